Source: an optimization exercise on an open RTL-to-GDS flow (aim: small area, a short achievable clock period and few clock cycles per item). Production flows keep margins and buffers that such runs may drop. At most, simulation tests tie the RTL to the original design; equivalence was not proved. Runs are listed by start time; runs that overlapped did not see each other's results, and the first one shown may already differ from the original design. Some runs may be left out. An edit can pass the tests and still lose a function that they never use. For run 9, only the layout was checked, not whether the RTL still works. Power figures rest on the tool's default switching activity, not on a simulated workload.

`design/flow/run.sh`:
```
#!/bin/bash
# synth_recipe.tcl (not shown) runs the flow's synth.tcl, then flattens the netlist and writes it again
# the make line also repeats each setting of config.mk as NAME=value (left out here)
make -C /OpenROAD-flow-scripts/flow DESIGN_CONFIG=/design/flow/config.mk WORK_HOME=/design/flow/orfs CLKGATE_MAP_FILE= SYNTH_SCRIPT=/design/flow/synth_recipe.tcl finish
```
`design/flow/design.v`:
```
module mc_mem_responder #(
  parameter int unsigned ADDR_WIDTH = 6,
  parameter int unsigned LATENCY    = 2
) (
  input  logic        clk,
  input  logic        reset,
  input  logic        req,
  input  logic        we,
  input  logic [31:0] addr,
  input  logic [31:0] wdata,
  output logic [31:0] rdata,
  output logic        ack,
  output logic        err,
  output logic        busy
);
  logic [31:0] mem [2**ADDR_WIDTH];
  logic [ADDR_WIDTH-1:0] idx;
  logic                  misal;
  logic                  wr;
  logic unused_addr_hi;
  assign unused_addr_hi = ^addr[31:ADDR_WIDTH+2];
  assign idx   = addr[ADDR_WIDTH+1:2];
  assign misal = |addr[1:0];
  assign wr    = reset && req && we && !misal;
  assign ack   = req && reset;
  assign busy  = req && reset;
  assign err   = misal;
  assign rdata = mem[idx];
  always_ff @(posedge clk) begin
    if (wr)
      mem[idx] <= wdata;
  end
endmodule
```
`design/flow/config.mk`:
```
export PLATFORM = sky130hd
export DESIGN_NAME = mc_mem_responder
export DESIGN_NICKNAME = mc_mem_responder
export VERILOG_FILES = /design/flow/design.v
export SDC_FILE = /design/flow/constraint.sdc
export NUM_CORES = 4
export LEC_CHECK = 0
export CAP_MARGIN = 20
export CORE_MARGIN = 2
export CORE_UTILIZATION = 40
export SLEW_MARGIN = 20
```
`design/flow/constraint.sdc`:
```
create_clock -name core_clock -period 5.0 [get_ports {clk}]
set_input_delay 1.0000 -clock core_clock [delete_from_list [all_inputs] [get_ports {clk}]]
set_output_delay 1.0000 -clock core_clock [all_outputs]
set_load 0.01 [all_outputs]
```
==> impl_metrics.yaml, run 1 <==
outcome:
  status: "timing/DRC/antenna clean"
logic_synthesis:
  postSynthCellCount: 4398
  ys_ff_latch: 2048
  synth_cell_types: 60
  synth_area_um2: 79400
  synth-main-ff-cell: "edfxtp_1"
  syn_nets: 4466
  syn_avg_cell_area_um2: 18.1
  yosysSeqAreaShare_pct: 77.4
  synth-edff-count: 2048
  synthArstFlopShare_pct: 0
  yosys_warnings: 1
critical_path:
  critPathRequiredTime_ps: 4000
  arrival_ps: 3970
  crit_path_max_fanout: 58
  startpoint: "addr[2]"
  crit_end: "rdata[30]"
  endpoint_kind: "output port"
  cp-start-kind: "input port"
  critPathKind: "input port to output port"
sta:
  rsz0062_at_grt: "no"
  relSlewSlack_pct: 45.3
  min_period_ps: 4970
  period_share_pct: 99.4
  fin_setup_tns_ps: 0
  tightest_slew_ps: 818
  fin_ws_ps: 30.7
  fmax_mhz: 201
  hold_violations: 0
  hold-worst-slack_ps: 514
  slew_violations: 0
  finalSetupViolCount: 0
clock_network:
  ctsHtreeMaxLevel: 4
  clk_pin_slew_worst_paths_ps: 60
  numCtsBuffers: 201
  cts_tree: "built"
  cts-hold-fix-buffers: 0
  clockBufferDepth: 3
  clock-sinks: 2048
  cts_root_buf: "clkbuf_16"
floorplanning:
  core_area_um2: 197000
  ios: 103
  die_h_um: 450
  die_x_um: 450
  die_area_um2: 202000
  start_util_pct: 40.2
  rows: 163
global_routing:
  grt_pass1_vias: 44900
  grt_max_degree: 65
  grt_pass1_wl_mm: 323
  grt_antenna_before_repair: 10
  grt-ovfl-total: 0
  grt_usage_pct: 21.9
placement:
  hpwl_mm: 135
  portBuffers: 78
  dp.cells: 7221
  pre_cts_ws_ps: -294
  gp_congestion: 0.881
  placed_area_um2: 86800
power_and_ir_drop:
  total_power_mw: 35.4
  p_int_mw: 27.6
  p_clk_share_pct: 40.5
  p_comb_share_pct: 6.0
  p_sw_mw: 7.74
  leakage_nw: 29.4
  sequentialPowerShare_pct: 53.4
  p_sw_share_pct: 21.9
  ir_worst_vdd_v: 0.000323
  power_density_nw_per_um2: 380
detailed_routing:
  wl_per_cell_um: 29.6
  drt_iter0_drc: 5250
  remaining_drc_errors: 0
  num_vias: 45500
  avgViaCountPerCell: 5.99
  ant_nets: 0
  wl_mm: 225
  dr.pass1.iters: 8
finish:
  design_area_um2: 93000
  layoutNonFillerInstCount: 7589
  fin_util_pct: 47.1
  largest_reg_flops: 2048
  layout_common_cells: "edfxtp_1, buf_4, a221oi_1, a22oi_1, clkbuf_16"
  largestRegisters: "mem (2048)"
  drive_gt1_share_pct: 21.8
  areaGrowthSynthToFinish_pct: 17.1
  final_common_cell: "edfxtp_1"
  fin_nets: 4852
  fill_cells: 16700
  largest_register: "mem"
run:
  max-cap-violations: 0
hold_path:
  hp-class: "input port to flop"
-- synth_stat cells, types with 22 or more instances --
cell	count	area share, %
a211oi_1	30	0.28
a21oi_1	94	0.59
a221o_1	29	0.37
a221oi_1	289	3.2
a222oi_1	30	0.38
a22oi_1	249	2.4
a31oi_1	41	0.32
and3b_1	57	0.63
buf_2	109	0.69
buf_4	32	0.30
clkbuf_1	167	0.79
edfxtp_1	2048	77
mux2_2	147	2.1
mux2i_1	137	1.7
mux4_2	91	2.6
nand2_1	123	0.58
nand2b_1	111	0.87
nand4_1	29	0.23
nor2_1	156	0.74
o211ai_1	22	0.21
o21ai_0	56	0.35
o221ai_1	34	0.37
o22ai_1	80	0.63
-- worst max-delay path, cell delays in order --
cell	delay [ps]
buf_8	260
nor2_4	90
buf_12	150
buf_12	170
a221oi_1	360
o21ai_0	300
a222oi_1	530
nand4b_1	210
buf_4	220
clkdlybuf4s50_1	480
-- cell type report --
class                      count  area (µm²)  area share (%)
inverter                       5        30.0          0.0323
tap                         2640        3300            3.55
clock buffer                 255        5300            5.69
multi-input combinational   2002       16800            18.1
sequential                  2048       61500            66.1
antenna                        2        5.00         0.00538
timing repair buffer         526        5190            5.58
clock inverter               111         882           0.948
-- logic make-up (layout without fill, tap and decap cells) --
kind of cell | after synthesis | count (layout) | share of synthesized area (%)
other cells | 0 | 2 | 0
flops | 2048 | 2048 | 77.4
compound gates | 1026 | 1026 | 9.81
simple gates | 584 | 584 | 3.97
mux | 392 | 392 | 6.63
buf+inv | 348 | 897 | 2.16
-- power by group through the flow --
| stage | Clock, mW | Sequential, mW | Combinational [mW] |
|---|---|---|---|
| 6_report | 14.3 | 18.9 | 2.13 |
| 5_1_grt | 15.2 | 18.9 | 2.26 |
| 4_1_cts | 14.6 | 18.9 | 2.14 |
| 3_5_place_dp | 0 | 19.3 | 2.13 |
| 3_3_place_gp | 0 | 19.3 | 2.11 |
| 2_1_floorplan | 0 | 19.3 | 0.965 |
-- metal layers --
layer	global-route usage, %	wire length [µm]	vias to the layer above
li1	-	-	19200
met1	29.5	90100	23800
met2	35.4	108000	2100
met3	3.40	17300	433
met4	9.31	9690	10
met5	0	53	-
-- worst min path at each step --
stage	to	start	cells after the start
2_1_floorplan	mem[0][0]	wdata[0]	0
3_3_place_gp	mem[46][22]	wdata[22]	1
3_5_place_dp	mem[46][22]	wdata[22]	1
4_1_cts	mem[50][22]	wdata[22]	1
5_1_grt	mem[52][22]	wdata[22]	1
6_report	mem[46][22]	wdata[22]	1
-- timing repair --
action	4_1_cts	5_1_grt
gates resized for setup	4	2
setup endpoints to repair	3	2
setup buffers	0	0
Testbench counts, summed over its fixed seeds: cycles 8,192, accesses 8,192.
==> inputs of run 2 (changes only) <==
==> design/flow/design.v (replaced) <==
module mc_mem_bit (
  input  logic clk,
  input  logic sel,
  input  logic keep,
  input  logic d,
  output logic q
);
  always_ff @(posedge clk)
    q <= (q | sel) & (d | keep);
endmodule
module mc_mem_rdbit (
  input  logic [63:0] sel,
  input  logic [63:0] d,
  output logic        y
);
  assign y = |(sel & d);
endmodule
module mc_mem_responder #(
  parameter int unsigned ADDR_WIDTH = 6,
  parameter int unsigned LATENCY    = 2
) (
  input  logic        clk,
  input  logic        reset,
  input  logic        req,
  input  logic        we,
  input  logic [31:0] addr,
  input  logic [31:0] wdata,
  output logic [31:0] rdata,
  output logic        ack,
  output logic        err,
  output logic        busy
);
  localparam int WORDS = 2**ADDR_WIDTH;
  logic [31:0]           mem [WORDS];
  logic [ADDR_WIDTH-1:0] idx;
  logic                  misal;
  logic                  wr;
  logic [WORDS-1:0]      dec;
  logic unused_addr_hi;
  assign unused_addr_hi = ^addr[31:ADDR_WIDTH+2];
  assign idx   = addr[ADDR_WIDTH+1:2];
  assign misal = |addr[1:0];
  assign wr    = reset && req && we && !misal;
  assign ack   = req && reset;
  assign busy  = req && reset;
  assign err   = misal;
  always_comb
    for (int r = 0; r < WORDS; r++)
      dec[r] = (idx == ADDR_WIDTH'(r));
  for (genvar b = 0; b < 32; b++) begin : g_rd
    logic [WORDS-1:0] col;
    for (genvar r = 0; r < WORDS; r++) begin : g_col
      assign col[r] = mem[r][b];
    end
    mc_mem_rdbit u_rd (
      .sel(dec),
      .d  (col),
      .y  (rdata[b])
    );
  end
  for (genvar r = 0; r < WORDS; r++) begin : g_word
    logic sel;
    assign sel = wr && dec[r];
    for (genvar b = 0; b < 32; b++) begin : g_bit
      mc_mem_bit u_bit (
        .clk (clk),
        .sel (sel),
        .keep(!sel),
        .d   (wdata[b]),
        .q   (mem[r][b])
      );
    end
  end
endmodule
--- a/design/flow/config.mk
+++ b/design/flow/config.mk
@@ -9,3 +9,5 @@
 export CORE_MARGIN = 2
 export CORE_UTILIZATION = 40
 export SLEW_MARGIN = 20
+export SYNTH_HIERARCHICAL = 1
+export SYNTH_MINIMUM_KEEP_SIZE = 0
==> run 2 against run 1 <==
Against the previous run:
- now fails the layout checks on negative setup slack
- routed wire length rose by 23%
- core utilization rose by 3.9 points
- critical endpoint is now rdata[19]
- largest cell class unchanged
- total power fell by 4.0%
- largest power group unchanged
==> impl_metrics.yaml, run 2 <==
outcome:
  status: "complete, but fails checks"
  so_faults: "negative setup slack"
placement:
  pre_cts_ws_ps: -1070
  portBuffers: 78
  hpwl_mm: 168
  dp.cells: 8714
  gp_congestion: 0.936
  placed_area_um2: 82800
finish:
  regArea_um2: 41000
  layout_common_cells: "o22a_1, dfxtp_1, buf_4, a22o_1, a221oi_2"
  largest_register: "g_word.g_bit.u_bit.q"
  fill_cells: 15700
  multi_input_area_um2: 32500
  areaGrowthSynthToFinish_pct: 26.4
  largestRegisters: "g_word.g_bit.u_bit.q (2048)"
  drive_gt1_share_pct: 25.0
  largest_reg_flops: 2048
  fin_nets: 6689
  layoutNonFillerInstCount: 9140
  design_area_um2: 91200
sta:
  relSlewSlack_pct: 16.8
  tightest_slew_ps: 1250
  slew_violations: 0
  finalSetupViolCount: 14
  fmax_mhz: 197
  period_share_pct: 102
  hold_violations: 0
  min_period_ps: 5090
  fin_ws_ps: -89.0
  fin_skew_ps: 0
logic_synthesis:
  ys_ff_latch: 2048
  synth_cell_types: 33
  synth_area_um2: 72200
  syn_nets: 5642
  yosys_warnings: 9
  yosysTopAreaCell: "dfxtp_1"
  postSynthCellCount: 5574
  syn_avg_cell_area_um2: 13.0
  yosysTopAreaCellShare_pct: 56.8
  yosysSeqAreaShare_pct: 56.8
  synthArstFlopShare_pct: 0
  netlist_top_cells_count: "dfxtp_1, o22a_1, a22o_1, a221oi_1, a221oi_2"
  synth-main-ff-cell: "dfxtp_1"
  synth-edff-count: 0
  synthTopCellsByArea: "dfxtp_1, o22a_1, a22o_1, a221oi_2, a221oi_1"
critical_path:
  critPathKind: "input port to output port"
  timing.rr.end: "g_word[7].g_bit[3].u_bit.q"
  endpoint_kind: "output port"
  arrival_ps: 4090
  cp-start-kind: "input port"
  r2r_start: "g_word[7].g_bit[3].u_bit.q"
  rr_worst_depth: 1
  critPathRequiredTime_ps: 4000
  crit_path_max_fanout: 24
  regToRegSetupSlack_ps: 4340
clock_network:
  numCtsBuffers: 205
  clockBufferDepth: 3
  clock-sinks: 2048
  cts_root_buf: "clkbuf_16"
  ctsHtreeMaxLevel: 4
  cts-hold-fix-buffers: 0
  cts_tree: "built"
  clk_latency_ps: 860
  clk_pin_slew_worst_paths_ps: 50
floorplanning:
  ios: 103
  start_util_pct: 40.4
  rows: 155
  core_area_um2: 179000
  die_x_um: 429
  die_h_um: 429
  die_area_um2: 184000
power_and_ir_drop:
  ir_worst_vdd_v: 0.000313
  leakage_nw: 34.0
  power_density_nw_per_um2: 372
  total_power_mw: 34.0
detailed_routing:
  remaining_drc_errors: 0
  avgViaCountPerCell: 6.67
  wl_mm: 276
  num_vias: 61000
  ant_nets: 0
  dr.pass1.iters: 6
  wl_per_cell_um: 30.2
  drt_iter0_drc: 5619
global_routing:
  grt-ovfl-total: 0
  grt_pass1_wl_mm: 402
  grt_max_degree: 65
  grt_antenna_before_repair: 7
  grt_usage_pct: 28.9
  grt_pass1_vias: 59000
hold_path:
  hp-class: "flop to flop"
  min_path_cells: 1
  hold_start: "g_word[3].g_bit[16].u_bit.q"
  hold_end: "g_word[3].g_bit[16].u_bit.q"
run:
  max-cap-violations: 0
## run 2: cell families (layout without fill, tap and decap cells)
group / count (synthesis) / in the layout / share of synthesized area [%]
buffers and inverters: 59 / 1260 / 0.395
AOI/OAI and AO/OA: 3072 / 3072 / 39.5
other: 0 / 4 / 0
DFF: 2048 / 2048 / 56.8
and+or+nand+nor: 395 / 401 / 3.33
## run 2: worst max-delay path by stage
stage                       start   endpoint  slack (ps)
after floorplan           addr[2]   rdata[0]          40
after global placement    addr[4]  rdata[31]       -1130
after detailed placement  addr[4]  rdata[31]       -1070
after CTS                 addr[5]  rdata[12]           5
after global routing      addr[5]  rdata[28]         -50
final                     addr[5]  rdata[19]         -90
## run 2: layout make-up
cell class	instances	share of cell area, %
Tap cell	2355	3.23
Clock buffer	303	6.55
Antenna cell	4	0.0110
Timing Repair Buffer	893	8.79
Multi-Input combinational cell	3473	35.6
Sequential cell	2048	44.9
Clock inverter	64	0.854
## run 2: timing repair
action / 4_1_cts / 5_1_grt
gates resized for setup: 241 / 65
pin swaps: 66 / 37
setup buffers: 41 / 13
endpoints found under the setup margin: 32 / 28
cloned: 13 / 2
## run 2: per-module statistics from Yosys, one instance, submodules excluded
module	flip-flops and latches	cell area, µm²	copies in the design	cells inside
mc_mem_responder	0	1650	1	294
mc_mem_rdbit	0	363	32	37
mc_mem_bit	1	28.8	2048	2
## run 2: power breakdown
part	leakage, nW	switching, mW	internal, mW	total [mW]
clock	3.34	6.55	8.93	15.5
combinational	14.1	0.815	0.623	1.44
sequential	16.6	0.266	16.8	17.1
total	34.0	7.63	26.3	34.0
## run 2: stage by stage
stage	hold slack (ps)	TNS [ps]	util, %
5_1_grt	480	-328	51.0
6_report	469	-444	51.0
2_1_floorplan	448	0	-
3_5_place_dp	461	-28880	46.3
3_3_place_gp	453	-29510	46.2
4_1_cts	474	0	50.8
## run 2: per-layer routing
layer  wire [µm]  vias to the layer above  track usage [%]  share of wire [%]
met5          11                        -                0             0.0040
met2      125000                     2365             45.4                 45
met1      116000                    31700             38.0                 42
li1            -                    26400                -                  -
met4       16200                        2             15.8                5.8
met3       19500                      531             4.58                7.0
## run 2: critical path, stage by stage
cell	delay [ps]
clkbuf_4	170
buf_12	160
buf_4	160
nand4b_1	120
buf_4	160
buf_4	130
nor2_2	60
buf_12	150
a22o_1	210
a221oi_1	200
buf_4	200
nand4_1	320
or4_4	740
clkdlybuf4s15_1	270
Testbench counts for the RTL of run 2, summed over its fixed seeds: cycles 8,192, accesses 8,192.
==> inputs of run 3 (changes only) <==
--- a/design/flow/config.mk
+++ b/design/flow/config.mk
@@ -8,6 +8,7 @@
 export CAP_MARGIN = 20
 export CORE_MARGIN = 2
 export CORE_UTILIZATION = 40
+export SETUP_SLACK_MARGIN = 1.5
 export SLEW_MARGIN = 20
 export SYNTH_HIERARCHICAL = 1
 export SYNTH_MINIMUM_KEEP_SIZE = 0
==> run 3 against run 2 <==
Against the previous run:
- the layout still fails its checks (negative setup slack)
- register-to-register slack barely moved
- total power rose by 1.2%
- flip-flop and latch count did not move
- core utilization rose by 2.0 points
- setup slack improved by 8.1 ps
- routed wire length rose by 3.4%
- clock-buffer cell count rose by 16
- critical path depth did not move
- clock power barely moved
- synthesized cell count did not move
- via count rose by 2.4%
==> impl_metrics.yaml, run 3 <==
logic_synthesis:
  synth-edff-count: 0
  yosysSeqAreaShare_pct: 56.8
  synth_area_um2: 72200
  synth_cell_types: 33
  synthTopCellsByArea: "dfxtp_1, o22a_1, a22o_1, a221oi_2, a221oi_1"
  ys_ff_latch: 2048
  synth_fa_ha_area_share_pct: 0
  syn_avg_cell_area_um2: 13.0
  synth_compound_area_share_pct: 39.5
  yosys_warnings: 9
  synth-main-ff-cell: "dfxtp_1"
  synth_xor_area_share_pct: 0
  synth-simple-area-share_pct: 3.33
  netlist_top_cells_count: "dfxtp_1, o22a_1, a22o_1, a221oi_1, a221oi_2"
  synth_comb_area_leader: "compound AO/OA/AOI/OAI gates"
  synthMuxAreaShare_pct: 0
  yosysTopAreaCellShare_pct: 56.8
  syn_nets: 5642
  yosysTopAreaCell: "dfxtp_1"
  synthArstFlopShare_pct: 0
  postSynthCellCount: 5574
floorplanning:
  ios: 103
  rows: 155
  die_h_um: 429
  die_x_um: 429
  core_area_um2: 179000
  die_area_um2: 184000
  start_util_pct: 40.4
power_and_ir_drop:
  p_comb_share_pct: 4.5
  p_sw_mw: 7.92
  total_power_mw: 34.4
  p_clk_share_pct: 45.8
  sequentialPowerShare_pct: 49.6
  power_density_nw_per_um2: 363
  p_int_mw: 26.5
  leakage_nw: 35.9
  ir_worst_vdd_v: 0.000404
  p_sw_share_pct: 23.0
sta:
  fin_setup_tns_ps: -80.9
  slew_violations: 0
  finalSetupViolCount: 1
  fin_skew_ps: 0
  tightest_slew_ps: 1160
  hold_violations: 0
  fin_ws_ps: -80.9
  hold-worst-slack_ps: 471
  relSlewSlack_pct: 22.5
  period_share_pct: 102
  fmax_mhz: 197
  min_period_ps: 5080
  rsz0062_at_grt: "yes"
finish:
  layout_common_cells: "o22a_1, dfxtp_1, buf_4, a22o_1, a221oi_2"
  fin_nets: 6933
  areaGrowthSynthToFinish_pct: 31.3
  drive_gt1_share_pct: 28.3
  largest_reg_flops: 2048
  largestRegisters: "g_word.g_bit.u_bit.q (2048)"
  layoutNonFillerInstCount: 9387
  largest_register: "g_word.g_bit.u_bit.q"
placement:
  gp_congestion: 0.888
  dp.cells: 8773
  hpwl_mm: 168
  portBuffers: 78
detailed_routing:
  num_vias: 62400
  dr.pass1.iters: 6
  avgViaCountPerCell: 6.65
  drt_iter0_drc: 6399
  wl_per_cell_um: 30.4
  wl_mm: 286
  remaining_drc_errors: 0
  ant_nets: 0
clock_network:
  clk_pin_slew_worst_paths_ps: 60
  cts-hold-fix-buffers: 0
  clk_latency_ps: 850
  clock-sinks: 2048
  cts_root_buf: "clkbuf_16"
  numCtsBuffers: 208
  clockBufferDepth: 3
  ctsHtreeMaxLevel: 4
  cts_tree: "built"
critical_path:
  startpoint: "addr[2]"
  crit_path_max_fanout: 7
  critPathKind: "input port to output port"
  arrival_ps: 4080
  endpoint_kind: "output port"
  critPathRequiredTime_ps: 4000
  timing.rr.end: "g_word[36].g_bit[8].u_bit.q"
  cp-start-kind: "input port"
  crit_end: "rdata[4]"
  regToRegSetupSlack_ps: 4340
  r2r_start: "g_word[36].g_bit[8].u_bit.q"
  rr_worst_depth: 1
global_routing:
  grt_usage_pct: 30.0
  grt_pass1_vias: 60300
  grt_max_degree: 65
  grt_antenna_before_repair: 5
  grt_pass1_wl_mm: 416
  grt-ovfl-total: 0
outcome:
  so_faults: "negative setup slack"
  status: "complete, but fails checks"
hold_path:
  hp-class: "flop to flop"
run:
  max-cap-violations: 0
-- run 3: cell count changes in the layout (fill, tap and decap cells not counted), sizes merged --
cell           delta
clkdlybuf4s15     -6
clkbuf           +10
buf             +249
nor2             +15
diode             -1
bufbuf            -4
clkdlybuf4s50     -2
bufinv            -6
clkinv            +2
dlygate4sd2       -5
inv               -5
-- run 3: kinds of logic after synthesis --
family / after synthesis
flip-flops: 2048
buffers and inverters: 59
AND/OR/NAND/NOR: 395
AO/OA/AOI/OAI: 3072
-- run 3: timing repair --
item / 4_1_cts / 5_1_grt
cloned: 36 / 1
pin swaps: 149 / 114
resized for setup: 445 / 94
endpoints found under the hold margin: 0 / 0
setup endpoints to repair: 34 / 32
setup buffers: 147 / 53
-- run 3: worst min-delay path by stage --
stage,cells after the start,slack [ps],startpoint,end
CTS,1,470,g_word[51].g_bit[1].u_bit.q,g_word[51].g_bit[1].u_bit.q
floorplan,1,450,g_word[11].g_bit[0].u_bit.q,g_word[11].g_bit[0].u_bit.q
global route,1,480,g_word[34].g_bit[7].u_bit.q,g_word[34].g_bit[7].u_bit.q
detailed placement,1,460,g_word[12].g_bit[15].u_bit.q,g_word[12].g_bit[15].u_bit.q
global placement,1,450,g_word[2].g_bit[4].u_bit.q,g_word[2].g_bit[4].u_bit.q
finish,1,470,g_word[33].g_bit[31].u_bit.q,g_word[33].g_bit[31].u_bit.q
-- run 3: per-layer routing --
| layer | GRT usage [%] | part of all wire (%) |
|---|---|---|
| met4 | 15.6 | 5.5 |
| met2 | 46.4 | 44 |
| met1 | 39.9 | 42 |
| met3 | 5.72 | 7.8 |
| met5 | 0 | 0.0045 |
-- run 3: critical path, cell delays in order --
cell	delay [ps]
buf_12	90
buf_12	140
buf_8	110
nand4bb_4	150
buf_6	140
nor2_4	110
buf_6	150
a22o_1	190
a221oi_2	280
buf_4	180
nand4_1	480
buf_4	350
or4_4	510
buf_6	160
-- run 3: Yosys stat by module, one instance, submodules excluded --
module | cell area (µm²) | copies in the design | flops+latches
mc_mem_bit | 28.8 | 2048 | 1
mc_mem_responder | 1650 | 1 | 0
mc_mem_rdbit | 363 | 32 | 0
-- run 3: power by group through the flow --
stage | sequential (mW) | clock, mW | combinational [mW]
final | 17.1 | 15.8 | 1.56
after global routing | 17.1 | 16.6 | 1.62
after CTS | 17.0 | 15.9 | 1.52
after detailed placement | 17.4 | 0 | 1.36
after global placement | 17.4 | 0 | 1.31
after floorplan | 17.3 | 0 | 0.626
-- run 3: stage by stage --
step	util, %	worst slack [ps]	instance area, µm²
after detailed placement	46.6	-1240	83400
after global placement	46.6	-1220	83300
final	53.0	-80.9	94800
after CTS	52.5	59.7	93800
after floorplan	-	1170	72800
after global routing	53.0	48.5	94800
-- run 3: final cells by class --
| type | instances | area (µm²) |
|---|---|---|
| fill | 15300 | 84000 |
| clock inverter | 55 | 820 |
| sequential | 2048 | 41000 |
| multi-input combinational | 3488 | 33000 |
| antenna | 3 | 7.51 |
| tap | 2355 | 2950 |
| clock buffer | 319 | 6210 |
| timing repair buffer | 1119 | 10800 |
==> inputs of run 4 (changes only) <==
--- a/design/flow/design.v
+++ b/design/flow/design.v
@@ -8,12 +8,39 @@
   always_ff @(posedge clk)
     q <= (q | sel) & (d | keep);
 endmodule
+module mc_mem_aoi8 (
+  input  logic [7:0] s,
+  input  logic [7:0] d,
+  output logic       y
+);
+  assign y = |(s & d);
+endmodule
+module mc_mem_nor2 (
+  input  logic [1:0] a,
+  output logic       y
+);
+  assign y = !(|a);
+endmodule
+module mc_mem_nand4 (
+  input  logic [3:0] a,
+  output logic       y
+);
+  assign y = !(&a);
+endmodule
 module mc_mem_rdbit (
   input  logic [63:0] sel,
   input  logic [63:0] d,
   output logic        y
 );
-  assign y = |(sel & d);
+  logic [7:0] p1;    
+  logic [3:0] n2;    
+  for (genvar i = 0; i < 8; i++) begin : g_l1
+    mc_mem_aoi8 u (.s(sel[8*i +: 8]), .d(d[8*i +: 8]), .y(p1[i]));
+  end
+  for (genvar i = 0; i < 4; i++) begin : g_l2
+    mc_mem_nor2 u (.a(p1[2*i +: 2]), .y(n2[i]));
+  end
+  mc_mem_nand4 u_l3 (.a(n2), .y(y));
 endmodule
 module mc_mem_responder #(
   parameter int unsigned ADDR_WIDTH = 6,
--- a/design/flow/config.mk
+++ b/design/flow/config.mk
@@ -8,7 +8,6 @@
 export CAP_MARGIN = 20
 export CORE_MARGIN = 2
 export CORE_UTILIZATION = 40
-export SETUP_SLACK_MARGIN = 1.5
 export SLEW_MARGIN = 20
 export SYNTH_HIERARCHICAL = 1
 export SYNTH_MINIMUM_KEEP_SIZE = 0
==> run 4 against run 3 <==
Against the previous run:
- still fails the layout checks on negative setup slack
- sequential share of layout area is 3.3 points higher
- sequential power hardly changed
- global-route usage is 1.5 points lower
- die area is 2.3% lower
- clock-buffer cell count is 3 higher
- register-to-register slack hardly changed
- setup slack better by 71 ps
- synthesized cell count is 4.6% higher
- hold slack hardly changed
- combinational power is 13% lower
- flip-flop and latch count stayed put
==> impl_metrics.yaml, run 4 <==
global_routing:
  grt_usage_pct: 28.5
  grt-ovfl-total: 0
  grt_pass1_wl_mm: 388
  grt_max_degree: 65
  grt_antenna_before_repair: 4
  grt_pass1_vias: 59200
sta:
  min_period_ps: 5010
  fin_ws_ps: -9.63
  hold_violations: 0
  finalSetupViolCount: 1
  hold-worst-slack_ps: 471
  fmax_mhz: 200
  fin_setup_tns_ps: -9.63
  tightest_slew_ps: 1180
  period_share_pct: 100
  rsz0062_at_grt: "yes"
  relSlewSlack_pct: 21.1
  fin_skew_ps: 0
  slew_violations: 0
critical_path:
  critPathRequiredTime_ps: 4000
  r2r_start: "g_word[42].g_bit[22].u_bit.q"
  critPathKind: "input port to output port"
  endpoint_kind: "output port"
  startpoint: "addr[4]"
  arrival_ps: 4010
  crit_path_max_fanout: 18
  cp-start-kind: "input port"
  regToRegSetupSlack_ps: 4350
detailed_routing:
  wl_per_cell_um: 28.9
  avgViaCountPerCell: 6.61
  met1_length_mm: 111
  wl_mm: 267
  num_vias: 61000
  dr.pass1.iters: 6
  ant_nets: 0
  dr_wl_met3_mm: 21.2
  remaining_drc_errors: 0
  highest_layer: "met5"
  routed-wl-met2_mm: 123
  drt_iter0_drc: 5991
logic_synthesis:
  synthTopCellsByArea: "dfxtp_1, o22a_1, a22oi_1, nand4_1, nor2_1"
  yosysTopAreaCell: "dfxtp_1"
  synth-edff-count: 0
  yosys_warnings: 9
  synth_area_um2: 70600
  synth-main-ff-cell: "dfxtp_1"
  yosysSeqAreaShare_pct: 58.1
  postSynthCellCount: 5830
  netlist_top_cells_count: "dfxtp_1, o22a_1, a22oi_1, nand4_1, nor2_1"
  synth_cell_types: 30
  yosysTopAreaCellShare_pct: 58.1
  synthArstFlopShare_pct: 0
  ys_ff_latch: 2048
  syn_nets: 5898
  syn_avg_cell_area_um2: 12.1
clock_network:
  cts_root_buf: "clkbuf_16"
  clk_pin_slew_worst_paths_ps: 60
  clk_latency_ps: 800
  clockBufferDepth: 3
  clock-sinks: 2048
  cts_tree: "built"
  ctsHtreeMaxLevel: 4
  numCtsBuffers: 205
outcome:
  so_faults: "negative setup slack"
  status: "complete, but fails checks"
placement:
  portBuffers: 78
  hpwl_mm: 162
  gp_congestion: 0.903
power_and_ir_drop:
  power_density_nw_per_um2: 383
  leakage_nw: 31.6
  ir_worst_vdd_v: 0.000265
finish:
  drive_gt1_share_pct: 18.0
  areaGrowthSynthToFinish_pct: 24.7
  largest_reg_flops: 2048
  layout_common_cells: "o22a_1, dfxtp_1, a22oi_1, buf_4, nand4_1"
  regArea_um2: 41000
  fill_cells: 15600
  largestRegisters: "g_word.g_bit.u_bit.q (2048)"
  fin_nets: 6774
  multi_input_area_um2: 30500
  largest_register: "g_word.g_bit.u_bit.q"
run:
  max-cap-violations: 0
floorplanning:
  ios: 103
  die_h_um: 424
  die_x_um: 424
  core_area_um2: 176000
  die_area_um2: 180000
  rows: 154
  start_util_pct: 40.2
hold_path:
  hold_start: "g_word[30].g_bit[4].u_bit.q"
  hp-class: "flop to flop"
run 4: layer usage:
metal / up-vias / global-route usage [%]
met4: 8 / 12.8
met1: 31400 / 36.9
met3: 528 / 5.68
li1: 26600 / -
met2: 2511 / 45.9
met5: - / 0
run 4: logic make-up (layout without fill, tap and decap cells):
group | after synthesis | count (layout) | synth area share (%)
AO/OA/AOI/OAI | 3072 | 3072 | 36.3
buffers and inverters | 59 | 1091 | 0.404
AND/OR/NAND/NOR | 651 | 665 | 5.17
other | 0 | 2 | 0
flip-flops | 2048 | 2048 | 58.1
run 4: per-module statistics from Yosys, one instance, submodules excluded, a selection:
module / flops+latches / cell area [µm²] / copies in the design / cells
mc_mem_aoi8: 0 / 36.3 / 256 / 5
mc_mem_bit: 1 / 28.8 / 2048 / 2
mc_mem_nand4: 0 / 6.26 / 32 / 1
mc_mem_nor2: 0 / 3.75 / 128 / 1
mc_mem_responder: 0 / 1650 / 1 / 294
run 4: cell type report:
| class | instances | share of cell area [%] |
|---|---|---|
| Tap cell | 2340 | 3.33 |
| Multi-Input combinational cell | 3737 | 34.7 |
| Sequential cell | 2048 | 46.6 |
| Clock inverter | 55 | 0.542 |
| Antenna cell | 2 | 0.00569 |
| Clock buffer | 322 | 7.10 |
| Timing Repair Buffer | 714 | 7.74 |
run 4: timing repair:
action	in CTS	in global routing
hold buffers	0	0
cloned	17	2
resized for setup	85	53
setup buffers	23	9
endpoints found under the setup margin	32	26
pin swaps	65	34
run 4: final timing paths:
path | endpoint | cells past startpoint
setup reg to reg | g_word[42].g_bit[22].u_bit.q | 1
hold reg to reg | g_word[30].g_bit[4].u_bit.q | 1
hold / removal | g_word[30].g_bit[4].u_bit.q | 1
setup / recovery | rdata[1] | 14
run 4: power breakdown:
part | internal [mW] | total, mW | switching, mW
combinational | 0.589 | 1.35 | 0.766
clock | 8.89 | 15.3 | 6.41
sequential | 16.8 | 17.0 | 0.236
total | 26.3 | 33.7 | 7.41
run 4: worst max-delay path, stage by stage:
cell	delay, ps
clkdlybuf4s50_1	510
buf_12	170
nand4b_1	170
buf_6	150
buf_4	180
nor2_4	60
buf_12	150
buf_12	130
a22oi_1	180
nand4_1	370
nor2_4	350
buf_4	160
nand4_1	120
clkdlybuf4s15_2	260
run 4: through the flow:
step	total power [mW]	utilization, %	area, µm²	worst slack (ps)	instances
floorplan	17.9	-	70600	712	5830
global placement	18.6	45.8	80500	-499	8788
detailed placement	18.7	45.8	80500	-511	8788
CTS	33.8	50.0	87800	-196	9205
global route	34.6	50.1	88000	-9.41	9216
finish	33.7	50.1	88000	-9.63	9218
Testbench counts for the RTL of run 4, summed over its fixed seeds: cycles 8,192, accesses 8,192.
==> inputs of run 5 (changes only) <==
--- a/design/flow/config.mk
+++ b/design/flow/config.mk
@@ -7,7 +7,8 @@
 export LEC_CHECK = 0
 export CAP_MARGIN = 20
 export CORE_MARGIN = 2
-export CORE_UTILIZATION = 40
+export CORE_UTILIZATION = 65
+export SETUP_SLACK_MARGIN = 1.0
 export SLEW_MARGIN = 20
 export SYNTH_HIERARCHICAL = 1
 export SYNTH_MINIMUM_KEEP_SIZE = 0
==> run 5 against run 4 <==
Against the previous run:
- now clean on timing, DRC and antenna
- critical path depth did not move
- critical path type unchanged
- sequential power hardly changed
- routed wire length rose by 0.54%
- area after synthesis is the same
- sequential share of layout area barely moved
- flip-flop and latch count is the same
- register-to-register slack worse by 30 ps
==> impl_metrics.yaml, run 5 <==
critical_path:
  crit_path_max_fanout: 18
  critPathKind: "input port to output port"
  arrival_ps: 3790
  critPathRequiredTime_ps: 4000
  endpoint_kind: "output port"
  cp-start-kind: "input port"
sta:
  rsz0062_at_grt: "yes"
  tightest_slew_ps: 1200
  min_period_ps: 4790
  relSlewSlack_pct: 20.2
  period_share_pct: 95.8
  finalSetupViolCount: 0
  fmax_mhz: 209
  fin_ws_ps: 208
  fin_setup_tns_ps: 0
  slew_violations: 0
  fin_skew_ps: 0
  hold-worst-slack_ps: 471
  hold_violations: 0
clock_network:
  clockBufferDepth: 3
  clk_latency_ps: 800
  clock-sinks: 2048
  cts_root_buf: "clkbuf_16"
  clk_pin_slew_worst_paths_ps: 60
  cts_tree: "built"
  cts-hold-fix-buffers: 0
  ctsHtreeMaxLevel: 4
  numCtsBuffers: 192
logic_synthesis:
  ys_ff_latch: 2048
  yosysTopAreaCell: "dfxtp_1"
  synth-edff-count: 0
  synthTopCellsByArea: "dfxtp_1, o22a_1, a22oi_1, nand4_1, nor2_1"
  syn_nets: 5898
  synth_area_um2: 70600
  yosys_warnings: 9
  yosysTopAreaCellShare_pct: 58.1
  yosysSeqAreaShare_pct: 58.1
  syn_avg_cell_area_um2: 12.1
  netlist_top_cells_count: "dfxtp_1, o22a_1, a22oi_1, nand4_1, nor2_1"
  synth-main-ff-cell: "dfxtp_1"
  synth_cell_types: 30
  synthArstFlopShare_pct: 0
  postSynthCellCount: 5830
global_routing:
  grt-busiest-layer: "met2"
  grt_util_met2_pct: 69.5
  grt_use_met3_pct: 13.4
  grt_max_degree: 45
  use_met1_pct: 57.9
  grt_pass1_vias: 62600
  grt-ovfl-total: 0
  grt_antenna_before_repair: 12
  grt_usage_pct: 46.5
  grt_pass1_wl_mm: 392
detailed_routing:
  drt_iter0_drc: 8306
  avgViaCountPerCell: 7.74
  remaining_drc_errors: 0
  ant_nets: 0
  wl_mm: 268
  num_vias: 64600
  dr.pass1.iters: 8
  wl_per_cell_um: 32.1
floorplanning:
  die_h_um: 333
  die_x_um: 333
  start_util_pct: 65.7
  core_area_um2: 107000
  rows: 120
  die_area_um2: 111000
  ios: 103
hold_path:
  hp-class: "flop to flop"
finish:
  layout_common_cells: "o22a_1, dfxtp_1, a22oi_1, buf_4, nand4_1"
  fill_cells: 6418
  largestRegisters: "g_word.g_bit.u_bit.q (2048)"
  multi_input_area_um2: 30600
  fin_util_pct: 81.9
  drive_gt1_share_pct: 20.1
  largest_register: "g_word.g_bit.u_bit.q"
  areaGrowthSynthToFinish_pct: 24.7
  fin_nets: 6851
  largest_reg_flops: 2048
  design_area_um2: 88000
  regArea_um2: 41000
  layoutNonFillerInstCount: 8354
placement:
  gp_congestion: 0.935
  dp.cells: 7864
  hpwl_mm: 158
  portBuffers: 78
  pre_cts_ws_ps: -974
  placed_area_um2: 78900
power_and_ir_drop:
  leakage_nw: 32.3
  ir_worst_vdd_v: 0.000372
  total_power_mw: 33.5
  power_density_nw_per_um2: 381
outcome:
  status: "timing/DRC/antenna clean"
run:
  max-cap-violations: 0
-- run 5: cell counts after synthesis --
Identical to the previous run, type by type.
-- run 5: per-module statistics from Yosys (local to each module, per instance), excerpt --
module	cells	area [µm²]
mc_mem_bit	2	28.8
mc_mem_nor2	1	3.75
mc_mem_aoi8	5	36.3
mc_mem_responder	294	1650
mc_mem_nand4	1	6.26
-- run 5: final timing paths --
kind                                              startpoint                            to  slack (ps)  cells after the start
worst min register to register  g_word[59].g_bit[30].u_bit.q  g_word[59].g_bit[30].u_bit.q         470                      1
worst min-delay path            g_word[59].g_bit[30].u_bit.q  g_word[59].g_bit[30].u_bit.q         470                      1
worst max register to register  g_word[19].g_bit[13].u_bit.q  g_word[19].g_bit[13].u_bit.q        4320                      1
worst max-delay path                                 addr[3]                      rdata[7]         210                     14
-- run 5: final cells by class --
type	instances	share of cell area, %
timing repair buffer	818	9.05
sequential	2048	46.6
clock inverter	51	0.677
tap	1403	2.00
multi-input combinational	3723	34.8
clock buffer	303	6.80
antenna	8	0.0228
-- run 5: logic make-up (layout without fill, tap and decap cells) --
| kind of cell | count (synthesis) | after routing | synth area share (%) |
|---|---|---|---|
| AOI/OAI and AO/OA | 3072 | 3072 | 36.3 |
| DFF | 2048 | 2048 | 58.1 |
| and+or+nand+nor | 651 | 651 | 5.17 |
| buffers and inverters | 59 | 1172 | 0.404 |
| other | 0 | 8 | 0 |
-- run 5: report_power, final --
part	switching, mW	internal [mW]	total (mW)
logic	0.802	0.627	1.43
registers	0.256	16.8	17.0
clock network	6.24	8.81	15.0
total	7.30	26.2	33.5
-- run 5: metal layers --
layer	up-vias	wire length [µm]
met3	1033	35800
met1	32200	96800
met4	14	20400
met2	4673	115000
li1	26700	-
met5	-	141
-- run 5: what timing repair did --
action	4_1_cts	5_1_grt
pin swaps	187	73
gates resized for setup	395	42
setup buffers	103	9
gates cloned	16	0
setup endpoints to repair	32	32
-- run 5: worst max-delay path, cell delays in order --
cell      delay [ps]
buf_2            110
buf_12           140
buf_8            130
buf_4            150
nand4b_1         260
buf_12           180
nor2_2            50
buf_12           160
buf_4            140
a22oi_2          160
nand4_1          320
nor2_4           280
nand4_1          390
buf_2            290
==> inputs of run 6 (changes only) <==
--- a/design/flow/design.v
+++ b/design/flow/design.v
@@ -26,6 +26,41 @@
   output logic       y
 );
   assign y = !(&a);
+endmodule
+module mc_mem_nand3 (
+  input  logic [2:0] a,
+  output logic       y
+);
+  assign y = !(&a);
+endmodule
+module mc_mem_inv (
+  input  logic a,
+  output logic y
+);
+  assign y = !a;
+endmodule
+module mc_mem_dec (
+  input  logic [5:0]  idx,
+  output logic [63:0] dec
+);
+  logic [5:0] idx_n;
+  logic [7:0] lo_n, hi_n;
+  for (genvar i = 0; i < 6; i++) begin : g_inv
+    mc_mem_inv u (.a(idx[i]), .y(idx_n[i]));
+  end
+  for (genvar v = 0; v < 8; v++) begin : g_pre
+    mc_mem_nand3 u_lo (
+      .a({v[2] ? idx[2] : idx_n[2], v[1] ? idx[1] : idx_n[1], v[0] ? idx[0] : idx_n[0]}),
+      .y(lo_n[v])
+    );
+    mc_mem_nand3 u_hi (
+      .a({v[2] ? idx[5] : idx_n[5], v[1] ? idx[4] : idx_n[4], v[0] ? idx[3] : idx_n[3]}),
+      .y(hi_n[v])
+    );
+  end
+  for (genvar r = 0; r < 64; r++) begin : g_dec
+    mc_mem_nor2 u (.a({hi_n[r/8], lo_n[r%8]}), .y(dec[r]));
+  end
 endmodule
 module mc_mem_rdbit (
   input  logic [63:0] sel,
@@ -71,9 +106,10 @@
   assign ack   = req && reset;
   assign busy  = req && reset;
   assign err   = misal;
-  always_comb
-    for (int r = 0; r < WORDS; r++)
-      dec[r] = (idx == ADDR_WIDTH'(r));
+  mc_mem_dec u_dec (
+    .idx(idx),
+    .dec(dec)
+  );
   for (genvar b = 0; b < 32; b++) begin : g_rd
     logic [WORDS-1:0] col;
     for (genvar r = 0; r < WORDS; r++) begin : g_col
--- a/design/flow/config.mk
+++ b/design/flow/config.mk
@@ -7,7 +7,7 @@
 export LEC_CHECK = 0
 export CAP_MARGIN = 20
 export CORE_MARGIN = 2
-export CORE_UTILIZATION = 65
+export CORE_UTILIZATION = 55
 export SETUP_SLACK_MARGIN = 1.0
 export SLEW_MARGIN = 20
 export SYNTH_HIERARCHICAL = 1
==> run 6 against run 5 <==
Against the previous run:
- global-route usage decreased by 6.6 points
- register-to-register slack improved by 20 ps
- first-iteration DRC count decreased by 16%
- non-clock buffer count increased by 62
- clock skew unchanged
- largest power group unchanged
- highest routed layer unchanged
==> impl_metrics.yaml, run 6 <==
finish:
  largestRegisters: "g_word.g_bit.u_bit.q (2048)"
  multi_input_area_um2: 30900
  largest_register: "g_word.g_bit.u_bit.q"
  design_area_um2: 89800
  largest_reg_flops: 2048
  fill_cells: 9427
  fin_util_pct: 70.7
  fin_nets: 6902
  layout_common_cells: "o22a_1, dfxtp_1, a22oi_1, buf_4, nand4_1"
  regArea_um2: 41000
  drive_gt1_share_pct: 21.8
  areaGrowthSynthToFinish_pct: 28.1
  layoutNonFillerInstCount: 8662
sta:
  slew_violations: 0
  rsz0062_at_grt: "yes"
  tightest_slew_ps: 1210
  fin_ws_ps: 804
  finalSetupViolCount: 0
  hold_violations: 0
  fin_setup_tns_ps: 0
  min_period_ps: 4200
  relSlewSlack_pct: 19.3
  fmax_mhz: 238
  hold-worst-slack_ps: 470
  period_share_pct: 83.9
  fin_skew_ps: 0
hold_path:
  hold_start: "g_word[13].g_bit[11].u_bit.q"
  min_path_cells: 1
  hold_end: "g_word[13].g_bit[11].u_bit.q"
  hp-class: "flop to flop"
detailed_routing:
  avgViaCountPerCell: 7.22
  wl_per_cell_um: 31.4
  met1_length_mm: 110
  wl_mm: 272
  ant_nets: 0
  dr_wl_met3_mm: 27.6
  highest_layer: "met5"
  drt_iter0_drc: 6986
  routed-wl-met2_mm: 120
  num_vias: 62500
  dr.pass1.iters: 6
  remaining_drc_errors: 0
clock_network:
  numCtsBuffers: 199
  cts_root_buf: "clkbuf_16"
  cts-hold-fix-buffers: 0
  cts_tree: "built"
  clk_latency_ps: 830
  clock-sinks: 2048
  clockBufferDepth: 3
  clk_pin_slew_worst_paths_ps: 60
  ctsHtreeMaxLevel: 4
global_routing:
  grt_antenna_before_repair: 6
  grt-ovfl-total: 0
  grt_pass1_vias: 59600
  grt_usage_pct: 39.9
  grt_pass1_wl_mm: 391
  grt_max_degree: 65
logic_synthesis:
  synth-edff-count: 0
  yosysSeqAreaShare_pct: 58.4
  syn_nets: 5850
  netlist_top_cells_count: "dfxtp_1, o22a_1, a22oi_1, nand4_1, nor2_1"
  yosysTopAreaCell: "dfxtp_1"
  yosys_warnings: 9
  synth_area_um2: 70100
  postSynthCellCount: 5782
  syn_avg_cell_area_um2: 12.1
  synth_cell_types: 16
  synthArstFlopShare_pct: 0
  yosysTopAreaCellShare_pct: 58.4
  synthTopCellsByArea: "dfxtp_1, o22a_1, a22oi_1, nand4_1, nor2_1"
  ys_ff_latch: 2048
  synth-main-ff-cell: "dfxtp_1"
power_and_ir_drop:
  p_sw_mw: 7.43
  total_power_mw: 33.6
  power_density_nw_per_um2: 374
  leakage_nw: 33.2
  p_sw_share_pct: 22.1
  p_int_mw: 26.2
  p_clk_share_pct: 45.1
  p_comb_share_pct: 4.2
  ir_worst_vdd_v: 0.000372
  sequentialPowerShare_pct: 50.7
placement:
  gp_congestion: 0.903
  placed_area_um2: 79800
  hpwl_mm: 167
  pre_cts_ws_ps: -369
  dp.cells: 8205
  portBuffers: 78
critical_path:
  r2r_start: "g_word[18].g_bit[6].u_bit.q"
  critPathKind: "input port to output port"
  arrival_ps: 3200
  critPathRequiredTime_ps: 4000
  crit_path_max_fanout: 6
  timing.rr.end: "g_word[18].g_bit[6].u_bit.q"
  rr_worst_depth: 1
  regToRegSetupSlack_ps: 4340
  endpoint_kind: "output port"
  cp-start-kind: "input port"
floorplanning:
  rows: 131
  core_area_um2: 127000
  ios: 103
  start_util_pct: 55.2
  die_area_um2: 130000
  die_x_um: 361
  die_h_um: 361
run:
  max-cap-violations: 0
outcome:
  status: "timing/DRC/antenna clean"
-- run 6: critical path, stage by stage --
cell	delay (ps)
buf_12	120
buf_8	140
nand3_4	110
buf_8	150
nor2_4	90
buf_12	170
buf_6	120
a22oi_2	150
nand4_1	280
nor2_4	290
buf_6	160
nand4_1	200
buf_2	210
-- run 6: repair_timing --
action / CTS / global route
setup buffers: 30 / 24
cloned: 17 / 19
pin swaps: 138 / 180
gates resized for setup: 468 / 182
endpoints found under the setup margin: 32 / 32
-- run 6: worst max-delay path by stage --
stage                       start        end  slack, ps  cells past startpoint
final                     addr[2]  rdata[16]        800                     13
after CTS                 addr[5]  rdata[30]        890                     14
after global routing      addr[7]  rdata[16]        820                     13
after detailed placement  addr[2]  rdata[17]       -370                     13
after floorplan           addr[7]   rdata[0]       1050                      7
after global placement    addr[4]  rdata[30]       -370                     13
-- run 6: kinds of logic (layout without fill, tap and decap cells) --
group,Yosys count,in the layout,synth area share (%)
other cells,0,1,0
buf+inv,35,1252,0.253
flops,2048,2048,58.4
simple gates,627,627,4.77
compound gates,3072,3072,36.5
-- run 6: final cells by class --
type	count	share of cell area [%]
Sequential cell	2048	45.6
Timing Repair Buffer	880	10.3
Multi-Input combinational cell	3699	34.3
Antenna cell	1	0.00279
Clock inverter	48	0.517
Clock buffer	318	6.87
Tap cell	1662	2.31
Inverter	6	0.0334
-- run 6: modules after synthesis, one instance, submodules excluded, a selection --
module	flops+latches	cell area (µm²)	cells	times used
mc_mem_responder	0	901	160	1
mc_mem_aoi8	0	36.3	5	256
mc_mem_nand3	0	5.00	1	16
mc_mem_bit	1	28.8	2	2048
mc_mem_nor2	0	3.75	1	192
mc_mem_nand4	0	6.26	1	32
mc_mem_inv	0	3.75	1	6
-- run 6: routing by layer --
metal  up-vias  global-route usage [%]
li1      26800                       -
met3       604                    8.21
met1     31800                    53.7
met5         -                   0.555
met4        11                    20.8
met2      3252                    60.7
-- run 6: power groups by stage --
| stage | logic (mW) | registers (mW) | clock network [mW] |
|---|---|---|---|
| after floorplan | 0.554 | 17.3 | 0 |
| after global placement | 1.26 | 17.4 | 0 |
| after detailed placement | 1.29 | 17.4 | 0 |
| after CTS | 1.35 | 17.0 | 15.2 |
| after global routing | 1.45 | 17.1 | 15.9 |
| final | 1.41 | 17.0 | 15.2 |
Testbench counts for the RTL of run 6, summed over its fixed seeds: cycles 8,192, accesses 8,192.
==> inputs of run 7 (changes only) <==
--- a/design/flow/config.mk
+++ b/design/flow/config.mk
@@ -5,10 +5,12 @@
 export SDC_FILE = /design/flow/constraint.sdc
 export NUM_CORES = 4
 export LEC_CHECK = 0
-export CAP_MARGIN = 20
+export CAP_MARGIN = 0
 export CORE_MARGIN = 2
 export CORE_UTILIZATION = 55
+export CTS_BUF_LIST = sky130_fd_sc_hd__clkbuf_4 sky130_fd_sc_hd__clkbuf_8
+export CTS_CLUSTER_SIZE = 24
 export SETUP_SLACK_MARGIN = 1.0
-export SLEW_MARGIN = 20
+export SLEW_MARGIN = 0
 export SYNTH_HIERARCHICAL = 1
 export SYNTH_MINIMUM_KEEP_SIZE = 0
==> run 7 against run 6 <==
Against the previous run:
- now fails the layout checks on max-slew violations
- clock skew unchanged
- clock power decreased by 4%
- hold slack got worse by 47 ps
- critical path type unchanged
- largest power group unchanged
==> impl_metrics.yaml, run 7 <==
outcome:
  status: "complete, but fails checks"
  so_faults: "max-slew violations"
global_routing:
  grt_pass1_vias: 60100
  grt_pass1_wl_mm: 391
  grt-ovfl-total: 0
  grt_max_degree: 65
  grt_antenna_before_repair: 10
  grt_usage_pct: 39.9
hold_path:
  hold_end: "g_word[6].g_bit[2].u_bit.q"
  min_path_cells: 2
  hold_start: "wdata[2]"
  hp-class: "input port to flop"
sta:
  slew_violations: 41
  tightest_slew_ps: 1520
  hold_violations: 0
  fmax_mhz: 238
  fin_skew_ps: 0
  rsz0062_at_grt: "yes"
  finalSetupViolCount: 0
  relSlewSlack_pct: -1.10
  hold-worst-slack_ps: 423
  period_share_pct: 84.1
  min_period_ps: 4200
logic_synthesis:
  synth_area_um2: 70100
  yosysTopAreaCellShare_pct: 58.4
  synth_cell_types: 16
  synth-main-ff-cell: "dfxtp_1"
  syn_nets: 5850
  postSynthCellCount: 5782
  ys_ff_latch: 2048
  yosysSeqAreaShare_pct: 58.4
  synth-edff-count: 0
  synthTopCellsByArea: "dfxtp_1, o22a_1, a22oi_1, nand4_1, nor2_1"
  syn_avg_cell_area_um2: 12.1
  yosys_warnings: 9
  yosysTopAreaCell: "dfxtp_1"
  synthArstFlopShare_pct: 0
  netlist_top_cells_count: "dfxtp_1, o22a_1, a22oi_1, nand4_1, nor2_1"
floorplanning:
  rows: 131
  start_util_pct: 55.2
  die_x_um: 361
  ios: 103
  die_h_um: 361
  die_area_um2: 130000
  core_area_um2: 127000
detailed_routing:
  met1_length_mm: 112
  dr_wl_met3_mm: 27.1
  remaining_drc_errors: 0
  drt_iter0_drc: 7315
  wl_per_cell_um: 31.0
  num_vias: 63600
  ant_nets: 0
  highest_layer: "met5"
  avgViaCountPerCell: 7.18
  routed-wl-met2_mm: 121
  dr.pass1.iters: 6
  wl_mm: 274
finish:
  fin_nets: 7045
  largest_reg_flops: 2048
  layoutNonFillerInstCount: 8849
  drive_gt1_share_pct: 24.4
  design_area_um2: 89800
  fill_cells: 9496
  largest_register: "g_word.g_bit.u_bit.q"
  layout_common_cells: "o22a_1, dfxtp_1, a22oi_1, buf_4, clkbuf_8"
  largestRegisters: "g_word.g_bit.u_bit.q (2048)"
  areaGrowthSynthToFinish_pct: 28.1
critical_path:
  cp-start-kind: "input port"
  critPathRequiredTime_ps: 4000
  crit_path_max_fanout: 6
  endpoint_kind: "output port"
  timing.rr.end: "g_word[56].g_bit[6].u_bit.q"
  arrival_ps: 3200
  rr_worst_depth: 1
  regToRegSetupSlack_ps: 4340
  r2r_start: "g_word[56].g_bit[6].u_bit.q"
  critPathKind: "input port to output port"
clock_network:
  clockBufferDepth: 4
  clk_pin_slew_worst_paths_ps: 60
  numCtsBuffers: 337
  cts_root_buf: "clkbuf_8"
  ctsHtreeMaxLevel: 5
  cts-hold-fix-buffers: 0
  cts_tree: "built"
  clock-sinks: 2048
  clk_latency_ps: 990
power_and_ir_drop:
  p_comb_share_pct: 4.3
  p_sw_mw: 7.49
  ir_worst_vdd_v: 0.000296
  p_clk_share_pct: 44.2
  p_sw_share_pct: 22.7
  sequentialPowerShare_pct: 51.6
  leakage_nw: 33.5
  power_density_nw_per_um2: 368
  p_int_mw: 25.6
placement:
  gp_congestion: 0.903
  portBuffers: 78
  hpwl_mm: 167
  dp.cells: 8205
  placed_area_um2: 79800
run:
  max-cap-violations: 1
[run 7: changes by cell type in the layout (fill, tap and decap cells not counted), moves of 13 or more]
| cell | change |
|---|---|
| clkbuf_4 | +110 |
| clkinv_2 | -13 |
| clkbuf_16 | -200 |
| clkbuf_8 | +349 |
| clkbuf_1 | -51 |
[run 7: routing by layer]
layer / vias up / GRT usage (%)
met2: 3453 / 60.4
li1: 27000 / -
met3: 685 / 8.09
met1: 32400 / 53.7
met4: 10 / 21.3
met5: - / 0
[run 7: kinds of logic (layout without fill, tap and decap cells)]
| kind of cell | Yosys count | after routing | synth area share (%) |
|---|---|---|---|
| AOI/OAI and AO/OA | 3072 | 3072 | 36.5 |
| other | 0 | 4 | 0 |
| buffers and inverters | 35 | 1436 | 0.253 |
| and+or+nand+nor | 627 | 627 | 4.77 |
| DFF | 2048 | 2048 | 58.4 |
[run 7: stage by stage]
stage | setup TNS (ps) | setup slack [ps] | util (%) | total power [mW]
3_5_place_dp | -5500 | -379 | 62.8 | 18.7
2_1_floorplan | 0 | 1050 | - | 17.9
4_1_cts | 0 | 884 | 69.5 | 33.1
6_report | 0 | 796 | 70.7 | 33.1
5_1_grt | 0 | 864 | 70.7 | 33.9
3_3_place_gp | -5190 | -370 | 62.8 | 18.6
[run 7: layout make-up]
| cell class | count | area (µm²) | area share, % |
|---|---|---|---|
| timing repair buffer | 885 | 9260 | 10.3 |
| clock inverter | 24 | 134 | 0.149 |
| antenna | 4 | 10.0 | 0.0111 |
| multi-input combinational | 3699 | 30800 | 34.3 |
| sequential | 2048 | 41000 | 45.6 |
| tap | 1662 | 2080 | 2.31 |
| inverter | 6 | 35.0 | 0.0390 |
| clock buffer | 521 | 6480 | 7.22 |
[run 7: Yosys stat by module, one instance, submodules excluded, excerpt]
module / copies in the design / cell area, µm² / cells / flops+latches
mc_mem_responder: 1 / 901 / 160 / 0
mc_mem_aoi8: 256 / 36.3 / 5 / 0
mc_mem_bit: 2048 / 28.8 / 2 / 1
mc_mem_nand4: 32 / 6.26 / 1 / 0
mc_mem_nand3: 16 / 5.00 / 1 / 0
mc_mem_inv: 6 / 3.75 / 1 / 0
mc_mem_nor2: 192 / 3.75 / 1 / 0
[run 7: worst max-delay path, stage by stage]
cell	delay [ps]
buf_12	120
buf_8	140
nand3_4	130
buf_8	130
nor2_4	70
buf_12	160
buf_4	150
a22oi_2	160
nand4_1	320
nor2_4	280
buf_6	150
nand4_1	180
buf_2	200
[run 7: power by group through the flow]
stage          logic (mW)  registers (mW)  clock network [mW]
2_1_floorplan       0.554            17.3                   0
3_3_place_gp         1.26            17.4                   0
3_5_place_dp         1.29            17.4                   0
4_1_cts              1.35            17.0                14.7
5_1_grt              1.45            17.1                15.4
6_report             1.41            17.0                14.6
[run 7: worst max-delay path by stage]
stage          startpoint        end  slack (ps)  cells after the start
2_1_floorplan     addr[7]   rdata[0]        1050                      7
3_3_place_gp      addr[4]  rdata[30]        -370                     13
3_5_place_dp      addr[2]  rdata[17]        -380                     13
4_1_cts           addr[7]  rdata[30]         880                     13
5_1_grt           addr[5]  rdata[16]         860                     13
6_report          addr[4]  rdata[30]         800                     13
[run 7: what timing repair did]
item                       4_1_cts  5_1_grt
setup buffers                   30       25
gates resized for setup        469      182
setup endpoints to repair       32       32
cloned                          16       24
pin swaps                      137      165
==> inputs of run 8 (changes only) <==
==> design/flow/config.mk (replaced) <==
export PLATFORM = sky130hd
export DESIGN_NAME = mc_mem_responder
export DESIGN_NICKNAME = mc_mem_responder
export VERILOG_FILES = /design/flow/design.v
export SDC_FILE = /design/flow/constraint.sdc
export NUM_CORES = 4
export LEC_CHECK = 0
export CAP_MARGIN = 20
export CORE_MARGIN = 2
export CORE_UTILIZATION = 60
export CTS_CLUSTER_DIAMETER = 90
export CTS_CLUSTER_SIZE = 24
export SETUP_SLACK_MARGIN = 1.0
export SLEW_MARGIN = 20
export SYNTH_HIERARCHICAL = 1
export SYNTH_MINIMUM_KEEP_SIZE = 0
==> run 8 against run 7 <==
Against the previous run:
- die area shrank 8.2%
- routed wire length is 9.3% lower
- largest cell class unchanged
- maximum frequency is 2.0% higher
- cell area down 7.8%
- combinational power down 7%
- now clean on timing, DRC and antenna
- critical path depth stayed put
==> impl_metrics.yaml, run 8 <==
sta:
  fmax_mhz: 243
  fin_skew_ps: 0
  slew_violations: 0
  hold_violations: 0
  hold-worst-slack_ps: 479
  tightest_slew_ps: 1120
  rsz0062_at_grt: "yes"
  relSlewSlack_pct: 25.2
  finalSetupViolCount: 0
  period_share_pct: 82.4
  min_period_ps: 4120
finish:
  drive_gt1_share_pct: 16.1
  areaGrowthSynthToFinish_pct: 18.0
  multi_input_area_um2: 30400
  regArea_um2: 41000
  largestRegisters: "g_word.g_bit.u_bit.q (2048)"
  largest_reg_flops: 2048
  fill_cells: 8679
  layout_common_cells: "o22a_1, dfxtp_1, a22oi_1, buf_4, nand4_1"
  largest_register: "g_word.g_bit.u_bit.q"
  fin_nets: 6606
  design_area_um2: 82800
clock_network:
  clk_latency_ps: 720
  cts_tree: "built"
  cts_root_buf: "clkbuf_16"
  clock-sinks: 2048
  numCtsBuffers: 95
  clockBufferDepth: 3
  ctsHtreeMaxLevel: 3
  clk_pin_slew_worst_paths_ps: 90
logic_synthesis:
  synthTopCellsByArea: "dfxtp_1, o22a_1, a22oi_1, nand4_1, nor2_1"
  yosys_warnings: 9
  yosysTopAreaCellShare_pct: 58.4
  synth-edff-count: 0
  ys_ff_latch: 2048
  yosysTopAreaCell: "dfxtp_1"
  yosysSeqAreaShare_pct: 58.4
  postSynthCellCount: 5782
  syn_avg_cell_area_um2: 12.1
  synth-main-ff-cell: "dfxtp_1"
  syn_nets: 5850
  netlist_top_cells_count: "dfxtp_1, o22a_1, a22oi_1, nand4_1, nor2_1"
  synth_area_um2: 70100
  synth_cell_types: 16
  synthArstFlopShare_pct: 0
power_and_ir_drop:
  p_comb_share_pct: 4.9
  power_density_nw_per_um2: 326
  leakage_nw: 29.8
  sequentialPowerShare_pct: 63.1
  p_sw_mw: 6.08
  ir_worst_vdd_v: 0.000346
  p_int_mw: 20.9
  p_sw_share_pct: 22.5
  p_clk_share_pct: 32.0
floorplanning:
  die_area_um2: 120000
  die_h_um: 346
  rows: 125
  ios: 103
  start_util_pct: 60.4
  core_area_um2: 116000
  die_x_um: 346
detailed_routing:
  wl_per_cell_um: 30.8
  ant_nets: 0
  wl_mm: 249
  num_vias: 60400
  dr.pass1.iters: 8
  remaining_drc_errors: 0
  drt_iter0_drc: 6807
  avgViaCountPerCell: 7.49
critical_path:
  critPathRequiredTime_ps: 4000
  critPathKind: "input port to output port"
  cp-start-kind: "input port"
  endpoint_kind: "output port"
  arrival_ps: 3120
  crit_path_max_fanout: 20
global_routing:
  grt_pass1_wl_mm: 366
  grt_pass1_vias: 57300
  grt-ovfl-total: 0
  grt_max_degree: 70
  grt_usage_pct: 39.8
  grt_antenna_before_repair: 8
run:
  max-cap-violations: 0
placement:
  gp_congestion: 0.908
  portBuffers: 78
  hpwl_mm: 160
  placed_area_um2: 78500
outcome:
  status: "timing/DRC/antenna clean"
hold_path:
  hp-class: "flop to flop"
run 8: kinds of logic after synthesis:
logic type / Yosys count / share of synthesized area (%)
flops: 2048 / 58.4
compound gates: 3072 / 36.5
buf+inv: 35 / 0.253
simple gates: 627 / 4.77
run 8: path summary, 6_finish.rpt:
| path | slack, ps | depth (start not counted) | start | end |
|---|---|---|---|---|
| worst max-delay path | 880 | 13 | addr[3] | rdata[17] |
| worst min register to register | 480 | 1 | g_word[53].g_bit[31].u_bit.q | g_word[53].g_bit[31].u_bit.q |
| worst min-delay path | 480 | 1 | g_word[53].g_bit[31].u_bit.q | g_word[53].g_bit[31].u_bit.q |
| worst max register to register | 4280 | 1 | g_word[17].g_bit[10].u_bit.q | g_word[17].g_bit[10].u_bit.q |
run 8: cell type report:
cell class / count / area share (%)
diodes: 1 / 0.00302
clock buffers: 99 / 2.99
clock inverters: 4 / 0.0514
inverters: 6 / 0.0302
multi-input cells: 3699 / 36.7
flip-flops and latches: 2048 / 49.5
well taps: 1524 / 2.30
repair buffers: 688 / 8.43
run 8: metrics by stage:
step	cells	setup slack, ps	TNS [ps]	power (mW)	utilization, %
floorplan	5782	1050	0	17.9	-
global placement	7926	-285	-1090	18.6	67.6
detailed placement	7926	-301	-1230	18.6	67.6
CTS	8043	835	0	26.9	70.6
global route	8068	888	0	27.7	71.3
finish	8069	878	0	27.0	71.4
run 8: modules after synthesis (local to each module, per instance), a selection:
module,cells inside,flip-flops and latches,copies in the design
mc_mem_responder,160,0,1
mc_mem_aoi8,5,0,256
mc_mem_bit,2,1,2048
mc_mem_nand4,1,0,32
mc_mem_nand3,1,0,16
mc_mem_inv,1,0,6
mc_mem_nor2,1,0,192
run 8: layer usage:
| layer | routed length (µm) | global-route usage [%] |
|---|---|---|
| met3 | 24900 | 7.14 |
| met4 | 14600 | 21.3 |
| met2 | 109000 | 60.9 |
| met5 | 74 | 0 |
| met1 | 99700 | 53.8 |
run 8: critical path, cell delays in order:
cell and delay, ps:
buf_6 120, buf_6 130, nand3_4 60, buf_12 180, buf_4 140, nor2_2 50, buf_12 160, a22oi_1 220
nand4_1 230, nor2_4 170, buf_6 150, nand4_1 250, buf_2 240
run 8: repair_timing:
item | CTS | global route
gates cloned | 8 | 10
setup buffers | 6 | 15
gates resized for setup | 319 | 147
pin swaps | 116 | 142
endpoints found under the setup margin | 32 | 32
hold buffers | 0 | 0
run 8: power by group through the flow:
stage	clock network [mW]	registers [mW]	logic (mW)
after detailed placement	0	17.4	1.24
after global routing	9.22	17.1	1.36
after floorplan	0	17.3	0.554
final	8.64	17.0	1.31
after global placement	0	17.4	1.20
after CTS	8.68	17.0	1.26
==> inputs of run 9 (changes only) <==
--- a/design/flow/design.v
+++ b/design/flow/design.v
@@ -6,7 +6,7 @@
   output logic q
 );
   always_ff @(posedge clk)
-    q <= (q | sel) & (d | keep);
+    q <= !((q | sel) & (d | keep));
 endmodule
 module mc_mem_aoi8 (
   input  logic [7:0] s,
@@ -98,6 +98,13 @@
   logic                  misal;
   logic                  wr;
   logic [WORDS-1:0]      dec;
+  logic                  phase;
+  logic [31:0]           wdata_x;
+  logic [31:0]           rdata_x;
+  always_ff @(posedge clk)
+    phase <= !phase;
+  assign wdata_x = wdata ^ {32{phase}};
+  assign rdata   = rdata_x ^ {32{phase}};
   logic unused_addr_hi;
   assign unused_addr_hi = ^addr[31:ADDR_WIDTH+2];
   assign idx   = addr[ADDR_WIDTH+1:2];
@@ -118,7 +125,7 @@
     mc_mem_rdbit u_rd (
       .sel(dec),
       .d  (col),
-      .y  (rdata[b])
+      .y  (rdata_x[b])
     );
   end
   for (genvar r = 0; r < WORDS; r++) begin : g_word
@@ -129,7 +136,7 @@
         .clk (clk),
         .sel (sel),
         .keep(!sel),
-        .d   (wdata[b]),
+        .d   (wdata_x[b]),
         .q   (mem[r][b])
       );
     end
==> run 9 against run 8 <==
Against the previous run:
- still clean on timing, DRC and antenna
- non-clock buffer count increased by 41
- total power fell by 1.2%
- flip-flop and latch count rose by 1
- critical path type unchanged
- largest cell class unchanged
- highest routed layer unchanged
==> impl_metrics.yaml, run 9 <==
detailed_routing:
  wl_per_cell_um: 30.4
  dr.pass1.iters: 6
  drt_iter0_drc: 7538
  ant_nets: 0
  remaining_drc_errors: 0
  avgViaCountPerCell: 7.50
  wl_mm: 250
  num_vias: 61500
placement:
  gp_congestion: 0.922
  portBuffers: 78
  pre_cts_ws_ps: -274
  hpwl_mm: 146
finish:
  largestRegisters: "g_word.g_bit.u_bit.q (2048), phase (1)"
  largest_reg_flops: 2048
  layout_common_cells: "o22ai_1, dfxtp_1, a22oi_1, buf_4, nand4_1"
  fin_nets: 6776
  areaGrowthSynthToFinish_pct: 21.8
  largest_register: "g_word.g_bit.u_bit.q"
  fin_util_pct: 73.3
  drive_gt1_share_pct: 18.2
logic_synthesis:
  synth-main-ff-cell: "dfxtp_1"
  yosysTopAreaCellShare_pct: 61.8
  synth_area_um2: 66400
  netlist_top_cells_count: "dfxtp_1, o22ai_1, a22oi_1, nand4_1, nor2_1"
  synth_cell_types: 20
  ys_ff_latch: 2049
  synthTopCellsByArea: "dfxtp_1, o22ai_1, a22oi_1, nand4_1, nor2_1"
  synthArstFlopShare_pct: 0
  syn_nets: 5993
  yosysSeqAreaShare_pct: 61.8
  synth_xor_area_share_pct: 0.845
  synth-simple-area-share_pct: 5.88
  yosysTopAreaCell: "dfxtp_1"
  syn_avg_cell_area_um2: 11.2
  synth-edff-count: 0
  yosys_warnings: 9
  postSynthCellCount: 5925
  synthMuxAreaShare_pct: 0
  synth_compound_area_share_pct: 30.9
  synth_fa_ha_area_share_pct: 0
  synth_comb_area_leader: "compound AO/OA/AOI/OAI gates"
  yosysMostFrequentCell: "dfxtp_1"
critical_path:
  critPathKind: "input port to output port"
  regToRegSetupSlack_ps: 1830
  cp-start-kind: "input port"
  timing.rr.end: "g_word[56].g_bit[20].u_bit.q"
  r2r_start: "phase"
  crit_path_max_fanout: 5
  arrival_ps: 3250
  endpoint_kind: "output port"
  critPathRequiredTime_ps: 4000
  rr_worst_depth: 4
  startpoint: "addr[3]"
sta:
  hold_violations: 0
  hold-worst-slack_ps: 447
  fin_skew_ps: 14.0
  fmax_mhz: 235
  tightest_slew_ps: 1060
  fin_ws_ps: 753
  period_share_pct: 84.9
  fin_setup_tns_ps: 0
  finalSetupViolCount: 0
  relSlewSlack_pct: 29.5
  min_period_ps: 4250
  slew_violations: 0
  rsz0062_at_grt: "yes"
hold_path:
  hold_start: "g_word[2].g_bit[8].u_bit.q"
  min_path_cells: 1
  hold_end: "g_word[2].g_bit[8].u_bit.q"
  hp-class: "flop to flop"
clock_network:
  clk_pin_slew_worst_paths_ps: 90
  cts_tree: "built"
  cts-hold-fix-buffers: 0
  clk_latency_ps: 730
  numCtsBuffers: 95
  clockBufferDepth: 3
  ctsHtreeMaxLevel: 3
  clock-sinks: 2049
  cts_root_buf: "clkbuf_16"
global_routing:
  grt_antenna_before_repair: 8
  grt_pass1_wl_mm: 366
  grt_usage_pct: 42.4
  grt-ovfl-total: 0
  grt_pass1_vias: 58500
  grt_max_degree: 65
floorplanning:
  core_area_um2: 110000
  die_h_um: 337
  die_x_um: 337
  start_util_pct: 60.2
  ios: 103
  rows: 122
  die_area_um2: 113000
outcome:
  status: "timing/DRC/antenna clean"
power_and_ir_drop:
  power_density_nw_per_um2: 330
  ir_worst_vdd_v: 0.000318
  leakage_nw: 29.1
  total_power_mw: 26.7
run:
  max-cap-violations: 0
-- run 9: cell type report --
| class | instances | area, µm² |
|---|---|---|
| diodes | 4 | 10.0 |
| clock inverters | 4 | 50.0 |
| well taps | 1488 | 1860 |
| multi-input cells | 3826 | 27300 |
| repair buffers | 729 | 8060 |
| fillers | 7921 | 29400 |
| flip-flops and latches | 2049 | 41000 |
| clock buffers | 99 | 2460 |
| inverters | 7 | 31.3 |
-- run 9: logic make-up after synthesis --
logic type             Yosys count
XOR/XNOR                        64
buffers and inverters           50
flip-flops                    2049
AO/OA/AOI/OAI                 3072
AND/OR/NAND/NOR                690
-- run 9: routing by layer --
metal  part of all wire (%)  wire length, µm  track usage (%)  vias to the layer above
met3                     12            30400             11.5                      699
met4                    6.0            15100             25.5                        4
met5                  0.012               30                0                        -
met2                     44           109000             63.2                     3892
met1                     38            95400             55.0                    30400
li1                       -                -                -                    26600
-- run 9: per-module statistics from Yosys (local to each module, per instance), a selection --
module            flip-flops and latches  copies in the design  cells  area, µm²
mc_mem_bit                             1                  2048      2       26.3
mc_mem_nor2                            0                   192      1       3.75
mc_mem_responder                       1                     1    303       2230
mc_mem_nand4                           0                    32      1       6.26
mc_mem_aoi8                            0                   256      5       36.3
mc_mem_inv                             0                     6      1       3.75
mc_mem_nand3                           0                    16      1       5.00
-- run 9: repair_timing --
item | 4_1_cts | 5_1_grt
pin swaps | 206 | 185
resized for setup | 471 | 204
setup buffers | 25 | 5
gates cloned | 19 | 7
endpoints found under the setup margin | 32 | 32
-- run 9: per-stage QoR --
step | std cells | area (µm²)
after floorplan | 5925 | 66500
after global placement | 8042 | 75300
after detailed placement | 8043 | 75300
after CTS | 8190 | 79700
after global routing | 8203 | 80800
final | 8206 | 80800
-- run 9: worst max-delay path by stage --
| stage | endpoint | slack (ps) | cells after the start |
|---|---|---|---|
| floorplan | rdata[0] | 1150 | 8 |
| global placement | rdata[7] | -270 | 14 |
| detailed placement | rdata[7] | -270 | 14 |
| CTS | rdata[0] | 860 | 14 |
| global route | rdata[17] | 750 | 13 |
| finish | rdata[17] | 750 | 13 |
-- run 9: power breakdown --
| part | leakage, nW | switching (mW) | internal, mW |
|---|---|---|---|
| clock | 1.23 | 5.08 | 3.52 |
| combinational | 9.10 | 0.728 | 0.454 |
| sequential | 18.7 | 0.203 | 16.7 |
| total | 29.1 | 6.01 | 20.6 |
-- run 9: worst max-delay path: stages --
cell and delay [ps]:
buf_12 120, buf_8 140, nand3_4 100, buf_8 140, nor2_4 80, buf_12 160, a22oi_1 190, nand4_1 260
nor2_2 210, buf_6 160, nand4_1 250, xor2_1 230, buf_2 180

## port drivers added, routing unchanged
Ports are ideal in the flow. The routed layouts listed here were re-timed in OpenROAD.
Step 1, drivers: a clkbuf_16 drives clk and a buf_2 each remaining input, both assumed.
Step 2, shift: input delay + t, output delay - t, t = (earliest + latest rising clock arrival at the registers) / 2. This alone moves slack from input paths to output paths.
Three values: ideal, step 1, step 2; two values: the first two.
run	t, ns	slack for setup (ns)	cell pins on the clock port's net
run 1	0.931	0.031 / -0.022 / -0.022	1
run 2	0.924	-0.089 / -0.115 / -0.115	1
run 3	0.943	-0.081 / -0.164 / -0.164	1
run 4	0.888	-0.010 / -0.032 / -0.032	1
run 5	0.871	0.208 / 0.173 / 0.173	1
run 6	0.902	0.804 / 0.755 / 0.755	1
run 7	1.086	0.796 / 0.739 / 0.739	1
run 8	0.800	0.878 / 0.838 / 0.838	1
run 9	0.802	0.753 / 0.701 / 0.701	1
Met with ideal ports but missed after step 2: setup timing in run 1. The setup slack of run 3, which loses most, moves by -0.083 ns with the drivers and by -0.083 ns with both steps.
